Context: an optimization exercise on an open-source flow, tuned for a short achievable clock period and few clock cycles. The choices shown serve that exercise and are no tape-out recipe. RTL that was checked went through simulation tests only; none was proved equivalent to the original. Runs are listed by start time; runs that overlapped did not see each other's results, and the first one shown may already differ from the original design. The series may have gaps, and a smaller design here may also do less where the tests do not look. For runs 5 and 9, only the layout was checked, not whether the RTL still works. Power figures rest on the tool's default switching activity, not on a simulated workload.

[design/flow/run.sh]
#!/bin/bash
# synth_recipe.tcl (not shown) runs the flow's synth.tcl, then flattens the netlist and writes it again
# the make line also repeats each setting of config.mk as NAME=value (left out here)
make -C /OpenROAD-flow-scripts/flow DESIGN_CONFIG=/design/flow/config.mk WORK_HOME=/design/flow/orfs CLKGATE_MAP_FILE= SYNTH_SCRIPT=/design/flow/synth_recipe.tcl finish
[design/flow/config.mk]
export PLATFORM = sky130hd
export DESIGN_NAME = dns_name_label_encoder
export DESIGN_NICKNAME = dns_name_label_encoder
export VERILOG_FILES = /design/flow/design.v
export SDC_FILE = /design/flow/constraint.sdc
export NUM_CORES = 4
export LEC_CHECK = 0
export CAP_MARGIN = 20
export CORE_MARGIN = 2
export CORE_UTILIZATION = 40
export SLEW_MARGIN = 20
[design/flow/constraint.sdc]
create_clock -name core_clock -period 5.5 [get_ports {clk}]
set_input_delay 1.1000 -clock core_clock [delete_from_list [all_inputs] [get_ports {clk}]]
set_output_delay 1.1000 -clock core_clock [all_outputs]
set_load 0.01 [all_outputs]
[design/flow/design.v]
package dnsle_pkg;
  localparam int MAX_LABEL   = 62;
  localparam int STORE_DEPTH = 64;    
  localparam int DESC_DEPTH  = 16;    
  localparam int CNT_W       = $clog2(MAX_LABEL + 1);
  localparam int BYTE_W      = 8;
  localparam int LEN_W       = 16;
  localparam int DESC_W      = CNT_W + 3;    
  localparam logic [BYTE_W-1:0] DOT_CHAR  = 8'd46;
  localparam logic [BYTE_W-1:0] TERM_BYTE = 8'd0;
  typedef struct packed {
    logic [CNT_W-1:0] len;
    logic             ovf;
    logic             emit;
    logic             term;
  } desc_t;
  typedef struct packed {
    logic [BYTE_W-1:0] byte_val;
    logic              last;
    logic [LEN_W-1:0]  enc_len;
    logic              ovf;
  } out_word_t;
endpackage
module dnsle_label_ram #(
  parameter int DEPTH = 64,
  parameter int WIDTH = 8
) (
  input  logic             clk,
  input  logic             rst_n,
  input  logic             push,
  input  logic [WIDTH-1:0] din,
  input  logic             pop,
  output logic [WIDTH-1:0] head,
  output logic             head_valid,
  output logic             room
);
  logic [WIDTH-1:0] mem [DEPTH];
  logic [DEPTH-1:0] occ, occ_sh, occ_nxt;
  always_comb begin
    occ_sh = pop ? {1'b0, occ[DEPTH-1:1]} : occ;
    for (int i = 0; i < DEPTH; i++) begin
      occ_nxt[i] = occ_sh[i] | (push & ((i == 0) ? 1'b1 : occ_sh[(i == 0) ? 0 : i-1]));
    end
  end
  always_ff @(posedge clk) begin
    if (!rst_n) begin
      occ  <= '0;
      room <= 1'b1;
    end else begin
      occ  <= occ_nxt;
      room <= !occ_nxt[DEPTH-2];
    end
  end
  always_ff @(posedge clk) begin
    for (int i = 0; i < DEPTH; i++) begin
      if (pop) begin
        if (i < DEPTH-1 && occ[(i < DEPTH-1) ? i+1 : i]) mem[i] <= mem[(i < DEPTH-1) ? i+1 : i];
        else                                               mem[i] <= din;
      end else if (!occ[i]) begin
        mem[i] <= din;
      end
    end
  end
  assign head       = mem[0];
  assign head_valid = occ[0];
endmodule
module dnsle_out_stage (
  input  logic                         clk,
  input  logic                         rst_n,
  input  dnsle_pkg::desc_t             dhead,
  input  logic                         dvalid,
  output logic                         dpop,
  input  logic [dnsle_pkg::BYTE_W-1:0] bhead,
  output logic                         bpop,
  output logic                         out_valid,
  input  logic                         out_ready,
  output logic [dnsle_pkg::BYTE_W-1:0] out_byte,
  output logic                         out_last_of_run,
  output logic [dnsle_pkg::LEN_W-1:0]  out_encoded_length,
  output logic                         out_label_overflow
);
  localparam int CNT_W = dnsle_pkg::CNT_W;
  localparam int LEN_W = dnsle_pkg::LEN_W;
  logic                 ph_data_r, ph_data_nxt;    
  logic                 ph_term_r, ph_term_nxt;    
  logic [CNT_W-1:0]     rem_r, rem_nxt;            
  logic [LEN_W-1:0]     elen_r, elen_nxt;          
  logic                 go;
  logic                 w_valid;
  logic                 w_term;
  dnsle_pkg::out_word_t w;
  logic                 o_valid_r;
  dnsle_pkg::out_word_t o_r;
  logic                 s_valid_r;
  dnsle_pkg::out_word_t s_r;
  logic                 o_take;
  assign go = !s_valid_r;
  always_comb begin
    ph_data_nxt = ph_data_r;
    ph_term_nxt = ph_term_r;
    rem_nxt     = rem_r;
    w_valid     = 1'b0;
    w_term      = 1'b0;
    w           = '0;
    dpop        = 1'b0;
    bpop        = 1'b0;
    w.ovf       = dhead.ovf;
    if (go) begin
      if (ph_data_r) begin
        w_valid    = 1'b1;
        w.byte_val = bhead;
        w.last     = (rem_r == CNT_W'(1)) && !dhead.term;
        bpop       = 1'b1;
        rem_nxt    = rem_r - CNT_W'(1);
        if (rem_r == CNT_W'(1)) begin
          ph_data_nxt = 1'b0;
          if (dhead.term) ph_term_nxt = 1'b1;
          else            dpop        = 1'b1;
        end
      end else if (ph_term_r) begin
        w_valid     = 1'b1;
        w_term      = 1'b1;
        dpop        = 1'b1;
        ph_term_nxt = 1'b0;
      end else if (dvalid) begin
        w_valid = 1'b1;
        if (dhead.emit) begin
          w.byte_val = dnsle_pkg::BYTE_W'(dhead.len);
          w.last     = (dhead.len == '0) && !dhead.term;
          rem_nxt    = dhead.len;
          if (dhead.len != '0) ph_data_nxt = 1'b1;
          else if (dhead.term) ph_term_nxt = 1'b1;
          else                 dpop        = 1'b1;
        end else begin
          w_term = 1'b1;
          dpop   = 1'b1;
        end
      end
    end
    if (w_term) begin
      w.byte_val = dnsle_pkg::TERM_BYTE;
      w.last     = 1'b1;
      w.enc_len  = elen_r;
    end
    elen_nxt = elen_r;
    if (w_valid) begin
      if (w_term)              elen_nxt = LEN_W'(1);
      else if (~&elen_r)       elen_nxt = elen_r + LEN_W'(1);
    end
  end
  always_ff @(posedge clk) begin
    if (!rst_n) begin
      ph_data_r <= 1'b0;
      ph_term_r <= 1'b0;
      rem_r     <= '0;
      elen_r    <= LEN_W'(1);
    end else begin
      ph_data_r <= ph_data_nxt;
      ph_term_r <= ph_term_nxt;
      rem_r     <= rem_nxt;
      elen_r    <= elen_nxt;
    end
  end
  assign o_take = !o_valid_r || out_ready;
  always_ff @(posedge clk) begin
    if (!rst_n) begin
      o_valid_r <= 1'b0;
      s_valid_r <= 1'b0;
    end else if (o_take) begin
      o_valid_r <= s_valid_r || w_valid;
      s_valid_r <= 1'b0;
    end else if (w_valid) begin
      s_valid_r <= 1'b1;
    end
  end
  always_ff @(posedge clk) begin
    if (o_take) begin
      o_r <= s_valid_r ? s_r : w;
    end
    if (!s_valid_r) begin
      s_r <= w;
    end
  end
  assign out_valid          = o_valid_r;
  assign out_byte           = o_r.byte_val;
  assign out_last_of_run    = o_r.last;
  assign out_encoded_length = o_r.enc_len;
  assign out_label_overflow = o_r.ovf;
endmodule
module dnsle_ctrl (
  input  logic                         clk,
  input  logic                         rst_n,
  input  logic                         in_valid,
  output logic                         in_ready,
  input  logic                         in_mode,
  input  logic [dnsle_pkg::BYTE_W-1:0] in_char_code,
  output logic                         bpush,
  output logic [dnsle_pkg::BYTE_W-1:0] bdata,
  input  logic                         broom,
  output logic                         dpush,
  output dnsle_pkg::desc_t             ddata,
  input  logic                         droom
);
  localparam int CNT_W = dnsle_pkg::CNT_W;
  logic                         iv_r;
  logic                         imode_r;
  logic [dnsle_pkg::BYTE_W-1:0] ichar_r;
  logic [CNT_W-1:0]             cnt_r, cnt_nxt;    
  logic                         pend_r, pend_nxt;  
  logic                         ovf_r, ovf_nxt;    
  logic                         is_dot;
  assign in_ready = broom && droom;
  always_ff @(posedge clk) begin
    if (!rst_n) iv_r <= 1'b0;
    else        iv_r <= in_valid && in_ready;
    imode_r <= in_mode;
    ichar_r <= in_char_code;
  end
  assign is_dot = (ichar_r == dnsle_pkg::DOT_CHAR);
  assign bdata  = ichar_r;
  always_comb begin
    cnt_nxt    = cnt_r;
    pend_nxt   = pend_r;
    ovf_nxt    = ovf_r;
    bpush      = 1'b0;
    dpush      = 1'b0;
    ddata.len  = cnt_r;
    ddata.ovf  = ovf_r;
    ddata.emit = 1'b1;
    ddata.term = 1'b0;
    if (iv_r) begin
      if (imode_r) begin
        dpush      = 1'b1;
        ddata.emit = (cnt_r != '0);
        ddata.term = 1'b1;
        cnt_nxt    = '0;
        pend_nxt   = 1'b0;
        ovf_nxt    = 1'b0;
      end else if (pend_r) begin
        dpush   = 1'b1;
        cnt_nxt = '0;
        if (!is_dot) begin
          bpush    = 1'b1;
          cnt_nxt  = CNT_W'(1);
          pend_nxt = 1'b0;
        end
      end else if (is_dot) begin
        pend_nxt = 1'b1;
      end else if (cnt_r < CNT_W'(dnsle_pkg::MAX_LABEL)) begin
        bpush   = 1'b1;
        cnt_nxt = cnt_r + CNT_W'(1);
      end else begin
        ovf_nxt = 1'b1;
      end
    end
  end
  always_ff @(posedge clk) begin
    if (!rst_n) begin
      cnt_r  <= '0;
      pend_r <= 1'b0;
      ovf_r  <= 1'b0;
    end else begin
      cnt_r  <= cnt_nxt;
      pend_r <= pend_nxt;
      ovf_r  <= ovf_nxt;
    end
  end
endmodule
module dns_name_label_encoder (
  input  logic        clk,
  input  logic        rst_n,
  input  logic        in_valid,
  output logic        in_ready,
  input  logic        in_mode,
  input  logic [7:0]  in_char_code,
  output logic        out_valid,
  input  logic        out_ready,
  output logic [7:0]  out_byte,
  output logic        out_last_of_run,
  output logic [15:0] out_encoded_length,
  output logic        out_label_overflow
);
  logic                         bpush, bpop, broom, bvalid;
  logic [dnsle_pkg::BYTE_W-1:0] bdata, bhead;
  logic                         dpush, dpop, droom, dvalid;
  dnsle_pkg::desc_t             ddata, dhead;
  dnsle_ctrl u_ctrl (
    .clk          (clk),
    .rst_n        (rst_n),
    .in_valid     (in_valid),
    .in_ready     (in_ready),
    .in_mode      (in_mode),
    .in_char_code (in_char_code),
    .bpush        (bpush),
    .bdata        (bdata),
    .broom        (broom),
    .dpush        (dpush),
    .ddata        (ddata),
    .droom        (droom)
  );
  dnsle_label_ram #(
    .DEPTH (dnsle_pkg::STORE_DEPTH),
    .WIDTH (dnsle_pkg::BYTE_W)
  ) u_bytes (
    .clk        (clk),
    .rst_n      (rst_n),
    .push       (bpush),
    .din        (bdata),
    .pop        (bpop),
    .head       (bhead),
    .head_valid (bvalid),
    .room       (broom)
  );
  dnsle_label_ram #(
    .DEPTH (dnsle_pkg::DESC_DEPTH),
    .WIDTH (dnsle_pkg::DESC_W)
  ) u_descs (
    .clk        (clk),
    .rst_n      (rst_n),
    .push       (dpush),
    .din        (ddata),
    .pop        (dpop),
    .head       (dhead),
    .head_valid (dvalid),
    .room       (droom)
  );
  dnsle_out_stage u_out (
    .clk                (clk),
    .rst_n              (rst_n),
    .dhead              (dhead),
    .dvalid             (dvalid),
    .dpop               (dpop),
    .bhead              (bhead),
    .bpop               (bpop),
    .out_valid          (out_valid),
    .out_ready          (out_ready),
    .out_byte           (out_byte),
    .out_last_of_run    (out_last_of_run),
    .out_encoded_length (out_encoded_length),
    .out_label_overflow (out_label_overflow)
  );
endmodule
==> results of run 1 <==
[final cells by class]
class	count	area, um^2
Clock buffer	132	2576
Fill cell	7511	41810
Sequential cell	834	17140
Timing Repair Buffer	62	565.5
Multi-Input combinational cell	2449	12910
Clock inverter	27	351.6
Inverter	115	432.9
Tap cell	1040	1301
[placed cells by master, fill, tap and decap left out, types with 13 or more instances in the layout]
cell             Yosys  final
clkdlybuf4s50_1      0     40
nor3_1              82     82
mux2i_1             47     47
mux2_2              22     22
a221oi_1            98     98
nor3b_1             23     23
clkbuf_8             0     23
nor2_1            1031   1031
a22o_1              18     18
o22ai_1            496    496
edfxtp_1            43     43
inv_1              100    100
o21ai_0             43     43
a21oi_1             99     99
clkinv_1            14     15
dfxtp_1            791    783
buf_4                1     22
nand2_1            237    237
clkbuf_16            0     87
a31oi_1             15     15
a21oi_2             13     13
clkbuf_1           128     22
clkinv_2             0     13
nand3_1             37     37
a22oi_1             71     71
[routing by layer]
metal | vias to the layer above | global-route usage
met1 | 11730 | 0.2661
met4 | 0 | 0.04545
li1 | 12750 | -
met2 | 434 | 0.2848
met3 | 78 | 0.02428
met5 | - | 0
[worst max path at each step]
stage | cells after the start | from | slack, ps | endpoint
2_1_floorplan | 9 | u_out.rem_r[1] | 3250 | u_descs.mem[0][0]
3_3_place_gp | 6 | u_out.ph_data_r | 1950 | u_descs.mem[0][1]
3_5_place_dp | 6 | u_out.ph_data_r | 1910 | u_descs.mem[0][1]
4_1_cts | 6 | u_out.ph_data_r | 1900 | u_descs.mem[0][1]
5_1_grt | 7 | u_out.ph_data_r | 1700 | u_descs.occ[11]
6_report | 7 | u_out.ph_data_r | 2050 | u_descs.mem[8][8]
[registers in the layout, indices dropped and copies added (netlist names), 6 cells and up]
| register | cells |
|---|---|
| u_bytes.mem | 512 |
| u_descs.mem | 144 |
| u_bytes.occ | 64 |
| u_out.o_r | 26 |
| u_out.s_r | 26 |
| u_descs.occ | 16 |
| u_out.elen_r | 16 |
| u_ctrl.ichar_r | 8 |
| u_ctrl.cnt_r | 6 |
| u_out.rem_r | 6 |
[power breakdown]
group / total [mW] / internal (mW) / leakage [nW] / switching [mW]
clock network: 5.96 / 3.53 / 1.45 / 2.43
registers: 6.57 / 6.38 / 7.08 / 0.195
logic: 0.584 / 0.214 / 5.17 / 0.370
total: 13.1 / 10.1 / 13.7 / 2.99
[through the flow]
| step | cell area, um^2 | hold WS, ps | setup slack (ps) | power [mW] |
|---|---|---|---|---|
| finish | 35280 | 455.8 | 2048 | 13.11 |
| global route | 35280 | 485.5 | 1700 | 13.60 |
| CTS | 35260 | 465.5 | 1897 | 13.24 |
| detailed placement | 32330 | 438.5 | 1914 | 7.286 |
| global placement | 32330 | 448.0 | 1947 | 7.270 |
| floorplan | 31030 | 419.7 | 3248 | 7.049 |
[Yosys cell counts, types with 2 or more instances]
| cell | number | area (um^2) |
|---|---|---|
| a31oi_1 | 15 | 93.84 |
| clkinv_1 | 14 | 52.55 |
| nand3_1 | 37 | 185.2 |
| o211ai_1 | 8 | 60.06 |
| o21bai_1 | 2 | 15.01 |
| o221a_2 | 2 | 22.52 |
| a22o_1 | 18 | 157.7 |
| ha_1 | 5 | 62.56 |
| nor4_1 | 4 | 25.02 |
| buf_2 | 22 | 110.1 |
| nor2_1 | 1031 | 3870 |
| a221oi_1 | 98 | 858.3 |
| o31a_1 | 2 | 17.52 |
| nand2b_1 | 4 | 25.02 |
| o31ai_1 | 14 | 105.1 |
| and3_1 | 6 | 37.54 |
| nor3_1 | 82 | 410.4 |
| clkbuf_1 | 128 | 480.5 |
| nand2_1 | 237 | 889.6 |
| nor4_4 | 9 | 191.4 |
| or4_1 | 7 | 52.55 |
| a21oi_2 | 13 | 113.9 |
| o22ai_1 | 496 | 3103 |
| nor4_2 | 4 | 50.05 |
| or3_1 | 9 | 56.30 |
| dfxtp_1 | 791 | 15840 |
| and4_1 | 3 | 26.28 |
| buf_1 | 4 | 15.01 |
| a211oi_1 | 5 | 37.54 |
| nand4_1 | 4 | 25.02 |
| o21a_1 | 2 | 15.01 |
| nor2b_1 | 9 | 56.30 |
| mux2_2 | 22 | 247.7 |
| inv_1 | 100 | 375.4 |
| edfxtp_1 | 43 | 1291 |
| or2_2 | 2 | 12.51 |
| o21ai_0 | 43 | 215.2 |
| and2_1 | 6 | 37.54 |
| a22oi_1 | 71 | 533.0 |
| mux2i_1 | 47 | 470.5 |
| nor3b_1 | 23 | 172.7 |
| a21oi_1 | 99 | 495.5 |
[logic make-up after synthesis]
family,after synthesis,synth area share
xor+xnor,1,0.0002823
buf+inv,271,0.03403
fa+ha+maj,5,0.002016
flops,834,0.5519
mux,69,0.02314
compound gates,893,0.1898
simple gates,1481,0.1989
[worst max-delay path: stages, from the launching register on]
cell and delay, ps:
dfxtp_1 950, and4bb_1 400, and4_1 190, buf_4 250
nor3_4 430, buf_4 700, nor3_1 110, a221oi_1 230
==> flow_metrics.env, run 1 <==
export IMPL_grt_max_degree=88
export IMPL_cts_resized_gates=0
export IMPL_drive_above_1_share=0.06272
export IMPL_ios=41
export IMPL_cts_hold_buffers=0
export IMPL_wl_um=73990
export IMPL_timing_setup_tns_ps=0
export IMPL_syn_inst=3554
export IMPL_die_area_um2=79830
export IMPL_hold_class="flip-flop to flip-flop"
export IMPL_fin_skew_ps=18.16
export IMPL_gp_congestion=0.7607
export IMPL_power_density_nw_per_um2=371.6
export IMPL_min_to="u_out.s_r[17]"
export IMPL_postRouteAntennaNets=0
export IMPL_p_leak_nw=13.70
export IMPL_start_kind="flip-flop"
export IMPL_cp_end_kind="flip-flop"
export IMPL_syn_nets=3572
export IMPL_grt_usage=0.1827
export IMPL_clk_latency_ps=630
export IMPL_grt_setup_unrepaired="no"
export IMPL_synth_seq_cells=834
export IMPL_reg2reg_depth=7
export IMPL_synth_cell_types=55
export IMPL_grt_first_pass_wirelength_um=122300
export IMPL_first_pass_iters=8
export IMPL_worst_r2r_setup_slack_ps=2050
export IMPL_wl_met1_um=37570
export IMPL_grt_remaining_overflow=0
export IMPL_dr_wl_met3_um=2956
export IMPL_clk_pin_slew_ps=60
export IMPL_cts_made_buffers=86
export IMPL_slew_limit_headroom=0.2676
export IMPL_cp_required_ps=6000
export IMPL_wl_met2_um=32410
export IMPL_holdCritStartpoint="u_out.s_r[17]"
export IMPL_hold_viol_final=0
export IMPL_nets=3566
export IMPL_status="finished clean"
export IMPL_die_height_um=282.5
export IMPL_tightest_slew_ps=1099
export IMPL_clockRootBuffer="clkbuf_16"
export IMPL_hold_depth=2
export IMPL_r2r_end="u_descs.mem[8][8]"
export IMPL_numPortBuffers=40
export IMPL_place_inst=4500
export IMPL_start_util=0.4026
export IMPL_synth_area_um2=31030
export IMPL_hpwl_um=45100
export IMPL_ir_worst_vdd_mv=0.2020
export IMPL_vias=24990
export IMPL_cts_sinks=834
export IMPL_drc=0
export IMPL_vias_per_cell=5.364
export IMPL_row_count=102
export IMPL_path_max_fanout=77
export IMPL_utilization=0.4577
export IMPL_syn_avg_cell_area_um2=8.732
export IMPL_n_antenna_cell=0
export IMPL_r2r_start="u_out.ph_data_r"
export IMPL_min_period_over_period=0.6277
export IMPL_worstPathArrival_ps=3950
export IMPL_wire_per_inst_um=15.88
export IMPL_synth_seq_area_share=0.5519
export IMPL_drt_iter0_markers=1829
export IMPL_tritoncts="built"
export IMPL_synth_edf_count=43
export IMPL_cts_path_max_buffers=3
export IMPL_fmax_mhz=289.7
export IMPL_synth_main_ff_cell="dfxtp_1"
export IMPL_yosysWarnings=6
export IMPL_maxCapViolCount=0
export IMPL_period_needed_ps=3452
export IMPL_grt_pass1_vias=23170
export IMPL_setup_viol=0
export IMPL_finalMaxSlewViolations=0
export IMPL_critPathKind="flip-flop to flip-flop"
export IMPL_async_reset_ff_frac=0
export IMPL_htreeDepth=3
export IMPL_highest_layer="met4"
export IMPL_die_w_um=282.5
export IMPL_finalNonFillerCells=4659
export IMPL_post_cts_setup_buffer_count=0
export IMPL_syn_to_final_growth_pct=13.68
export IMPL_grt_antenna_before_repair=0
export IMPL_fp_coreArea_um2=77080
Testbench counts, summed over its fixed seeds: cycles 27,279.
==> inputs of run 2 (changes only) <==
--- a/design/flow/config.mk
+++ b/design/flow/config.mk
@@ -7,2 +7,3 @@
 export LEC_CHECK = 0
+export ABC_CLOCK_PERIOD_IN_PS = 2000
 export CAP_MARGIN = 20
@@ -10,2 +11,3 @@
 export CORE_UTILIZATION = 40
+export SETUP_SLACK_MARGIN = 3.5
 export SLEW_MARGIN = 20
==> flow_metrics.env, run 2 <==
export IMPL_yosysTopAreaCell="dfxtp_1"
export IMPL_switching_share=0.2394
export IMPL_critPathKind="flip-flop to output pin"
export IMPL_grt_pass1_vias=25160
export IMPL_drc=0
export IMPL_fin_skew_ps=45.93
export IMPL_fmax_mhz=421.6
export IMPL_n_antenna_cell=0
export IMPL_placed_cell_area_um2=32480
export IMPL_wire_per_inst_um=18.48
export IMPL_grt_first_pass_wirelength_um=138400
export IMPL_setup_viol=0
export IMPL_first_pass_iters=5
export IMPL_reg_top3="u_bytes.mem: 512 flops, u_descs.mem: 144 flops, u_bytes.occ: 64 flops"
export IMPL_grt_max_degree=66
export IMPL_reg2reg_depth=9
export IMPL_row_count=102
export IMPL_final_common_cell="nor2_1"
export IMPL_ios=41
export IMPL_status="finished clean"
export IMPL_cts_path_max_buffers=3
export IMPL_syn_avg_cell_area_um2=8.732
export IMPL_p_switching_mw=3.263
export IMPL_hpwl_um=45720
export IMPL_synth_cell_types=55
export IMPL_top_register="u_bytes.mem"
export IMPL_clk_pin_slew_ps=60
export IMPL_die_height_um=282.5
export IMPL_r2r_end="u_descs.mem[13][5]"
export IMPL_gp_congestion=0.7651
export IMPL_r2r_start="u_descs.mem[0][8]"
export IMPL_wl_um=89550
export IMPL_die_w_um=282.5
export IMPL_drt_iter0_markers=2128
export IMPL_cp_end_kind="output pin"
export IMPL_path_max_fanout=2
export IMPL_syn_nets=3572
export IMPL_synth_most_common_cell="nor2_1"
export IMPL_p_comb_frac=0.074
export IMPL_syn_inst=3554
export IMPL_synth_seq_cells=834
export IMPL_largest_reg_flops=512
export IMPL_yosys_top_cells_area="dfxtp_1 51%, nor2_1 12%, o22ai_1 10%, edfxtp_1 4.2%, nand2_1 2.9%"
export IMPL_synth_edf_count=43
export IMPL_maxCapViolCount=0
export IMPL_fin_ws_ps=3128
export IMPL_hold_viol_final=0
export IMPL_start_kind="flip-flop"
export IMPL_grt_remaining_overflow=0
export IMPL_die_area_um2=79830
export IMPL_drive_above_1_share=0.2320
export IMPL_synth_area_um2=31030
export IMPL_design_area_um2=40410
export IMPL_slew_limit_headroom=0.2124
export IMPL_async_reset_ff_frac=0
export IMPL_numPortBuffers=40
export IMPL_timing_setup_tns_ps=0
export IMPL_cts_made_buffers=89
export IMPL_path_cells="and2_4 -> buf_6"
export IMPL_max_stage_delay_ps=310
export IMPL_tritoncts="built"
export IMPL_syn_to_final_growth_pct=30.21
export IMPL_finalMaxSlewViolations=0
export IMPL_grt_antenna_before_repair=1
export IMPL_vias_per_cell=5.586
export IMPL_synth_seq_area_share=0.5519
export IMPL_synthTopCellsByCount="1,031 x nor2_1, 791 x dfxtp_1, 496 x o22ai_1, 237 x nand2_1, 128 x clkbuf_1"
export IMPL_htreeDepth=3
export IMPL_p_leak_nw=15.48
export IMPL_ir_worst_vdd_mv=0.2351
export IMPL_start_util=0.4026
export IMPL_crit_slowest_cell="dfxtp_2"
export IMPL_min_to="u_descs.mem[6][6]"
export IMPL_pwr_share_clk=0.445
export IMPL_postRouteAntennaNets=0
export IMPL_pre_cts_slack_ps=2040
export IMPL_tightest_slew_ps=1180
export IMPL_grt_usage=0.2116
export IMPL_cp_required_ps=4400
export IMPL_worstPathArrival_ps=1270
export IMPL_min_period_over_period=0.4313
export IMPL_cts_sinks=834
export IMPL_clockRootBuffer="clkbuf_16"
export IMPL_vias=27070
export IMPL_holdCritStartpoint="u_descs.mem[6][6]"
export IMPL_fp_coreArea_um2=77080
export IMPL_synth_main_ff_cell="dfxtp_1"
export IMPL_final_cell_mix="1,028 x nor2_1, 772 x dfxtp_1, 496 x o22ai_1"
export IMPL_place_inst=4499
export IMPL_power_density_nw_per_um2=337.3
export IMPL_clk_latency_ps=660
export IMPL_p_seq_frac=0.481
export IMPL_intPower_mw=10.37
export IMPL_period_needed_ps=2372
export IMPL_hold_depth=2
export IMPL_worst_r2r_setup_slack_ps=3150
export IMPL_hold_class="flip-flop to flip-flop"
export IMPL_netlist_area_leader_share=0.5103
export IMPL_finalNonFillerCells=4846
export IMPL_yosysWarnings=6
export IMPL_nets=3754
export IMPL_grt_setup_unrepaired="yes"
==> run 2: cell counts after synthesis <==
No cell type changed its count.
==> run 2: cells by family after synthesis <==
logic type / share of synthesized area
DFF: 0.5519
and+or+nand+nor: 0.1989
AOI/OAI and AO/OA: 0.1898
buffers and inverters: 0.03403
adders and majority gates: 0.002016
muxes: 0.02314
xor gates and xnor gates: 0.0002823
==> run 2: power by group through the flow <==
stage               Sequential, mW  Combinational (mW)  Clock [mW]
detailed placement            6.68               0.607           0
global route                  6.58                1.08        6.46
CTS                           6.55               0.872        6.17
global placement              6.68               0.590           0
finish                        6.55                1.01        6.06
floorplan                     6.62               0.445           0
==> run 2: how the worst max path moves through the flow <==
stage                            startpoint           endpoint  slack (ps)  depth (start not counted)
final                          u_bytes.room           in_ready        3130                          2
after global routing      u_descs.mem[0][8]  u_descs.mem[0][6]        3090                          9
after CTS                      u_bytes.room           in_ready        3110                          2
after detailed placement    u_out.ph_data_r  u_descs.mem[0][3]        2040                          7
after global placement                rst_n    u_out.elen_r[3]        2040                          6
after floorplan           u_descs.mem[0][1]  u_descs.mem[0][1]        3370                          8
==> run 2: final cells by class <==
type | instances | area, um^2
sequential | 834 | 17180
clock buffer | 136 | 2605
multi-input combinational | 2458 | 15260
clock inverter | 25 | 355.3
timing repair inverter | 1 | 11.26
inverter | 115 | 465.4
fill | 6797 | 36680
tap | 1040 | 1301
timing repair buffer | 237 | 3232
==> run 2: worst max-delay path: cells and delay by family, from the launching register on <==
family	cells	cell delay, ps
buffers and inverters	1	120
AND/OR/NAND/NOR	1	200
flip-flops	1	310
==> run 2: timing repair <==
item	4_1_cts	5_1_grt
hold buffers	0	0
cloned	37	11
setup buffers	94	41
resized for setup	531	235
endpoints found under the setup margin	821	681
pin swaps	131	114
==> run 2: layer usage <==
| metal | share of wire | vias up | track usage |
|---|---|---|---|
| met5 | 0.00011 | - | 0 |
| met4 | 0.022 | 2 | 0.05630 |
| met3 | 0.056 | 163 | 0.04146 |
| met2 | 0.46 | 684 | 0.3333 |
| met1 | 0.47 | 13010 | 0.2959 |
| li1 | - | 13210 | - |
==> run 2: through the flow <==
stage | hold WS, ps | util | total power [mW]
after floorplan | 418.4 | - | 7.066
after global placement | 451.2 | 0.4213 | 7.271
after detailed placement | 445.4 | 0.4214 | 7.291
after CTS | 457.9 | 0.5039 | 13.59
after global routing | 479.7 | 0.5242 | 14.12
final | 460.2 | 0.5242 | 13.63
==> inputs of run 3 (changes only) <==
--- a/design/flow/config.mk
+++ b/design/flow/config.mk
@@ -10,3 +10,4 @@
 export CORE_MARGIN = 2
-export CORE_UTILIZATION = 40
+export CORE_UTILIZATION = 30
+export GPL_TIMING_DRIVEN = 1
 export SETUP_SLACK_MARGIN = 3.5
==> flow_metrics.env, run 3 <==
export IMPL_ir_worst_vdd_mv=0.2260
export IMPL_slew_limit_headroom=0.1900
export IMPL_final_common_cell="nor2_1"
export IMPL_largest_reg_flops=512
export IMPL_cp_required_ps=5980
export IMPL_netlist_area_leader_share=0.5103
export IMPL_synth_seq_cells=834
export IMPL_path_max_fanout=7
export IMPL_cp_end_kind="flip-flop"
export IMPL_crit_buf_inv=3
export IMPL_worst_r2r_setup_slack_ps=3140
export IMPL_finalNonFillerCells=5185
export IMPL_min_period_over_period=0.4294
export IMPL_p_leak_nw=15.29
export IMPL_die_height_um=325.6
export IMPL_wl_um=89350
export IMPL_grt_pass1_vias=25030
export IMPL_holdCritStartpoint="u_out.s_r[17]"
export IMPL_cts_sinks=834
export IMPL_cts_made_buffers=88
export IMPL_p_switching_mw=3.178
export IMPL_finalMaxSlewViolations=0
export IMPL_p_seq_frac=0.488
export IMPL_intPower_mw=10.25
export IMPL_synth_cell_types=55
export IMPL_yosys_top_cells_area="dfxtp_1 51%, nor2_1 12%, o22ai_1 10%, edfxtp_1 4.2%, nand2_1 2.9%"
export IMPL_synth_main_ff_cell="dfxtp_1"
export IMPL_syn_nets=3572
export IMPL_synth_area_um2=31030
export IMPL_clk_pin_slew_ps=70
export IMPL_synthTopCellsByCount="1,031 x nor2_1, 791 x dfxtp_1, 496 x o22ai_1, 237 x nand2_1, 128 x clkbuf_1"
export IMPL_first_pass_iters=5
export IMPL_die_w_um=325.6
export IMPL_r2r_start="u_descs.mem[0][1]"
export IMPL_fp_coreArea_um2=102200
export IMPL_crit_cells=8
export IMPL_async_reset_ff_frac=0
export IMPL_cp_top_family="simple AND/OR/NAND/NOR gates"
export IMPL_fill_cells=9940
export IMPL_gp_congestion=0.7668
export IMPL_finalPower_mw=13.43
export IMPL_synth_seq_area_share=0.5519
export IMPL_grt_remaining_overflow=0
export IMPL_setup_viol=0
export IMPL_timing_setup_tns_ps=0
export IMPL_critPathKind="flip-flop to flip-flop"
export IMPL_clockRootBuffer="clkbuf_16"
export IMPL_fin_skew_ps=40.04
export IMPL_max_stage_delay_ps=450
export IMPL_drc=0
export IMPL_drt_iter0_markers=2276
export IMPL_grt_setup_unrepaired="yes"
export IMPL_numPortBuffers=40
export IMPL_htreeDepth=3
export IMPL_drive_above_1_share=0.1958
export IMPL_grt_max_degree=90
export IMPL_hold_ws_ps=455.9
export IMPL_r2r_end="u_descs.mem[10][2]"
export IMPL_die_area_um2=106000
export IMPL_synth_most_common_cell="nor2_1"
export IMPL_power_density_nw_per_um2=336.2
export IMPL_grt_usage=0.1573
export IMPL_maxCapViolCount=0
export IMPL_reg2reg_depth=8
export IMPL_syn_to_final_growth_pct=28.72
export IMPL_pre_cts_slack_ps=1894
export IMPL_period_needed_ps=2362
export IMPL_final_cell_mix="1,027 x nor2_1, 774 x dfxtp_1, 496 x o22ai_1"
export IMPL_nets=3764
export IMPL_yosysTopAreaCell="dfxtp_1"
export IMPL_ios=41
export IMPL_vias_per_cell=5.167
export IMPL_pwr_share_clk=0.442
export IMPL_start_util=0.3037
export IMPL_syn_inst=3554
export IMPL_postRouteAntennaNets=0
export IMPL_hold_viol_final=0
export IMPL_fin_ws_ps=3138
export IMPL_crit_slowest_cell="or3_4"
export IMPL_vias=26790
export IMPL_path_cells="and4bb_2 -> and4_4 -> buf_12 -> buf_8 -> or3_4 -> buf_6 -> a21oi_4 -> a221oi_2"
export IMPL_tightest_slew_ps=1214
export IMPL_tritoncts="built"
export IMPL_worstPathArrival_ps=2840
export IMPL_place_inst=4824
export IMPL_hpwl_um=45460
export IMPL_cts_path_max_buffers=3
export IMPL_hold_class="flip-flop to flip-flop"
export IMPL_status="finished clean"
export IMPL_wire_per_inst_um=17.23
export IMPL_synth_edf_count=43
export IMPL_min_to="u_out.s_r[17]"
export IMPL_grt_first_pass_wirelength_um=138200
export IMPL_p_comb_frac=0.070
export IMPL_hold_depth=2
export IMPL_clk_latency_ps=650
export IMPL_syn_avg_cell_area_um2=8.732
export IMPL_row_count=117
export IMPL_yosysWarnings=6
export IMPL_start_kind="flip-flop"
export IMPL_reg_top3="u_bytes.mem: 512 flops, u_descs.mem: 144 flops, u_bytes.occ: 64 flops"
export IMPL_switching_share=0.2367
export IMPL_grt_antenna_before_repair=2
export IMPL_fmax_mhz=423.4
export IMPL_top_register="u_bytes.mem"
## run 3: worst max path at each step
stage / start / end / slack (ps)
after floorplan: u_descs.mem[0][1] / u_descs.mem[0][1] / 3370
after global placement: u_out.ph_data_r / u_descs.occ[11] / 1920
after detailed placement: u_out.ph_data_r / u_descs.occ[13] / 1890
after CTS: u_bytes.room / in_ready / 3130
after global routing: u_descs.mem[0][1] / u_descs.mem[10][2] / 3080
final: u_descs.mem[0][1] / u_descs.mem[10][2] / 3140
## run 3: power groups by stage
stage | clock [mW] | combinational (mW) | sequential (mW)
finish | 5.93 | 0.941 | 6.56
global route | 6.28 | 1.02 | 6.58
CTS | 6.04 | 0.822 | 6.55
detailed placement | 0 | 0.560 | 6.73
global placement | 0 | 0.543 | 6.72
floorplan | 0 | 0.445 | 6.62
## run 3: final cells by class
class                      instances  area, um^2  share of cell area
clock inverter                    25       257.7            0.006452
antenna                            2       5.005           0.0001253
multi-input combinational       2462       14700              0.3681
timing repair buffer             245        2993             0.07492
clock buffer                     134        2658             0.06653
sequential                       834       17180              0.4300
tap                             1368        1712             0.04285
inverter                         115       441.7             0.01106
## run 3: tightest hold or removal path, stage by stage, from the launching register on
cell and delay, ps:
dfxtp_1 310, nand2_1 50, nand2_1 70
## run 3: cell families after synthesis
logic type               synth area share
flip-flops                         0.5519
XOR/XNOR                        0.0002823
adder cells (fa/ha/maj)          0.002016
multiplexers                      0.02314
AO/OA/AOI/OAI                      0.1898
AND/OR/NAND/NOR                    0.1989
buffers and inverters             0.03403
## run 3: metal layers
| layer | wire [um] | global-route usage | share of wire |
|---|---|---|---|
| met1 | 41450 | 0.2142 | 0.46 |
| met2 | 40460 | 0.2489 | 0.45 |
| met3 | 5412 | 0.03313 | 0.061 |
| met4 | 2036 | 0.04939 | 0.023 |
| met5 | 0 | 0 | 0 |
## run 3: per-stage QoR
step | utilization | instance area [um^2]
after floorplan | - | 31260
after global placement | 0.3216 | 32860
after detailed placement | 0.3216 | 32860
after CTS | 0.3782 | 38640
after global routing | 0.3909 | 39940
final | 0.3909 | 39950
## run 3: repair_timing
action,4_1_cts,5_1_grt
setup buffers,117,49
gates cloned,25,9
pin swaps,79,76
endpoints found under the setup margin,837,772
hold buffers,0,0
resized for setup,407,186
==> inputs of run 4 (changes only) <==
--- a/design/flow/config.mk
+++ b/design/flow/config.mk
@@ -10,4 +10,5 @@
 export CORE_MARGIN = 2
-export CORE_UTILIZATION = 30
-export GPL_TIMING_DRIVEN = 1
+export CORE_UTILIZATION = 40
+export CTS_CLUSTER_DIAMETER = 150
+export CTS_CLUSTER_SIZE = 30
 export SETUP_SLACK_MARGIN = 3.5
==> flow_metrics.env, run 4 <==
export IMPL_vias=26390
export IMPL_path_max_fanout=2
export IMPL_wire_per_inst_um=18.23
export IMPL_synth_cell_types=55
export IMPL_tritoncts="built"
export IMPL_yosys_top_cells_area="dfxtp_1 51%, nor2_1 12%, o22ai_1 10%, edfxtp_1 4.2%, nand2_1 2.9%"
export IMPL_ir_worst_vdd_mv=0.2126
export IMPL_top_register="u_bytes.mem"
export IMPL_drive_above_1_share=0.2120
export IMPL_grt_remaining_overflow=0
export IMPL_hold_class="flip-flop to flip-flop"
export IMPL_yosysWarnings=6
export IMPL_p_seq_frac=0.615
export IMPL_start_kind="flip-flop"
export IMPL_path_cells="and2_4 -> buf_6"
export IMPL_netlist_area_leader_share=0.5103
export IMPL_n_antenna_cell=0
export IMPL_synth_seq_cells=834
export IMPL_yosysTopAreaCell="dfxtp_1"
export IMPL_grt_max_degree=66
export IMPL_largest_reg_flops=512
export IMPL_die_area_um2=79830
export IMPL_synthTopCellsByCount="1,031 x nor2_1, 791 x dfxtp_1, 496 x o22ai_1, 237 x nand2_1, 128 x clkbuf_1"
export IMPL_cp_required_ps=4400
export IMPL_fmax_mhz=427.6
export IMPL_slew_limit_headroom=0.2407
export IMPL_numPortBuffers=40
export IMPL_htreeDepth=2
export IMPL_p_switching_mw=2.653
export IMPL_row_count=102
export IMPL_p_leak_nw=14.43
export IMPL_synth_most_common_cell="nor2_1"
export IMPL_period_needed_ps=2339
export IMPL_critPathKind="flip-flop to output pin"
export IMPL_grt_pass1_vias=24380
export IMPL_final_cell_mix="1,029 x nor2_1, 772 x dfxtp_1, 496 x o22ai_1"
export IMPL_grt_usage=0.2067
export IMPL_syn_nets=3572
export IMPL_synth_seq_area_share=0.5519
export IMPL_wl_um=86120
export IMPL_final_common_cell="nor2_1"
export IMPL_async_reset_ff_frac=0
export IMPL_grt_antenna_before_repair=0
export IMPL_finalMaxSlewViolations=0
export IMPL_tightest_slew_ps=1132
export IMPL_synth_main_ff_cell="dfxtp_1"
export IMPL_die_height_um=282.5
export IMPL_worstPathArrival_ps=1240
export IMPL_synth_edf_count=43
export IMPL_hpwl_um=45720
export IMPL_reg_top3="u_bytes.mem: 512 flops, u_descs.mem: 144 flops, u_bytes.occ: 64 flops"
export IMPL_clk_pin_slew_ps=120
export IMPL_vias_per_cell=5.586
export IMPL_cp_end_kind="output pin"
export IMPL_gp_congestion=0.7651
export IMPL_clockRootBuffer="clkbuf_16"
export IMPL_synth_area_um2=31030
export IMPL_pwr_share_clk=0.293
export IMPL_first_pass_iters=5
export IMPL_hold_viol_final=0
export IMPL_cts_sinks=834
export IMPL_grt_setup_unrepaired="yes"
export IMPL_setup_viol=0
export IMPL_drc=0
export IMPL_syn_avg_cell_area_um2=8.732
export IMPL_fin_skew_ps=58.47
export IMPL_power_density_nw_per_um2=278.0
export IMPL_postRouteAntennaNets=0
export IMPL_start_util=0.4026
export IMPL_fill_cells=7070
export IMPL_switching_share=0.2492
export IMPL_grt_first_pass_wirelength_um=135600
export IMPL_fin_ws_ps=3161
export IMPL_cts_path_max_buffers=3
export IMPL_maxCapViolCount=0
export IMPL_finalPower_mw=10.65
export IMPL_max_stage_delay_ps=330
export IMPL_ios=41
export IMPL_timing_setup_tns_ps=0
export IMPL_die_w_um=282.5
export IMPL_fp_coreArea_um2=77080
export IMPL_intPower_mw=7.992
export IMPL_syn_to_final_growth_pct=23.38
export IMPL_pre_cts_slack_ps=2040
export IMPL_drt_iter0_markers=2083
export IMPL_hold_ws_ps=470.7
export IMPL_cts_made_buffers=34
export IMPL_p_comb_frac=0.092
export IMPL_syn_inst=3554
export IMPL_status="finished clean"
export IMPL_crit_slowest_cell="dfxtp_2"
export IMPL_clk_latency_ps=610
export IMPL_nets=3692
export IMPL_min_period_over_period=0.4252
[run 4: cell types whose count changed in the layout (fill, tap and decap cells not counted), moves of 9 or more]
cell,delta
clkbuf_1,-12
a21oi_2,+10
a21oi_1,-10
buf_6,-9
buf_16,+18
nand2_2,+73
a22oi_1,-58
clkbuf_8,-24
clkbuf_16,-56
nand2_1,-75
buf_4,-19
a22oi_2,+58
clkinv_2,-14
[run 4: power groups by stage]
stage	registers (mW)	clock network, mW	logic [mW]
final	6.55	3.12	0.984
after global routing	6.58	3.40	1.06
after CTS	6.54	3.20	0.880
after detailed placement	6.68	0	0.607
after global placement	6.68	0	0.590
after floorplan	6.62	0	0.445
[run 4: final timing paths]
check               startpoint                 end  slack, ps  depth (start not counted)
max               u_bytes.room            in_ready       3160                          2
min          u_descs.mem[6][6]   u_descs.mem[6][6]        470                          2
max reg2reg  u_descs.mem[0][1]  u_descs.mem[11][2]       3190                          9
min reg2reg  u_descs.mem[6][6]   u_descs.mem[6][6]        470                          2
[run 4: metrics by stage]
| step | area [um^2] | cells | util |
|---|---|---|---|
| 6_report | 38290 | 4724 | 0.4967 |
| 3_5_place_dp | 32480 | 4499 | 0.4214 |
| 3_3_place_gp | 32480 | 4498 | 0.4213 |
| 4_1_cts | 37080 | 4681 | 0.4811 |
| 2_1_floorplan | 31260 | 3554 | - |
| 5_1_grt | 38290 | 4724 | 0.4967 |
[run 4: cell families (layout without fill, tap and decap cells)]
kind of cell               Yosys count  count (layout)  synth area share
AOI/OAI and AO/OA                  893             893            0.1898
and+or+nand+nor                   1481            1489            0.1989
xor gates and xnor gates             1               1         0.0002823
DFF                                834             834            0.5519
muxes                               69              69           0.02314
adders and majority gates            5               5          0.002016
buffers and inverters              271             393           0.03403
[run 4: worst max-delay path, delay by kind of cell, from the launching register on]
family	cells	cell delay [ps]
buffers and inverters	1	110
DFF	1	330
and+or+nand+nor	1	190
[run 4: cell type report]
type | instances | area, um^2 | share of cell area
clock buffers | 43 | 905.9 | 0.02366
clock inverters | 3 | 47.55 | 0.001242
inverters | 115 | 469.2 | 0.01225
multi-input cells | 2457 | 15250 | 0.3982
flip-flops and latches | 834 | 17180 | 0.4486
well taps | 1040 | 1301 | 0.03398
repair buffers | 231 | 3131 | 0.08176
repair inverters | 1 | 11.26 | 0.0002941
[run 4: what timing repair did]
action,4_1_cts,5_1_grt
gates resized for setup,606,158
cloned,37,8
setup buffers,99,34
endpoints found under the setup margin,821,661
hold buffers,0,0
pin swaps,133,136
[run 4: metal layers]
layer,track usage,vias to the layer above,wire length [um]
met5,0,-,0
met4,0.03785,0,1508
met3,0.02982,94,4279
met2,0.3329,568,39320
met1,0.2960,12710,41010
li1,-,13010,-
==> inputs of run 5 (changes only) <==
--- a/design/flow/design.v
+++ b/design/flow/design.v
@@ -7,3 +7,3 @@
   localparam int LEN_W       = 16;
-  localparam int DESC_W      = CNT_W + 3;    
+  localparam int DESC_W      = CNT_W + 5;    
   localparam logic [BYTE_W-1:0] DOT_CHAR  = 8'd46;
@@ -15,2 +15,4 @@
     logic             term;
+    logic             len0;
+    logic             len1;
   } desc_t;
@@ -34,3 +36,3 @@
   output logic             head_valid,
-  output logic             room
+  output logic             room_nxt
 );
@@ -45,9 +47,4 @@
   always_ff @(posedge clk) begin
-    if (!rst_n) begin
-      occ  <= '0;
-      room <= 1'b1;
-    end else begin
-      occ  <= occ_nxt;
-      room <= !occ_nxt[DEPTH-2];
-    end
+    if (!rst_n) occ <= '0;
+    else        occ <= occ_nxt;
   end
@@ -65,2 +62,3 @@
   assign head_valid = occ[0];
+  assign room_nxt   = !occ_nxt[DEPTH-2];
 endmodule
@@ -86,2 +84,5 @@
   logic [CNT_W-1:0]     rem_r, rem_nxt;            
+  logic                 rem1_r, rem1_nxt;          
+  logic                 ovf_r, ovf_nxt;            
+  logic                 term_r, term_nxt;          
   logic [LEN_W-1:0]     elen_r, elen_nxt;          
@@ -93,6 +94,3 @@
   dnsle_pkg::out_word_t o_r;
-  logic                 s_valid_r;
-  dnsle_pkg::out_word_t s_r;
-  logic                 o_take;
-  assign go = !s_valid_r;
+  assign go = !o_valid_r || out_ready;
   always_comb begin
@@ -101,2 +99,5 @@
     rem_nxt     = rem_r;
+    rem1_nxt    = rem1_r;
+    ovf_nxt     = ovf_r;
+    term_nxt    = term_r;
     w_valid     = 1'b0;
@@ -106,33 +107,34 @@
     bpop        = 1'b0;
-    w.ovf       = dhead.ovf;
-    if (go) begin
-      if (ph_data_r) begin
-        w_valid    = 1'b1;
-        w.byte_val = bhead;
-        w.last     = (rem_r == CNT_W'(1)) && !dhead.term;
-        bpop       = 1'b1;
-        rem_nxt    = rem_r - CNT_W'(1);
-        if (rem_r == CNT_W'(1)) begin
-          ph_data_nxt = 1'b0;
-          if (dhead.term) ph_term_nxt = 1'b1;
-          else            dpop        = 1'b1;
-        end
-      end else if (ph_term_r) begin
-        w_valid     = 1'b1;
-        w_term      = 1'b1;
-        dpop        = 1'b1;
-        ph_term_nxt = 1'b0;
-      end else if (dvalid) begin
-        w_valid = 1'b1;
-        if (dhead.emit) begin
-          w.byte_val = dnsle_pkg::BYTE_W'(dhead.len);
-          w.last     = (dhead.len == '0) && !dhead.term;
-          rem_nxt    = dhead.len;
-          if (dhead.len != '0) ph_data_nxt = 1'b1;
-          else if (dhead.term) ph_term_nxt = 1'b1;
-          else                 dpop        = 1'b1;
-        end else begin
-          w_term = 1'b1;
-          dpop   = 1'b1;
-        end
+    if (ph_data_r) begin
+      w_valid    = 1'b1;
+      w.byte_val = bhead;
+      w.last     = rem1_r && !term_r;
+      w.ovf      = ovf_r;
+      bpop       = go;
+      rem_nxt    = rem_r - CNT_W'(1);
+      rem1_nxt   = (rem_r == CNT_W'(2));
+      if (rem1_r) begin
+        ph_data_nxt = 1'b0;
+        ph_term_nxt = term_r;
+      end
+    end else if (ph_term_r) begin
+      w_valid     = 1'b1;
+      w_term      = 1'b1;
+      w.ovf       = ovf_r;
+      ph_term_nxt = 1'b0;
+    end else if (dvalid) begin
+      w_valid  = 1'b1;
+      dpop     = go;
+      w.ovf    = dhead.ovf;
+      ovf_nxt  = dhead.ovf;
+      term_nxt = dhead.term;
+      rem_nxt  = dhead.len;
+      rem1_nxt = dhead.len1;
+      if (dhead.emit) begin
+        w.byte_val  = dnsle_pkg::BYTE_W'(dhead.len);
+        w.last      = dhead.len0 && !dhead.term;
+        ph_data_nxt = !dhead.len0;
+        ph_term_nxt = dhead.len0 && dhead.term;
+      end else begin
+        w_term = 1'b1;
       end
@@ -146,4 +148,4 @@
     if (w_valid) begin
-      if (w_term)              elen_nxt = LEN_W'(1);
-      else if (~&elen_r)       elen_nxt = elen_r + LEN_W'(1);
+      if (w_term)        elen_nxt = LEN_W'(1);
+      else if (~&elen_r) elen_nxt = elen_r + LEN_W'(1);
     end
@@ -154,8 +156,6 @@
       ph_term_r <= 1'b0;
-      rem_r     <= '0;
       elen_r    <= LEN_W'(1);
-    end else begin
+    end else if (go) begin
       ph_data_r <= ph_data_nxt;
       ph_term_r <= ph_term_nxt;
-      rem_r     <= rem_nxt;
       elen_r    <= elen_nxt;
@@ -163,3 +163,10 @@
   end
-  assign o_take = !o_valid_r || out_ready;
+  always_ff @(posedge clk) begin
+    if (go) begin
+      rem_r  <= rem_nxt;
+      rem1_r <= rem1_nxt;
+      ovf_r  <= ovf_nxt;
+      term_r <= term_nxt;
+    end
+  end
   always_ff @(posedge clk) begin
@@ -167,8 +174,4 @@
       o_valid_r <= 1'b0;
-      s_valid_r <= 1'b0;
-    end else if (o_take) begin
-      o_valid_r <= s_valid_r || w_valid;
-      s_valid_r <= 1'b0;
-    end else if (w_valid) begin
-      s_valid_r <= 1'b1;
+    end else if (go) begin
+      o_valid_r <= w_valid;
     end
@@ -176,7 +179,4 @@
   always_ff @(posedge clk) begin
-    if (o_take) begin
-      o_r <= s_valid_r ? s_r : w;
-    end
-    if (!s_valid_r) begin
-      s_r <= w;
+    if (go) begin
+      o_r <= w;
     end
@@ -198,6 +198,6 @@
   output logic [dnsle_pkg::BYTE_W-1:0] bdata,
-  input  logic                         broom,
+  input  logic                         broom_nxt,
   output logic                         dpush,
   output dnsle_pkg::desc_t             ddata,
-  input  logic                         droom
+  input  logic                         droom_nxt
 );
@@ -211,6 +211,12 @@
   logic                         is_dot;
-  assign in_ready = broom && droom;
+  logic                         ready_r;
+  assign in_ready = ready_r;
   always_ff @(posedge clk) begin
-    if (!rst_n) iv_r <= 1'b0;
-    else        iv_r <= in_valid && in_ready;
+    if (!rst_n) begin
+      iv_r    <= 1'b0;
+      ready_r <= 1'b1;
+    end else begin
+      iv_r    <= in_valid && ready_r;
+      ready_r <= broom_nxt && droom_nxt;
+    end
     imode_r <= in_mode;
@@ -230,2 +236,4 @@
     ddata.term = 1'b0;
+    ddata.len0 = (cnt_r == '0);
+    ddata.len1 = (cnt_r == CNT_W'(1));
     if (iv_r) begin
@@ -282,5 +290,5 @@
 );
-  logic                         bpush, bpop, broom, bvalid;
+  logic                         bpush, bpop, broom_nxt, bvalid;
   logic [dnsle_pkg::BYTE_W-1:0] bdata, bhead;
-  logic                         dpush, dpop, droom, dvalid;
+  logic                         dpush, dpop, droom_nxt, dvalid;
   dnsle_pkg::desc_t             ddata, dhead;
@@ -295,6 +303,6 @@
     .bdata        (bdata),
-    .broom        (broom),
+    .broom_nxt    (broom_nxt),
     .dpush        (dpush),
     .ddata        (ddata),
-    .droom        (droom)
+    .droom_nxt    (droom_nxt)
   );
@@ -311,3 +319,3 @@
     .head_valid (bvalid),
-    .room       (broom)
+    .room_nxt   (broom_nxt)
   );
@@ -324,3 +332,3 @@
     .head_valid (dvalid),
-    .room       (droom)
+    .room_nxt   (droom_nxt)
   );
--- a/design/flow/config.mk
+++ b/design/flow/config.mk
@@ -11,4 +11,2 @@
 export CORE_UTILIZATION = 40
-export CTS_CLUSTER_DIAMETER = 150
-export CTS_CLUSTER_SIZE = 30
 export SETUP_SLACK_MARGIN = 3.5
==> flow_metrics.env, run 5 <==
export IMPL_grt_remaining_overflow=0
export IMPL_reg_top3="u_bytes.mem: 512 flops, u_descs.mem: 176 flops, u_bytes.occ: 64 flops"
export IMPL_clockRootBuffer="clkbuf_16"
export IMPL_synth_area_um2=31320
export IMPL_die_w_um=283.8
export IMPL_timing_setup_tns_ps=0
export IMPL_power_density_nw_per_um2=319.4
export IMPL_multi_input_area_um2=16600
export IMPL_period_needed_ps=2417
export IMPL_fin_skew_ps=32.07
export IMPL_numPortBuffers=40
export IMPL_fp_coreArea_um2=77470
export IMPL_design_area_um2=42290
export IMPL_hpwl_um=48770
export IMPL_syn_inst=3654
export IMPL_cts_path_max_buffers=3
export IMPL_syn_avg_cell_area_um2=8.571
export IMPL_final_cell_mix="1,165 x nor2_1, 761 x dfxtp_1, 507 x o22ai_1"
export IMPL_start_kind="flip-flop"
export IMPL_ir_worst_vdd_mv=0.2125
export IMPL_synth_main_ff_cell="dfxtp_1"
export IMPL_row_count=102
export IMPL_die_height_um=283.8
export IMPL_die_area_um2=80550
export IMPL_fill_cells=6871
export IMPL_syn_nets=3673
export IMPL_cp_end_kind="output pin"
export IMPL_cts_made_buffers=90
export IMPL_maxCapViolCount=0
export IMPL_crit_buf_inv=1
export IMPL_max_stage_delay_ps=480
export IMPL_grt_first_pass_wirelength_um=141900
export IMPL_setup_viol=0
export IMPL_async_reset_ff_frac=0
export IMPL_fmax_mhz=413.7
export IMPL_yosysTopAreaCell="dfxtp_1"
export IMPL_start_util=0.4043
export IMPL_yosys_top_cells_area="dfxtp_1 50%, nor2_1 15%, o22ai_1 12%, edfxtp_1 5.2%, clkbuf_1 2.1%"
export IMPL_critPathKind="flip-flop to output pin"
export IMPL_slew_limit_headroom=0.2160
export IMPL_wl_um=94930
export IMPL_status="finished clean"
export IMPL_final_seq_area_um2=17430
export IMPL_wire_per_inst_um=18.88
export IMPL_worstPathArrival_ps=1320
export IMPL_cp_required_ps=4400
export IMPL_crit_slowest_cell="edfxtp_1"
export IMPL_tightest_slew_ps=1176
export IMPL_first_pass_iters=10
export IMPL_grt_antenna_before_repair=0
export IMPL_syn_to_final_growth_pct=35.04
export IMPL_min_period_over_period=0.4394
export IMPL_cts_hold_buffers=0
export IMPL_clk_latency_ps=660
export IMPL_postRouteAntennaNets=0
export IMPL_gp_congestion=0.7703
export IMPL_synth_seq_cells=841
export IMPL_synth_edf_count=54
export IMPL_drc=0
export IMPL_placed_cell_area_um2=34030
export IMPL_nets=3937
export IMPL_synthTopCellsByCount="1,272 x nor2_1, 787 x dfxtp_1, 594 x o22ai_1, 173 x clkbuf_1, 163 x nand2_1"
export IMPL_yosysWarnings=6
export IMPL_grt_usage=0.2139
export IMPL_ios=41
export IMPL_netlist_area_leader_share=0.5030
export IMPL_hold_ws_ps=438.2
export IMPL_vias_per_cell=5.588
export IMPL_drt_iter0_markers=2198
export IMPL_hold_viol_final=0
export IMPL_grt_setup_unrepaired="yes"
export IMPL_grt_max_degree=66
export IMPL_path_cells="buf_2"
export IMPL_p_leak_nw=16.71
export IMPL_synth_most_common_cell="nor2_1"
export IMPL_vias=28100
export IMPL_finalMaxSlewViolations=0
export IMPL_path_max_fanout=1
export IMPL_largest_reg_flops=512
export IMPL_grt_pass1_vias=25040
export IMPL_top_register="u_bytes.mem"
export IMPL_clk_pin_slew_ps=60
export IMPL_cp_top_family="flip-flops"
export IMPL_final_common_cell="nor2_1"
export IMPL_tritoncts="built"
export IMPL_cts_sinks=841
export IMPL_synth_cell_types=64
export IMPL_drive_above_1_share=0.2531
export IMPL_hold_class="flip-flop to flip-flop"
export IMPL_htreeDepth=3
export IMPL_synth_seq_area_share=0.5548
run 5: cell count changes after synthesis, sizes merged, moves of 45 or more:
cell	change
nor3	-77
o21ai	+68
a221oi	-98
nand3	+47
a22oi	-56
nor2	+242
clkbuf	+45
inv	-92
o22ai	+98
a222oi	+60
nand2	-74
run 5: final cells by class:
cell class | instances | share of cell area
flip-flops and latches | 841 | 0.4120
diodes | 1 | 0.00005917
multi-input cells | 2629 | 0.3926
inverters | 11 | 0.002071
clock buffers | 129 | 0.06201
well taps | 1040 | 0.03077
clock inverters | 32 | 0.009141
repair inverters | 4 | 0.001657
repair buffers | 341 | 0.08967
run 5: report_power, final:
part | leakage [nW] | switching [mW] | internal (mW)
registers | 7.17 | 0.183 | 6.43
clock network | 1.49 | 2.53 | 3.65
logic | 8.05 | 0.427 | 0.290
total | 16.7 | 3.14 | 10.4
run 5: cell families (layout without fill, tap and decap cells):
kind of cell    Yosys count  in the layout  share of synthesized area
compound gates          936            948                     0.1904
flops                   841            841                     0.5548
simple gates           1586           1592                     0.2009
xor+xnor                  8              8                   0.002237
other cells               0              1                          0
fa+ha+maj                 6              6                   0.002397
buf+inv                 202            517                    0.02457
mux                      75             75                    0.02465
run 5: stage by stage:
stage,setup WS [ps],util,cells,power (mW)
3_5_place_dp,1508,0.4393,4566,7.266
4_1_cts,3088,0.5034,4841,13.50
5_1_grt,3071,0.5459,5027,13.94
6_report,3083,0.5460,5028,13.51
2_1_floorplan,3130,-,3654,7.070
3_3_place_gp,1523,0.4393,4566,7.250
run 5: timing repair:
action,4_1_cts,5_1_grt
setup buffers,89,160
cloned,25,26
pin swaps,42,154
gates resized for setup,297,367
endpoints found under the setup margin,874,683
run 5: metal layers:
layer | vias up | global-route usage | wire [um]
li1 | 13760 | - | -
met2 | 696 | 0.3380 | 44000
met1 | 13480 | 0.3042 | 43420
met3 | 153 | 0.03296 | 5407
met5 | - | 0 | 0
met4 | 0 | 0.05582 | 2107
run 5: worst paths after layout:
check	startpoint	endpoint	slack, ps	depth (start not counted)
worst min register to register	u_descs.mem[15][8]	u_descs.mem[15][8]	440	2
worst max register to register	u_ctrl.ichar_r[4]	u_bytes.occ[41]	3340	10
worst max-delay path	u_out.o_r[22]	out_byte[4]	3080	1
worst min-delay path	u_descs.mem[15][8]	u_descs.mem[15][8]	440	2
==> inputs of run 6 (changes only) <==
--- a/design/flow/design.v
+++ b/design/flow/design.v
@@ -8,2 +8,3 @@
   localparam int DESC_W      = CNT_W + 5;    
+  localparam int WORD_W      = BYTE_W + LEN_W + 2;   
   localparam logic [BYTE_W-1:0] DOT_CHAR  = 8'd46;
@@ -94,2 +95,3 @@
   dnsle_pkg::out_word_t o_r;
+  dnsle_pkg::out_word_t o2_r;
   assign go = !o_valid_r || out_ready;
@@ -179,5 +181,4 @@
   always_ff @(posedge clk) begin
-    if (go) begin
-      o_r <= w;
-    end
+    o_r  <= go ? w : o2_r;
+    o2_r <= go ? w : o_r;
   end
==> flow_metrics.env, run 6 <==
export IMPL_cts_made_buffers=92
export IMPL_row_count=104
export IMPL_syn_to_final_growth_pct=24.34
export IMPL_grt_first_pass_wirelength_um=140000
export IMPL_pre_cts_slack_ps=1819
export IMPL_power_density_nw_per_um2=337.9
export IMPL_start_util=0.4034
export IMPL_max_stage_delay_ps=370
export IMPL_hold_viol_final=0
export IMPL_period_needed_ps=2228
export IMPL_synthTopCellsByCount="1,249 x nor2_1, 839 x dfxtp_1, 594 x o22ai_1, 142 x nand2_1, 135 x clkbuf_1"
export IMPL_grt_met2_usage=0.3455
export IMPL_yosys_top_cells_area="dfxtp_1 52%, nor2_1 14%, o22ai_1 11%, edfxtp_1 2.6%, mux2i_1 1.9%"
export IMPL_grt_busiest_layer="met2"
export IMPL_grt_max_degree=65
export IMPL_vias_per_cell=5.572
export IMPL_die_height_um=288.6
export IMPL_drc=0
export IMPL_design_area_um2=40270
export IMPL_synth_edf_count=28
export IMPL_critPathKind="flip-flop to output pin"
export IMPL_synth_cell_types=68
export IMPL_wl_um=89260
export IMPL_yosysTopAreaCell="dfxtp_1"
export IMPL_hold_ws_ps=425.4
export IMPL_worstPathArrival_ps=1130
export IMPL_grt_setup_unrepaired="yes"
export IMPL_largest_reg_flops=512
export IMPL_tritoncts="built"
export IMPL_gp_congestion=0.7638
export IMPL_crit_buf_inv=1
export IMPL_synth_main_ff_cell="dfxtp_1"
export IMPL_r2r_start="u_ctrl.ichar_r[7]"
export IMPL_synth_area_um2=32390
export IMPL_wire_per_inst_um=18.10
export IMPL_netlist_area_leader_share=0.5186
export IMPL_cts_hold_buffers=0
export IMPL_die_w_um=288.6
export IMPL_cts_sinks=867
export IMPL_reg_top3="u_bytes.mem: 512 flops, u_descs.mem: 176 flops, u_bytes.occ: 64 flops"
export IMPL_cts_path_max_buffers=3
export IMPL_path_cells="buf_6"
export IMPL_clk_pin_slew_ps=60
export IMPL_gr_usage_met3=0.02686
export IMPL_syn_inst=3716
export IMPL_cp_end_kind="output pin"
export IMPL_n_antenna_cell=0
export IMPL_grt_antenna_before_repair=0
export IMPL_holdCritStartpoint="u_out.o2_r[23]"
export IMPL_die_area_um2=83270
export IMPL_top_register="u_bytes.mem"
export IMPL_clockRootBuffer="clkbuf_16"
export IMPL_hold_class="flip-flop to flip-flop"
export IMPL_cp_required_ps=4400
export IMPL_grt_usage=0.2056
export IMPL_timing_setup_tns_ps=0
export IMPL_fin_skew_ps=34.65
export IMPL_finalMaxSlewViolations=0
export IMPL_clk_latency_ps=650
export IMPL_crit_slowest_cell="dfxtp_2"
export IMPL_start_kind="flip-flop"
export IMPL_setup_viol=0
export IMPL_synth_most_common_cell="nor2_1"
export IMPL_p_leak_nw=16.16
export IMPL_placed_cell_area_um2=34400
export IMPL_async_reset_ff_frac=0
export IMPL_yosysWarnings=6
export IMPL_nets=3816
export IMPL_utilization=0.5016
export IMPL_final_cell_mix="1,239 x nor2_1, 795 x dfxtp_1, 594 x o22ai_1"
export IMPL_numPortBuffers=40
export IMPL_fin_ws_ps=3272
export IMPL_path_max_fanout=2
export IMPL_slew_limit_headroom=0.3929
export IMPL_crit_start="u_out.o_r[24]"
export IMPL_cp_top_family="flip-flops"
export IMPL_met1_usage=0.2728
export IMPL_vias=27480
export IMPL_drive_above_1_share=0.1730
export IMPL_maxCapViolCount=0
export IMPL_grt_pass1_vias=25390
export IMPL_ir_worst_vdd_mv=0.2304
export IMPL_hpwl_um=50480
export IMPL_synth_seq_cells=867
export IMPL_final_common_cell="nor2_1"
export IMPL_status="finished clean"
export IMPL_postRouteAntennaNets=0
export IMPL_grt_remaining_overflow=0
export IMPL_syn_avg_cell_area_um2=8.716
export IMPL_drt_iter0_markers=2485
export IMPL_fp_coreArea_um2=80290
export IMPL_htreeDepth=3
export IMPL_tightest_slew_ps=910.7
export IMPL_syn_nets=3735
export IMPL_synth_seq_area_share=0.5445
export IMPL_first_pass_iters=10
export IMPL_ios=41
export IMPL_min_period_over_period=0.4052
export IMPL_fmax_mhz=448.7
==> run 6: cell count changes after synthesis, moves of 13 or more <==
cell and delta:
dfxtp_1 +52, a31oi_1 +14, buf_2 +49, a22o_1 +36, and2_1 -18, edfxtp_1 -26, o21ai_1 -51, buf_4 +13
nand2_1 -21, nor2_1 -23, clkbuf_1 -38, o21ai_2 +52
==> run 6: layout make-up <==
cell class	count	area [um^2]
multi-input cells	2637	15650
inverters	11	78.83
well taps	1060	1326
clock inverters	27	304.0
flip-flops and latches	867	17730
fillers	7286	40010
repair buffers	188	2465
clock buffers	142	2721
==> run 6: final timing paths <==
check / end / slack [ps] / cells past startpoint
max: out_byte[6] / 3270 / 1
min: u_out.o_r[23] / 430 / 1
max reg2reg: u_bytes.occ[50] / 3400 / 10
min reg2reg: u_out.o_r[23] / 430 / 1
==> run 6: metal layers <==
layer / up-vias / share of wire
li1: 13600 / -
met1: 13120 / 0.45
met2: 611 / 0.48
met3: 147 / 0.043
met4: 0 / 0.032
met5: - / 0
==> run 6: repair_timing <==
item,4_1_cts,5_1_grt
cloned,20,19
resized for setup,301,124
setup endpoints to repair,891,662
endpoints found under the hold margin,0,0
pin swaps,21,32
setup buffers,58,36
==> run 6: cells by family (layout without fill, tap and decap cells) <==
| kind of cell | count (synthesis) | after routing | share of synthesized area |
|---|---|---|---|
| flops | 867 | 867 | 0.5445 |
| mux | 79 | 79 | 0.02519 |
| compound gates | 1000 | 1008 | 0.2064 |
| buf+inv | 224 | 368 | 0.03133 |
| simple gates | 1532 | 1536 | 0.1880 |
| fa+ha+maj | 6 | 6 | 0.002318 |
| xor+xnor | 8 | 8 | 0.002163 |
==> run 6: through the flow <==
step           cells  power [mW]
3_5_place_dp    4630       7.420
4_1_cts         4877       13.68
3_3_place_gp    4630       7.402
5_1_grt         4932       14.07
2_1_floorplan   3716       7.254
6_report        4932       13.61
==> run 6: report_power, final <==
group / internal (mW) / leakage (nW) / switching (mW) / total [mW]
Clock: 3.64 / 1.49 / 2.53 / 6.18
Sequential: 6.59 / 7.28 / 0.171 / 6.76
Combinational: 0.273 / 7.39 / 0.401 / 0.675
Total: 10.5 / 16.2 / 3.11 / 13.6
Testbench counts for the RTL of run 6, summed over its fixed seeds: cycles 27,279.
==> inputs of run 7 (changes only) <==
--- a/design/flow/config.mk
+++ b/design/flow/config.mk
@@ -11,2 +11,4 @@
 export CORE_UTILIZATION = 40
+export CTS_CLUSTER_DIAMETER = 100
+export CTS_CLUSTER_SIZE = 20
 export SETUP_SLACK_MARGIN = 3.5
==> flow_metrics.env, run 7 <==
export IMPL_vias_per_cell=5.580
export IMPL_cts_made_buffers=49
export IMPL_clk_latency_ps=620
export IMPL_cp_end_kind="output pin"
export IMPL_place_inst=4630
export IMPL_gp_congestion=0.7638
export IMPL_worstPathArrival_ps=1090
export IMPL_crit_slowest_cell="dfxtp_4"
export IMPL_utilization=0.4860
export IMPL_clockRootBuffer="clkbuf_16"
export IMPL_grt_setup_unrepaired="yes"
export IMPL_synth_compound_area_share=0.2064
export IMPL_die_area_um2=83270
export IMPL_grt_usage=0.2063
export IMPL_r2r_end="u_bytes.occ[11]"
export IMPL_grt_pass1_vias=25270
export IMPL_path_max_fanout=2
export IMPL_cts_sinks=867
export IMPL_cts_path_max_buffers=3
export IMPL_row_count=104
export IMPL_top_register="u_bytes.mem"
export IMPL_first_pass_iters=9
export IMPL_tightest_slew_ps=887.2
export IMPL_async_reset_ff_frac=0
export IMPL_grt_antenna_before_repair=0
export IMPL_critPathKind="flip-flop to output pin"
export IMPL_finalMaxSlewViolations=0
export IMPL_wire_per_inst_um=18.08
export IMPL_status="finished clean"
export IMPL_htreeDepth=2
export IMPL_cp_required_ps=4400
export IMPL_max_stage_delay_ps=370
export IMPL_path_cells="buf_6"
export IMPL_syn_avg_cell_area_um2=8.716
export IMPL_n_antenna_cell=0
export IMPL_synth_main_ff_cell="dfxtp_1"
export IMPL_maxCapViolCount=0
export IMPL_final_seq_area_um2=17730
export IMPL_hold_depth=1
export IMPL_postRouteAntennaNets=0
export IMPL_power_density_nw_per_um2=284.5
export IMPL_yosys_top_cells_area="dfxtp_1 52%, nor2_1 14%, o22ai_1 11%, edfxtp_1 2.6%, mux2i_1 1.9%"
export IMPL_r2r_start="u_ctrl.ichar_r[4]"
export IMPL_wl_um=87940
export IMPL_drive_above_1_share=0.1677
export IMPL_finalNonFillerCells=4864
export IMPL_yosysWarnings=6
export IMPL_largest_reg_flops=512
export IMPL_yosys_area_share_simple=0.1880
export IMPL_netlist_area_leader_share=0.5186
export IMPL_crit_buf_inv=1
export IMPL_min_period_over_period=0.3980
export IMPL_synth_seq_cells=867
export IMPL_reg_top3="u_bytes.mem: 512 flops, u_descs.mem: 176 flops, u_bytes.occ: 64 flops"
export IMPL_synth_cell_types=68
export IMPL_multi_input_area_um2=15750
export IMPL_fill_cells=7425
export IMPL_ios=41
export IMPL_final_common_cell="nor2_1"
export IMPL_tritoncts="built"
export IMPL_synth_fa_ha_area_frac=0.002318
export IMPL_synth_edf_count=28
export IMPL_fin_skew_ps=37.37
export IMPL_min_to="u_out.o_r[22]"
export IMPL_period_needed_ps=2189
export IMPL_die_height_um=288.6
export IMPL_fmax_mhz=456.8
export IMPL_die_w_um=288.6
export IMPL_synth_mux_area_frac=0.02519
export IMPL_hpwl_um=50480
export IMPL_drt_iter0_markers=2447
export IMPL_numPortBuffers=40
export IMPL_ir_worst_vdd_mv=0.2331
export IMPL_synth_area_um2=32390
export IMPL_worst_r2r_setup_slack_ps=3390
export IMPL_drc=0
export IMPL_fp_coreArea_um2=80290
export IMPL_timing_setup_tns_ps=0
export IMPL_syn_nets=3735
export IMPL_grt_max_degree=65
export IMPL_holdCritStartpoint="u_out.o2_r[22]"
export IMPL_synth_comb_area_leader="compound AO/OA/AOI/OAI gates"
export IMPL_grt_first_pass_wirelength_um=141100
export IMPL_vias=27140
export IMPL_synth_seq_area_share=0.5445
export IMPL_clk_pin_slew_ps=80
export IMPL_synth_xor_area_share=0.002163
export IMPL_setup_viol=0
export IMPL_nets=3816
export IMPL_grt_remaining_overflow=0
export IMPL_p_leak_nw=15.46
export IMPL_cp_top_family="flip-flops"
export IMPL_syn_inst=3716
export IMPL_hold_class="flip-flop to flip-flop"
export IMPL_synthTopCellsByCount="1,249 x nor2_1, 839 x dfxtp_1, 594 x o22ai_1, 142 x nand2_1, 135 x clkbuf_1"
export IMPL_final_cell_mix="1,238 x nor2_1, 793 x dfxtp_1, 593 x o22ai_1"
export IMPL_cts_hold_buffers=0
export IMPL_slew_limit_headroom=0.4085
export IMPL_syn_to_final_growth_pct=20.47
export IMPL_hold_viol_final=0
export IMPL_reg2reg_depth=10
export IMPL_start_util=0.4034
export IMPL_start_kind="flip-flop"
export IMPL_synth_most_common_cell="nor2_1"
export IMPL_yosysTopAreaCell="dfxtp_1"
[run 7: logic make-up after synthesis]
| group | count (synthesis) |
|---|---|
| fa+ha+maj | 6 |
| buf+inv | 224 |
| simple gates | 1532 |
| compound gates | 1000 |
| flops | 867 |
| xor+xnor | 8 |
| mux | 79 |
[run 7: area by class of cell]
type	instances	share of cell area
Clock inverter	2	0.0008337
Timing Repair Buffer	234	0.07250
Sequential cell	867	0.4544
Tap cell	1060	0.03399
Inverter	11	0.001924
Clock buffer	56	0.03264
Multi-Input combinational cell	2634	0.4037
[run 7: through the flow]
stage	hold WS (ps)	power, mW	setup slack, ps	cell area (um^2)
floorplan	403.0	7.254	3280	33710
global placement	405.6	7.402	1839	34400
detailed placement	413.2	7.420	1819	34400
CTS	435.1	11.19	3263	38210
global route	447.1	11.51	3258	39020
finish	430.8	11.10	3311	39020
[run 7: repair_timing]
action / CTS / global route
endpoints found under the setup margin: 893 / 474
setup buffers: 95 / 52
pin swaps: 38 / 58
endpoints found under the hold margin: 0 / 0
gates cloned: 23 / 6
gates resized for setup: 385 / 76
[run 7: worst max-delay path by stage]
stage                        start          endpoint  slack [ps]  cells after the start
floorplan                out_ready  u_out.elen_r[13]        3280                      6
global placement         out_ready    u_bytes.occ[2]        1840                      7
detailed placement       out_ready   u_bytes.occ[18]        1820                      7
CTS                 u_ctrl.ready_r          in_ready        3260                      1
global route        u_ctrl.ready_r          in_ready        3260                      1
finish               u_out.o_r[24]       out_byte[6]        3310                      1
[run 7: where the power goes]
part | internal [mW] | total (mW) | leakage [nW] | switching [mW]
clock | 1.64 | 3.68 | 0.637 | 2.04
combinational | 0.272 | 0.673 | 7.54 | 0.401
sequential | 6.58 | 6.75 | 7.28 | 0.170
total | 8.49 | 11.1 | 15.5 | 2.61
[run 7: metal layers]
| layer | global-route usage | routed length, um | vias to the layer above |
|---|---|---|---|
| met5 | 0 | 0 | - |
| met4 | 0.05635 | 2118 | 0 |
| met3 | 0.02338 | 3697 | 114 |
| met2 | 0.3508 | 42200 | 589 |
| met1 | 0.2771 | 39930 | 12920 |
| li1 | - | - | 13520 |
==> inputs of run 8 (changes only) <==
--- a/design/flow/config.mk
+++ b/design/flow/config.mk
@@ -10,3 +10,3 @@
 export CORE_MARGIN = 2
-export CORE_UTILIZATION = 40
+export CORE_UTILIZATION = 55
 export CTS_CLUSTER_DIAMETER = 100
==> flow_metrics.env, run 8 <==
export IMPL_drc=0
export IMPL_syn_avg_cell_area_um2=8.716
export IMPL_row_count=88
export IMPL_synth_xor_area_share=0.002163
export IMPL_grt_pass1_vias=26860
export IMPL_synth_area_um2=32390
export IMPL_final_common_cell="nor2_1"
export IMPL_maxCapViolCount=0
export IMPL_nets=3830
export IMPL_drt_iter0_markers=2411
export IMPL_slew_limit_headroom=0.2803
export IMPL_synth_main_ff_cell="dfxtp_1"
export IMPL_grt_usage=0.3002
export IMPL_start_kind="flip-flop"
export IMPL_timing_setup_tns_ps=0
export IMPL_yosysTopAreaCell="dfxtp_1"
export IMPL_vias_per_cell=6.230
export IMPL_clk_latency_ps=620
export IMPL_crit_buf_inv=1
export IMPL_synth_mux_area_frac=0.02519
export IMPL_grt_antenna_before_repair=1
export IMPL_fin_skew_ps=22.78
export IMPL_htreeDepth=2
export IMPL_cts_made_buffers=49
export IMPL_yosysWarnings=6
export IMPL_yosys_area_share_simple=0.1880
export IMPL_synthTopCellsByCount="1,249 x nor2_1, 839 x dfxtp_1, 594 x o22ai_1, 142 x nand2_1, 135 x clkbuf_1"
export IMPL_met1_usage=0.3974
export IMPL_die_height_um=246.7
export IMPL_syn_inst=3716
export IMPL_hold_viol_final=0
export IMPL_clk_pin_slew_ps=80
export IMPL_crit_slowest_cell="dfxtp_4"
export IMPL_top_register="u_bytes.mem"
export IMPL_n_antenna_cell=0
export IMPL_cp_top_family="flip-flops"
export IMPL_path_max_fanout=2
export IMPL_cts_sinks=867
export IMPL_worst_r2r_setup_slack_ps=3410
export IMPL_clockRootBuffer="clkbuf_16"
export IMPL_critPathKind="flip-flop to output pin"
export IMPL_tightest_slew_ps=1080
export IMPL_fmax_mhz=456.3
export IMPL_power_density_nw_per_um2=287.6
export IMPL_grt_busiest_layer="met2"
export IMPL_grt_remaining_overflow=0
export IMPL_wire_per_inst_um=20.99
export IMPL_first_pass_iters=8
export IMPL_finalMaxSlewViolations=0
export IMPL_largest_reg_flops=512
export IMPL_synth_compound_area_share=0.2064
export IMPL_postRouteAntennaNets=0
export IMPL_finalNonFillerCells=4584
export IMPL_hpwl_um=51330
export IMPL_reg_top3="u_bytes.mem: 512 flops, u_descs.mem: 176 flops, u_bytes.occ: 64 flops"
export IMPL_grt_setup_unrepaired="yes"
export IMPL_path_cells="buf_6"
export IMPL_grt_met2_usage=0.5053
export IMPL_start_util=0.5593
export IMPL_synth_most_common_cell="nor2_1"
export IMPL_async_reset_ff_frac=0
export IMPL_gp_congestion=0.8186
export IMPL_syn_nets=3735
export IMPL_grt_max_degree=65
export IMPL_cp_end_kind="output pin"
export IMPL_fp_coreArea_um2=57920
export IMPL_min_period_over_period=0.3985
export IMPL_die_w_um=246.7
export IMPL_hold_class="flip-flop to flip-flop"
export IMPL_setup_viol=0
export IMPL_wl_um=96230
export IMPL_synth_edf_count=28
export IMPL_synth_seq_cells=867
export IMPL_vias=28560
export IMPL_synth_fa_ha_area_frac=0.002318
export IMPL_cts_path_max_buffers=3
export IMPL_tritoncts="built"
export IMPL_max_stage_delay_ps=360
export IMPL_drive_above_1_share=0.1686
export IMPL_cp_required_ps=4400
export IMPL_die_area_um2=60850
export IMPL_period_needed_ps=2192
export IMPL_p_leak_nw=15.52
export IMPL_grt_first_pass_wirelength_um=146900
export IMPL_synth_cell_types=68
export IMPL_status="finished clean"
export IMPL_ir_worst_vdd_mv=0.2397
export IMPL_ios=41
export IMPL_netlist_area_leader_share=0.5186
export IMPL_final_cell_mix="1,235 x nor2_1, 794 x dfxtp_1, 589 x o22ai_1"
export IMPL_yosys_top_cells_area="dfxtp_1 52%, nor2_1 14%, o22ai_1 11%, edfxtp_1 2.6%, mux2i_1 1.9%"
export IMPL_synth_comb_area_leader="compound AO/OA/AOI/OAI gates"
export IMPL_synth_seq_area_share=0.5445
export IMPL_syn_to_final_growth_pct=20.13
export IMPL_gr_usage_met3=0.04537
export IMPL_place_inst=4328
export IMPL_worstPathArrival_ps=1090
export IMPL_numPortBuffers=40
run 8: routing by layer:
layer	wire (um)	vias to the layer above
li1	-	13590
met1	41720	13810
met2	45110	971
met3	6492	186
met4	2895	2
met5	13	-
run 8: worst paths after layout:
path / start / end / cells after the start
setup / recovery: u_out.o_valid_r / out_valid / 1
hold / removal: u_out.o2_r[23] / u_out.o_r[23] / 1
hold reg to reg: u_out.o2_r[23] / u_out.o_r[23] / 1
setup reg to reg: u_ctrl.ichar_r[4] / u_bytes.occ[5] / 9
run 8: metrics by stage:
stage	utilization	setup WS [ps]	hold WS (ps)	total power [mW]	area, um^2
2_1_floorplan	-	3280	403.0	7.254	33710
3_3_place_gp	0.5867	1736	408.4	7.410	33980
3_5_place_dp	0.5867	1660	415.3	7.442	33980
4_1_cts	0.6488	3273	436.4	11.19	37580
5_1_grt	0.6718	3280	439.9	11.57	38910
6_report	0.6718	3309	427.2	11.19	38910
run 8: report_power, final:
part | total (mW) | switching (mW) | leakage [nW] | internal, mW
clock | 3.72 | 2.05 | 0.647 | 1.67
combinational | 0.714 | 0.437 | 7.59 | 0.278
sequential | 6.76 | 0.182 | 7.28 | 6.58
total | 11.2 | 2.67 | 15.5 | 8.52
run 8: logic make-up (layout without fill, tap and decap cells):
kind of cell,Yosys count,count (layout)
fa+ha+maj,6,6
simple gates,1532,1535
mux,79,79
compound gates,1000,1016
flops,867,867
xor+xnor,8,8
buf+inv,224,308
run 8: layout make-up:
cell class	count	area, um^2
fillers	4610	19010
flip-flops and latches	867	17710
multi-input cells	2644	15950
repair buffers	238	2888
clock buffers	57	1299
well taps	765	957.2
inverters	11	80.08
clock inverters	2	25.02
run 8: timing repair:
item,4_1_cts,5_1_grt
setup buffers,60,88
gates cloned,34,15
setup endpoints to repair,891,460
resized for setup,377,79
pin swaps,45,50
hold buffers,0,0
==> inputs of run 9 (changes only) <==
--- a/design/flow/design.v
+++ b/design/flow/design.v
@@ -96,3 +96,7 @@
   dnsle_pkg::out_word_t o2_r;
-  assign go = !o_valid_r || out_ready;
+  logic                 s_valid_r;
+  dnsle_pkg::out_word_t s_r;
+  logic                 o_take;
+  dnsle_pkg::out_word_t o_new;
+  assign go = !s_valid_r;
   always_comb begin
@@ -173,2 +177,4 @@
   end
+  assign o_take = !o_valid_r || out_ready;
+  assign o_new  = s_valid_r ? s_r : w;
   always_ff @(posedge clk) begin
@@ -176,4 +182,8 @@
       o_valid_r <= 1'b0;
-    end else if (go) begin
-      o_valid_r <= w_valid;
+      s_valid_r <= 1'b0;
+    end else if (o_take) begin
+      o_valid_r <= s_valid_r || w_valid;
+      s_valid_r <= 1'b0;
+    end else if (w_valid) begin
+      s_valid_r <= 1'b1;
     end
@@ -181,4 +191,7 @@
   always_ff @(posedge clk) begin
-    o_r  <= go ? w : o2_r;
-    o2_r <= go ? w : o_r;
+    o_r  <= o_take ? o_new : o2_r;
+    o2_r <= o_take ? o_new : o_r;
+    if (!s_valid_r) begin
+      s_r <= w;
+    end
   end
@@ -205,24 +218,31 @@
   localparam int CNT_W = dnsle_pkg::CNT_W;
-  logic                         iv_r;
-  logic                         imode_r;
+  logic                         ready_r;
+  logic                         iend_r;    
+  logic                         idot_r;    
+  logic                         ichr_r;    
   logic [dnsle_pkg::BYTE_W-1:0] ichar_r;
   logic [CNT_W-1:0]             cnt_r, cnt_nxt;    
+  logic                         full_r;            
   logic                         pend_r, pend_nxt;  
   logic                         ovf_r, ovf_nxt;    
-  logic                         is_dot;
-  logic                         ready_r;
+  logic                         take;
+  logic                         in_dot;
   assign in_ready = ready_r;
+  assign take     = in_valid && ready_r;
+  assign in_dot   = (in_char_code == dnsle_pkg::DOT_CHAR);
   always_ff @(posedge clk) begin
     if (!rst_n) begin
-      iv_r    <= 1'b0;
       ready_r <= 1'b1;
+      iend_r  <= 1'b0;
+      idot_r  <= 1'b0;
+      ichr_r  <= 1'b0;
     end else begin
-      iv_r    <= in_valid && ready_r;
       ready_r <= broom_nxt && droom_nxt;
+      iend_r  <= take && in_mode;
+      idot_r  <= take && !in_mode && in_dot;
+      ichr_r  <= take && !in_mode && !in_dot;
     end
-    imode_r <= in_mode;
     ichar_r <= in_char_code;
   end
-  assign is_dot = (ichar_r == dnsle_pkg::DOT_CHAR);
-  assign bdata  = ichar_r;
+  assign bdata = ichar_r;
   always_comb begin
@@ -231,4 +251,2 @@
     ovf_nxt    = ovf_r;
-    bpush      = 1'b0;
-    dpush      = 1'b0;
     ddata.len  = cnt_r;
@@ -239,26 +257,18 @@
     ddata.len1 = (cnt_r == CNT_W'(1));
-    if (iv_r) begin
-      if (imode_r) begin
-        dpush      = 1'b1;
-        ddata.emit = (cnt_r != '0);
-        ddata.term = 1'b1;
-        cnt_nxt    = '0;
-        pend_nxt   = 1'b0;
-        ovf_nxt    = 1'b0;
-      end else if (pend_r) begin
-        dpush   = 1'b1;
-        cnt_nxt = '0;
-        if (!is_dot) begin
-          bpush    = 1'b1;
-          cnt_nxt  = CNT_W'(1);
-          pend_nxt = 1'b0;
-        end
-      end else if (is_dot) begin
-        pend_nxt = 1'b1;
-      end else if (cnt_r < CNT_W'(dnsle_pkg::MAX_LABEL)) begin
-        bpush   = 1'b1;
-        cnt_nxt = cnt_r + CNT_W'(1);
-      end else begin
-        ovf_nxt = 1'b1;
-      end
+    bpush = ichr_r && (pend_r || !full_r);
+    dpush = iend_r || ((ichr_r || idot_r) && pend_r);
+    if (iend_r) begin
+      ddata.emit = (cnt_r != '0);
+      ddata.term = 1'b1;
+      cnt_nxt    = '0;
+      pend_nxt   = 1'b0;
+      ovf_nxt    = 1'b0;
+    end else if (idot_r) begin
+      if (pend_r) cnt_nxt = '0;
+      pend_nxt = 1'b1;
+    end else if (ichr_r) begin
+      pend_nxt = 1'b0;
+      if (pend_r)       cnt_nxt = CNT_W'(1);
+      else if (!full_r) cnt_nxt = cnt_r + CNT_W'(1);
+      else              ovf_nxt = 1'b1;
     end
@@ -268,2 +278,3 @@
       cnt_r  <= '0;
+      full_r <= 1'b0;
       pend_r <= 1'b0;
@@ -272,2 +283,3 @@
       cnt_r  <= cnt_nxt;
+      full_r <= (cnt_nxt == CNT_W'(dnsle_pkg::MAX_LABEL));
       pend_r <= pend_nxt;
--- a/design/flow/config.mk
+++ b/design/flow/config.mk
@@ -10,3 +10,3 @@
 export CORE_MARGIN = 2
-export CORE_UTILIZATION = 55
+export CORE_UTILIZATION = 40
 export CTS_CLUSTER_DIAMETER = 100
==> flow_metrics.env, run 9 <==
export IMPL_final_common_cell="nor2_1"
export IMPL_yosysTopAreaCell="dfxtp_1"
export IMPL_critPathKind="flip-flop to output pin"
export IMPL_grt_setup_unrepaired="yes"
export IMPL_grt_remaining_overflow=0
export IMPL_syn_to_final_growth_pct=13.46
export IMPL_path_max_fanout=2
export IMPL_p_leak_nw=15.05
export IMPL_yosysWarnings=6
export IMPL_numPortBuffers=40
export IMPL_fmax_mhz=449.0
export IMPL_clockRootBuffer="clkbuf_16"
export IMPL_synth_edf_count=28
export IMPL_hold_class="flip-flop to flip-flop"
export IMPL_path_cells="buf_6"
export IMPL_wire_per_inst_um=16.27
export IMPL_first_pass_iters=5
export IMPL_gp_congestion=0.7574
export IMPL_hpwl_um=47740
export IMPL_slew_limit_headroom=0.3303
export IMPL_synth_fa_ha_area_frac=0.002279
export IMPL_largest_reg_flops=512
export IMPL_timing_setup_tns_ps=0
export IMPL_max_stage_delay_ps=370
export IMPL_fin_skew_ps=26.96
export IMPL_grt_max_degree=75
export IMPL_hold_viol_final=0
export IMPL_n_antenna_cell=0
export IMPL_synth_compound_area_share=0.1973
export IMPL_final_cell_mix="1,169 x nor2_1, 823 x dfxtp_1, 567 x o22ai_1"
export IMPL_cts_path_max_buffers=3
export IMPL_syn_inst=3817
export IMPL_synth_seq_area_share=0.5530
export IMPL_row_count=105
export IMPL_postRouteAntennaNets=0
export IMPL_cts_sinks=896
export IMPL_setup_viol=0
export IMPL_cp_required_ps=4400
export IMPL_synth_main_ff_cell="dfxtp_1"
export IMPL_htreeDepth=2
export IMPL_clk_pin_slew_ps=80
export IMPL_synth_seq_cells=896
export IMPL_grt_pass1_vias=24640
export IMPL_fp_coreArea_um2=81850
export IMPL_wl_met2_um=36230
export IMPL_start_util=0.4025
export IMPL_highest_layer="met4"
export IMPL_min_period_over_period=0.4049
export IMPL_grt_usage=0.1804
export IMPL_synth_xor_area_share=0.002127
export IMPL_synth_most_common_cell="nor2_1"
export IMPL_worstPathArrival_ps=1130
export IMPL_power_density_nw_per_um2=303.4
export IMPL_cts_hold_buffers=0
export IMPL_netlist_area_leader_share=0.5275
export IMPL_synth_cell_types=67
export IMPL_ios=41
export IMPL_period_needed_ps=2227
export IMPL_die_w_um=291.0
export IMPL_reg_top3="u_bytes.mem: 512 flops, u_descs.mem: 176 flops, u_bytes.occ: 64 flops"
export IMPL_grt_first_pass_wirelength_um=130500
export IMPL_fin_ws_ps=3273
export IMPL_grt_antenna_before_repair=0
export IMPL_yosys_top_cells_area="dfxtp_1 53%, nor2_1 13%, o22ai_1 11%, nand2_1 3.5%, edfxtp_1 2.6%"
export IMPL_cts_made_buffers=51
export IMPL_drt_iter0_markers=1550
export IMPL_async_reset_ff_frac=0
export IMPL_crit_buf_inv=1
export IMPL_synth_area_um2=32940
export IMPL_design_area_um2=37380
export IMPL_synth_mux_area_frac=0.02119
export IMPL_pre_cts_slack_ps=2175
export IMPL_syn_nets=3836
export IMPL_ir_worst_vdd_mv=0.2258
export IMPL_drive_above_1_share=0.1167
export IMPL_crit_slowest_cell="dfxtp_4"
export IMPL_synth_comb_area_leader="compound AO/OA/AOI/OAI gates"
export IMPL_maxCapViolCount=0
export IMPL_yosys_area_share_simple=0.1915
export IMPL_wl_um=79440
export IMPL_tightest_slew_ps=1003
export IMPL_drc=0
export IMPL_die_height_um=291.0
export IMPL_status="finished clean"
export IMPL_fill_cells=7892
export IMPL_dr_wl_met3_um=2738
export IMPL_top_register="u_bytes.mem"
export IMPL_synthTopCellsByCount="1,182 x nor2_1, 868 x dfxtp_1, 604 x o22ai_1, 309 x nand2_1, 132 x a21oi_1"
export IMPL_placed_cell_area_um2=33950
export IMPL_cp_end_kind="output pin"
export IMPL_finalMaxSlewViolations=0
export IMPL_finalNonFillerCells=4883
export IMPL_place_inst=4751
export IMPL_vias_per_cell=5.416
export IMPL_die_area_um2=84670
export IMPL_wl_met1_um=39100
export IMPL_vias=26440
export IMPL_syn_avg_cell_area_um2=8.631
export IMPL_cp_top_family="flip-flops"
export IMPL_start_kind="flip-flop"
export IMPL_clk_latency_ps=640
export IMPL_nets=3823
export IMPL_tritoncts="built"
[run 9: final timing paths]
path	start	end	slack, ps	depth (start not counted)
setup / recovery	u_ctrl.ready_r	in_ready	3270	1
hold / removal	u_out.o2_r[25]	u_out.o_r[25]	440	1
setup reg to reg	u_out.s_valid_r	u_descs.mem[0][7]	3350	6
hold reg to reg	u_out.o2_r[25]	u_out.o_r[25]	440	1
[run 9: area by class of cell]
cell class / instances / area (um^2) / share of cell area
flip-flops and latches: 896 / 18300 / 0.4896
multi-input cells: 2711 / 14840 / 0.3970
repair buffers: 116 / 1368 / 0.03659
well taps: 1070 / 1339 / 0.03582
clock buffers: 56 / 1316 / 0.03521
inverters: 25 / 127.6 / 0.003414
clock inverters: 6 / 56.30 / 0.001506
repair inverters: 3 / 32.53 / 0.0008703
[run 9: power by group]
group | internal (mW) | total, mW | switching, mW
combinational | 0.223 | 0.529 | 0.307
clock | 1.71 | 3.84 | 2.13
sequential | 6.79 | 6.97 | 0.178
[run 9: routing by layer]
layer	GRT usage	vias up
met3	0.01947	96
met4	0.04082	0
met5	0	-
met1	0.2566	12470
met2	0.2943	383
li1	-	13500
[run 9: per-stage QoR]
step / total power, mW / hold WS [ps] / util
floorplan: 7.406 / 416.4 / -
global placement: 7.561 / 421.0 / 0.4144
detailed placement: 7.582 / 425.0 / 0.4148
CTS: 11.43 / 443.2 / 0.4419
global route: 11.78 / 460.1 / 0.4567
finish: 11.34 / 442.1 / 0.4567
[run 9: repair_timing]
action	CTS	global route
gates cloned	11	12
gates resized for setup	287	196
pin swaps	6	61
setup endpoints to repair	881	416
setup buffers	31	16
[run 9: logic make-up after synthesis]
kind of cell | after synthesis
buf+inv | 223
xor+xnor | 8
simple gates | 1590
fa+ha+maj | 6
mux | 67
compound gates | 1027
flops | 896
==> inputs of run 10 (changes only) <==
--- a/design/flow/design.v
+++ b/design/flow/design.v
@@ -93,3 +93,5 @@
   dnsle_pkg::out_word_t w;
-  logic                 o_valid_r;
+  logic                 o_valid_r;      
+  logic                 o_empty_r;      
+  logic                 head_r;         
   dnsle_pkg::out_word_t o_r;
@@ -125,3 +127,4 @@
       end
-    end else if (ph_term_r) begin
+    end
+    if (ph_term_r) begin
       w_valid     = 1'b1;
@@ -130,3 +133,4 @@
       ph_term_nxt = 1'b0;
-    end else if (dvalid) begin
+    end
+    if (head_r && dvalid) begin
       w_valid  = 1'b1;
@@ -162,2 +166,3 @@
       ph_term_r <= 1'b0;
+      head_r    <= 1'b1;
       elen_r    <= LEN_W'(1);
@@ -166,2 +171,3 @@
       ph_term_r <= ph_term_nxt;
+      head_r    <= !ph_data_nxt && !ph_term_nxt;
       elen_r    <= elen_nxt;
@@ -177,3 +183,3 @@
   end
-  assign o_take = !o_valid_r || out_ready;
+  assign o_take = o_empty_r || out_ready;
   assign o_new  = s_valid_r ? s_r : w;
@@ -182,2 +188,3 @@
       o_valid_r <= 1'b0;
+      o_empty_r <= 1'b1;
       s_valid_r <= 1'b0;
@@ -185,2 +192,3 @@
       o_valid_r <= s_valid_r || w_valid;
+      o_empty_r <= !(s_valid_r || w_valid);
       s_valid_r <= 1'b0;
@@ -218,3 +226,4 @@
   localparam int CNT_W = dnsle_pkg::CNT_W;
-  logic                         ready_r;
+  logic                         ready_r;   
+  logic                         busy_r;    
   logic                         iend_r;    
@@ -230,3 +239,3 @@
   assign in_ready = ready_r;
-  assign take     = in_valid && ready_r;
+  assign take     = in_valid && !busy_r;
   assign in_dot   = (in_char_code == dnsle_pkg::DOT_CHAR);
@@ -235,2 +244,3 @@
       ready_r <= 1'b1;
+      busy_r  <= 1'b0;
       iend_r  <= 1'b0;
@@ -240,2 +250,3 @@
       ready_r <= broom_nxt && droom_nxt;
+      busy_r  <= !(broom_nxt && droom_nxt);
       iend_r  <= take && in_mode;
--- a/design/flow/config.mk
+++ b/design/flow/config.mk
@@ -11,4 +11,4 @@
 export CORE_UTILIZATION = 40
-export CTS_CLUSTER_DIAMETER = 100
-export CTS_CLUSTER_SIZE = 20
+export CTS_CLUSTER_DIAMETER = 80
+export CTS_CLUSTER_SIZE = 25
 export SETUP_SLACK_MARGIN = 3.5
==> flow_metrics.env, run 10 <==
export IMPL_crit_start="u_out.o_r[18]"
export IMPL_wire_per_inst_um=16.12
export IMPL_synth_most_common_cell="nor2_1"
export IMPL_grt_remaining_overflow=0
export IMPL_syn_avg_cell_area_um2=8.575
export IMPL_finalPower_mw=11.52
export IMPL_clk_pin_slew_ps=100
export IMPL_maxCapViolCount=0
export IMPL_cts_sinks=899
export IMPL_hold_class="flip-flop to flip-flop"
export IMPL_path_max_fanout=2
export IMPL_drt_iter0_markers=1763
export IMPL_yosys_top_cells_area="dfxtp_1 53%, nor2_1 14%, o22ai_1 12%, nand2_1 3.7%, edfxtp_1 2.6%"
export IMPL_die_w_um=290.4
export IMPL_reg_top3="u_bytes.mem: 512 flops, u_descs.mem: 176 flops, u_bytes.occ: 64 flops"
export IMPL_pwr_share_clk=0.349
export IMPL_slew_limit_headroom=0.2929
export IMPL_drc=0
export IMPL_power_density_nw_per_um2=316.2
export IMPL_grt_pass1_vias=24690
export IMPL_multi_input_area_um2=14070
export IMPL_hpwl_um=47430
export IMPL_wl_um=78660
export IMPL_start_kind="flip-flop"
export IMPL_period_needed_ps=2189
export IMPL_vias_per_cell=5.401
export IMPL_grt_first_pass_wirelength_um=130300
export IMPL_critPathKind="flip-flop to output pin"
export IMPL_finalMaxSlewViolations=0
export IMPL_timing_setup_tns_ps=0
export IMPL_cp_top_family="flip-flops"
export IMPL_r2r_start="u_ctrl.cnt_r[1]"
export IMPL_start_util=0.4016
export IMPL_fp_coreArea_um2=81720
export IMPL_vias=26360
export IMPL_grt_usage=0.1810
export IMPL_final_cell_mix="1,201 x nor2_1, 827 x dfxtp_1, 608 x o22ai_1"
export IMPL_clockRootBuffer="clkbuf_16"
export IMPL_ir_worst_vdd_mv=0.2144
export IMPL_status="finished clean"
export IMPL_tightest_slew_ps=1059
export IMPL_die_area_um2=84340
export IMPL_holdCritStartpoint="u_descs.mem[15][7]"
export IMPL_synth_area_um2=32820
export IMPL_clk_latency_ps=620
export IMPL_yosysTopAreaCell="dfxtp_1"
export IMPL_max_stage_delay_ps=360
export IMPL_top_register="u_bytes.mem"
export IMPL_synth_seq_cells=899
export IMPL_cts_hold_buffers=0
export IMPL_crit_slowest_cell="dfxtp_2"
export IMPL_synth_edf_count=28
export IMPL_postRouteAntennaNets=0
export IMPL_synth_cell_types=64
export IMPL_die_height_um=290.4
export IMPL_netlist_area_leader_share=0.5314
export IMPL_cp_required_ps=4400
export IMPL_row_count=105
export IMPL_synth_main_ff_cell="dfxtp_1"
export IMPL_switching_share=0.2326
export IMPL_ios=41
export IMPL_fill_cells=8038
export IMPL_gp_congestion=0.7879
export IMPL_cts_made_buffers=46
export IMPL_min_period_over_period=0.3980
export IMPL_path_cells="buf_6"
export IMPL_p_switching_mw=2.679
export IMPL_synth_seq_area_share=0.5570
export IMPL_cp_end_kind="output pin"
export IMPL_p_leak_nw=14.71
export IMPL_setup_viol=0
export IMPL_p_seq_frac=0.607
export IMPL_grt_setup_unrepaired="yes"
export IMPL_syn_inst=3827
export IMPL_intPower_mw=8.840
export IMPL_n_antenna_cell=0
export IMPL_worstPathArrival_ps=1090
export IMPL_nets=3804
export IMPL_cts_path_max_buffers=3
export IMPL_drive_above_1_share=0.09265
export IMPL_hold_viol_final=0
export IMPL_htreeDepth=2
export IMPL_syn_to_final_growth_pct=11.02
export IMPL_first_pass_iters=5
export IMPL_grt_antenna_before_repair=0
export IMPL_grt_max_degree=70
export IMPL_numPortBuffers=40
export IMPL_final_common_cell="nor2_1"
export IMPL_tritoncts="built"
export IMPL_largest_reg_flops=512
export IMPL_syn_nets=3846
export IMPL_crit_buf_inv=1
export IMPL_fmax_mhz=456.9
export IMPL_synthTopCellsByCount="1,201 x nor2_1, 871 x dfxtp_1, 608 x o22ai_1, 320 x nand2_1, 138 x clkbuf_1"
export IMPL_yosysWarnings=6
export IMPL_async_reset_ff_frac=0
export IMPL_p_comb_frac=0.044
export IMPL_final_seq_area_um2=18350
export IMPL_fin_skew_ps=31.94
## run 10: path summary, 6_finish.rpt
| check | depth (start not counted) | end | slack [ps] |
|---|---|---|---|
| hold reg to reg | 2 | u_descs.mem[15][7] | 440 |
| hold / removal | 2 | u_descs.mem[15][7] | 440 |
| setup / recovery | 1 | out_byte[0] | 3310 |
| setup reg to reg | 6 | u_ctrl.full_r | 3520 |
## run 10: cells by family after synthesis
family,after synthesis,synth area share
xor gates and xnor gates,17,0.004538
DFF,899,0.5570
muxes,76,0.02410
and+or+nand+nor,1608,0.1926
buffers and inverters,210,0.02608
adders and majority gates,6,0.002288
AOI/OAI and AO/OA,1011,0.1934
## run 10: worst min-delay path, stage by stage (launching register included)
cell and delay [ps]:
dfxtp_1 320, nand2_1 50, nand2_1 40
## run 10: metrics by stage
step	instances	instance area, um^2	hold slack (ps)	setup WS [ps]	util
after floorplan	3827	32890	403.5	3413	-
after global placement	4766	33980	408.9	2581	0.4158
after detailed placement	4766	33980	418.8	2555	0.4158
after CTS	4864	36170	443.1	3269	0.4427
after global routing	4880	36430	455.9	3264	0.4458
final	4880	36430	443.0	3311	0.4458
## run 10: layout make-up
cell class,instances,area share
well taps,1070,0.03675
clock buffers,58,0.03452
repair inverters,2,0.0003778
inverters,16,0.002610
multi-input cells,2721,0.3864
repair buffers,99,0.02974
flip-flops and latches,899,0.5036
clock inverters,15,0.006079
## run 10: repair_timing
item	in CTS	in global routing
setup buffers	19	12
pin swaps	3	7
gates resized for setup	288	37
endpoints found under the setup margin	881	750
gates cloned	6	4
hold endpoints to repair	0	0
## run 10: metal layers
| metal | track usage | vias to the layer above | part of all wire |
|---|---|---|---|
| met3 | 0.02279 | 66 | 0.038 |
| met5 | 0 | - | 0 |
| li1 | - | 13440 | - |
| met4 | 0.03134 | 0 | 0.013 |
| met2 | 0.3011 | 371 | 0.46 |
| met1 | 0.2548 | 12480 | 0.49 |
## run 10: power by group through the flow
stage / clock (mW) / sequential, mW / combinational (mW)
detailed placement: 0 / 7.14 / 0.472
CTS: 4.15 / 6.99 / 0.495
finish: 4.02 / 6.99 / 0.502
floorplan: 0 / 7.08 / 0.356
global placement: 0 / 7.14 / 0.455
global route: 4.36 / 7.03 / 0.568
Testbench counts for the RTL of run 10, summed over its fixed seeds: cycles 27,279.
==> inputs of run 11 (changes only) <==
--- a/design/flow/config.mk
+++ b/design/flow/config.mk
@@ -11,4 +11,4 @@
 export CORE_UTILIZATION = 40
-export CTS_CLUSTER_DIAMETER = 80
-export CTS_CLUSTER_SIZE = 25
+export CTS_CLUSTER_DIAMETER = 100
+export CTS_CLUSTER_SIZE = 20
 export SETUP_SLACK_MARGIN = 3.5
==> flow_metrics.env, run 11 <==
export IMPL_status="finished clean"
export IMPL_grt_antenna_before_repair=0
export IMPL_hold_class="flip-flop to flip-flop"
export IMPL_max_stage_delay_ps=360
export IMPL_final_common_cell="nor2_1"
export IMPL_first_pass_iters=5
export IMPL_finalMaxSlewViolations=0
export IMPL_path_cells="buf_6"
export IMPL_grt_usage=0.1809
export IMPL_synth_seq_area_share=0.5570
export IMPL_hpwl_um=47430
export IMPL_clk_latency_ps=620
export IMPL_fp_coreArea_um2=81720
export IMPL_fill_cells=8023
export IMPL_start_kind="flip-flop"
export IMPL_postRouteAntennaNets=0
export IMPL_crit_start="u_out.o_r[18]"
export IMPL_multi_input_area_um2=14020
export IMPL_start_util=0.4016
export IMPL_crit_buf_inv=1
export IMPL_tightest_slew_ps=1052
export IMPL_async_reset_ff_frac=0
export IMPL_period_needed_ps=2185
export IMPL_timing_setup_tns_ps=0
export IMPL_path_max_fanout=2
export IMPL_wire_per_inst_um=16.13
export IMPL_syn_avg_cell_area_um2=8.575
export IMPL_pwr_share_clk=0.335
export IMPL_min_period_over_period=0.3973
export IMPL_switching_share=0.2278
export IMPL_cp_top_family="flip-flops"
export IMPL_hold_ws_ps=441.9
export IMPL_die_height_um=290.4
export IMPL_drt_iter0_markers=1742
export IMPL_syn_inst=3827
export IMPL_power_density_nw_per_um2=310.8
export IMPL_clk_pin_slew_ps=90
export IMPL_grt_max_degree=70
export IMPL_p_comb_frac=0.045
export IMPL_largest_reg_flops=512
export IMPL_drc=0
export IMPL_die_w_um=290.4
export IMPL_grt_remaining_overflow=0
export IMPL_p_seq_frac=0.621
export IMPL_syn_nets=3846
export IMPL_cts_sinks=899
export IMPL_crit_slowest_cell="dfxtp_2"
export IMPL_cts_made_buffers=50
export IMPL_drive_above_1_share=0.08377
export IMPL_r2r_start="u_ctrl.cnt_r[1]"
export IMPL_grt_first_pass_wirelength_um=130100
export IMPL_fmax_mhz=457.6
export IMPL_p_leak_nw=14.63
export IMPL_intPower_mw=8.696
export IMPL_numPortBuffers=40
export IMPL_nets=3808
export IMPL_fin_skew_ps=19.37
export IMPL_synth_most_common_cell="nor2_1"
export IMPL_clockRootBuffer="clkbuf_16"
export IMPL_tritoncts="built"
export IMPL_final_cell_mix="1,201 x nor2_1, 829 x dfxtp_1, 608 x o22ai_1"
export IMPL_grt_pass1_vias=24690
export IMPL_p_switching_mw=2.565
export IMPL_htreeDepth=2
export IMPL_synth_edf_count=28
export IMPL_gp_congestion=0.7879
export IMPL_worstPathArrival_ps=1090
export IMPL_holdCritStartpoint="u_descs.mem[15][7]"
export IMPL_synth_seq_cells=899
export IMPL_setup_viol=0
export IMPL_critPathKind="flip-flop to output pin"
export IMPL_synthTopCellsByCount="1,201 x nor2_1, 871 x dfxtp_1, 608 x o22ai_1, 320 x nand2_1, 138 x clkbuf_1"
export IMPL_grt_setup_unrepaired="yes"
export IMPL_syn_to_final_growth_pct=10.41
export IMPL_cts_path_max_buffers=3
export IMPL_top_register="u_bytes.mem"
export IMPL_row_count=105
export IMPL_ios=41
export IMPL_maxCapViolCount=0
export IMPL_reg_top3="u_bytes.mem: 512 flops, u_descs.mem: 176 flops, u_bytes.occ: 64 flops"
export IMPL_cp_required_ps=4400
export IMPL_wl_um=78470
export IMPL_ir_worst_vdd_mv=0.2173
export IMPL_cts_hold_buffers=0
export IMPL_synth_area_um2=32820
export IMPL_cp_end_kind="output pin"
export IMPL_yosys_top_cells_area="dfxtp_1 53%, nor2_1 14%, o22ai_1 12%, nand2_1 3.7%, edfxtp_1 2.6%"
export IMPL_n_antenna_cell=0
export IMPL_netlist_area_leader_share=0.5314
export IMPL_hold_viol_final=0
export IMPL_synth_cell_types=64
export IMPL_final_seq_area_um2=18340
export IMPL_synth_main_ff_cell="dfxtp_1"
export IMPL_yosysWarnings=6
export IMPL_die_area_um2=84340
export IMPL_vias=26440
export IMPL_slew_limit_headroom=0.2976
export IMPL_vias_per_cell=5.433
export IMPL_yosysTopAreaCell="dfxtp_1"
[run 11: cell counts after synthesis]
No cell type changed its count.
[run 11: area by class of cell]
class                      count  share of cell area
clock buffer                  58             0.03595
tap                         1070             0.03695
inverter                      16            0.002625
clock inverter                 1           0.0002417
timing repair buffer          99             0.03056
multi-input combinational   2721              0.3871
sequential                   899              0.5062
timing repair inverter         2           0.0003799
[run 11: metrics by stage]
stage | cell area, um^2 | util | instances | total power [mW] | worst slack [ps]
2_1_floorplan | 32890 | - | 3827 | 7.432 | 3413
3_3_place_gp | 33980 | 0.4158 | 4766 | 7.591 | 2581
3_5_place_dp | 33980 | 0.4158 | 4766 | 7.613 | 2555
4_1_cts | 35920 | 0.4396 | 4850 | 11.37 | 3264
5_1_grt | 36230 | 0.4434 | 4866 | 11.71 | 3256
6_report | 36230 | 0.4434 | 4866 | 11.26 | 3315
[run 11: power groups by stage]
stage	logic [mW]	clock network, mW	registers [mW]
2_1_floorplan	0.356	0	7.08
3_3_place_gp	0.455	0	7.14
3_5_place_dp	0.472	0	7.14
4_1_cts	0.495	3.88	6.99
5_1_grt	0.568	4.12	7.02
6_report	0.502	3.77	6.99
[run 11: path summary, 6_finish.rpt]
path | end | slack [ps] | depth (start not counted)
setup reg to reg | u_ctrl.full_r | 3540 | 6
hold reg to reg | u_descs.mem[15][7] | 440 | 2
hold / removal | u_descs.mem[15][7] | 440 | 2
setup / recovery | out_byte[0] | 3310 | 1
[run 11: cell families (layout without fill, tap and decap cells)]
logic type,Yosys count,count (layout),synth area share
xor+xnor,17,17,0.004538
fa+ha+maj,6,6,0.002288
buf+inv,210,176,0.02608
mux,76,76,0.02410
compound gates,1011,1011,0.1934
flops,899,899,0.5570
simple gates,1608,1611,0.1926
[run 11: per-layer routing]
| layer | GRT usage | part of all wire | up-vias |
|---|---|---|---|
| met5 | 0 | 0 | - |
| met4 | 0.03450 | 0.015 | 0 |
| met3 | 0.02180 | 0.037 | 78 |
| met2 | 0.3001 | 0.46 | 395 |
| met1 | 0.2548 | 0.49 | 12530 |
| li1 | - | - | 13440 |
[run 11: timing repair]
action	in CTS	in global routing
pin swaps	3	3
setup buffers	19	12
gates cloned	6	4
endpoints found under the setup margin	881	731
gates resized for setup	250	56
==> inputs of run 12 (changes only) <==
--- a/design/flow/config.mk
+++ b/design/flow/config.mk
@@ -13,2 +13,4 @@
 export CTS_CLUSTER_SIZE = 20
+export GPL_TIMING_DRIVEN = 1
+export PLACE_DENSITY = 0.35
 export SETUP_SLACK_MARGIN = 3.5
==> flow_metrics.env, run 12 <==
export IMPL_status="finished clean"
export IMPL_finalMaxSlewViolations=0
export IMPL_critPathKind="flip-flop to output pin"
export IMPL_fp_coreArea_um2=81720
export IMPL_maxCapViolCount=0
export IMPL_yosys_top_cells_area="dfxtp_1 53%, nor2_1 14%, o22ai_1 12%, nand2_1 3.7%, edfxtp_1 2.6%"
export IMPL_die_height_um=290.4
export IMPL_worstPathArrival_ps=1100
export IMPL_ios=41
export IMPL_finalNonFillerCells=4873
export IMPL_numPortBuffers=40
export IMPL_pre_cts_slack_ps=2030
export IMPL_netlist_area_leader_share=0.5314
export IMPL_first_pass_iters=5
export IMPL_period_needed_ps=2204
export IMPL_reg_top3="u_bytes.mem: 512 flops, u_descs.mem: 176 flops, u_bytes.occ: 64 flops"
export IMPL_tightest_slew_ps=978.5
export IMPL_nets=3815
export IMPL_cts_sinks=899
export IMPL_hold_viol_final=0
export IMPL_final_common_cell="nor2_1"
export IMPL_worst_r2r_setup_slack_ps=3450
export IMPL_top_register="u_bytes.mem"
export IMPL_synth_seq_cells=899
export IMPL_synthTopCellsByCount="1,201 x nor2_1, 871 x dfxtp_1, 608 x o22ai_1, 320 x nand2_1, 138 x clkbuf_1"
export IMPL_path_max_fanout=2
export IMPL_cp_top_family="flip-flops"
export IMPL_power_density_nw_per_um2=310.9
export IMPL_n_antenna_cell=0
export IMPL_reg2reg_depth=6
export IMPL_drt_iter0_markers=1749
export IMPL_async_reset_ff_frac=0
export IMPL_final_cell_mix="1,201 x nor2_1, 825 x dfxtp_1, 608 x o22ai_1"
export IMPL_fmax_mhz=453.7
export IMPL_vias_per_cell=5.469
export IMPL_cp_end_kind="output pin"
export IMPL_grt_first_pass_wirelength_um=145100
export IMPL_setup_viol=0
export IMPL_cp_required_ps=4400
export IMPL_grt_setup_unrepaired="yes"
export IMPL_die_area_um2=84340
export IMPL_hpwl_um=56620
export IMPL_placed_cell_area_um2=33990
export IMPL_clk_pin_slew_ps=90
export IMPL_wl_um=90250
export IMPL_yosysWarnings=6
export IMPL_syn_to_final_growth_pct=11.59
export IMPL_grt_remaining_overflow=0
export IMPL_timing_setup_tns_ps=0
export IMPL_synth_most_common_cell="nor2_1"
export IMPL_place_inst=4767
export IMPL_min_to="u_out.o_r[17]"
export IMPL_synth_seq_area_share=0.5570
export IMPL_grt_pass1_vias=25930
export IMPL_drive_above_1_share=0.1157
export IMPL_synth_edf_count=28
export IMPL_design_area_um2=36620
export IMPL_cts_made_buffers=50
export IMPL_tritoncts="built"
export IMPL_clk_latency_ps=630
export IMPL_fin_ws_ps=3296
export IMPL_min_period_over_period=0.4007
export IMPL_synth_main_ff_cell="dfxtp_1"
export IMPL_hold_depth=1
export IMPL_cts_path_max_buffers=3
export IMPL_largest_reg_flops=512
export IMPL_grt_antenna_before_repair=0
export IMPL_grt_usage=0.2095
export IMPL_row_count=105
export IMPL_syn_nets=3846
export IMPL_r2r_start="u_ctrl.cnt_r[1]"
export IMPL_synth_area_um2=32820
export IMPL_syn_avg_cell_area_um2=8.575
export IMPL_max_stage_delay_ps=360
export IMPL_start_util=0.4016
export IMPL_grt_max_degree=65
export IMPL_r2r_end="u_ctrl.full_r"
export IMPL_hold_class="flip-flop to flip-flop"
export IMPL_cts_hold_buffers=0
export IMPL_crit_cells=1
export IMPL_fin_skew_ps=27.72
export IMPL_die_w_um=290.4
export IMPL_clockRootBuffer="clkbuf_16"
export IMPL_vias=26650
export IMPL_path_cells="buf_6"
export IMPL_crit_buf_inv=1
export IMPL_drc=0
export IMPL_slew_limit_headroom=0.3476
export IMPL_p_leak_nw=14.68
export IMPL_synth_cell_types=64
export IMPL_yosysTopAreaCell="dfxtp_1"
export IMPL_wire_per_inst_um=18.52
export IMPL_crit_slowest_cell="dfxtp_2"
export IMPL_syn_inst=3827
export IMPL_holdCritStartpoint="u_out.o2_r[17]"
export IMPL_htreeDepth=2
export IMPL_start_kind="flip-flop"
export IMPL_ir_worst_vdd_mv=0.2720
export IMPL_gp_congestion=0.7534
export IMPL_postRouteAntennaNets=0
run 12: cell counts after synthesis:
No cell type changed its count.
run 12: logic make-up (layout without fill, tap and decap cells):
kind of cell | Yosys count | count (layout) | share of synthesized area
AO/OA/AOI/OAI | 1011 | 1012 | 0.1934
XOR/XNOR | 17 | 17 | 0.004538
adder cells (fa/ha/maj) | 6 | 6 | 0.002288
buffers and inverters | 210 | 181 | 0.02608
flip-flops | 899 | 899 | 0.5570
multiplexers | 76 | 76 | 0.02410
AND/OR/NAND/NOR | 1608 | 1612 | 0.1926
run 12: stage by stage:
step	utilization	power [mW]	hold slack, ps
2_1_floorplan	-	7.432	403.5
3_3_place_gp	0.4159	7.632	411.1
3_5_place_dp	0.4159	7.656	414.5
4_1_cts	0.4421	11.56	434.3
5_1_grt	0.4481	11.88	459.5
6_report	0.4481	11.38	431.1
run 12: per-layer routing:
| layer | GRT usage | vias to the layer above | wire, um |
|---|---|---|---|
| li1 | - | 13440 | - |
| met1 | 0.2848 | 12700 | 42800 |
| met2 | 0.3555 | 406 | 42510 |
| met3 | 0.02248 | 110 | 2898 |
| met4 | 0.05371 | 0 | 2045 |
| met5 | 0 | - | 0 |
run 12: cell type report:
cell class,instances,area [um^2]
timing repair buffer,105,1132
clock buffer,59,1349
inverter,16,108.9
timing repair inverter,1,5.005
multi-input combinational,2723,14330
tap,1070,1339
sequential,899,18350
fill,7958,45100
run 12: worst max path at each step:
| stage | from | endpoint |
|---|---|---|
| floorplan | u_ctrl.cnt_r[0] | u_ctrl.full_r |
| global placement | rst_n | u_bytes.occ[0] |
| detailed placement | rst_n | u_bytes.occ[0] |
| CTS | u_out.o_r[15] | out_encoded_length[14] |
| global route | u_out.o_r[15] | out_encoded_length[14] |
| finish | u_out.o_r[15] | out_encoded_length[14] |
run 12: repair_timing:
item / in CTS / in global routing
gates cloned: 8 / 1
resized for setup: 285 / 147
setup buffers: 30 / 8
pin swaps: 6 / 7
endpoints found under the setup margin: 884 / 569
run 12: report_power, final:
part           internal (mW)  switching [mW]  total [mW]
combinational          0.206           0.293       0.498
clock                   1.72            2.13        3.85
sequential              6.82           0.212        7.03
total                   8.75            2.64        11.4
==> inputs of run 13 (changes only) <==
--- a/design/flow/config.mk
+++ b/design/flow/config.mk
@@ -11,6 +11,4 @@
 export CORE_UTILIZATION = 40
-export CTS_CLUSTER_DIAMETER = 100
-export CTS_CLUSTER_SIZE = 20
-export GPL_TIMING_DRIVEN = 1
-export PLACE_DENSITY = 0.35
+export CTS_CLUSTER_DIAMETER = 60
+export CTS_CLUSTER_SIZE = 15
 export SETUP_SLACK_MARGIN = 3.5
==> flow_metrics.env, run 13 <==
export IMPL_synth_seq_area_share=0.5570
export IMPL_syn_avg_cell_area_um2=8.575
export IMPL_crit_cells=1
export IMPL_wl_um=78920
export IMPL_wire_per_inst_um=16.05
export IMPL_hpwl_um=47430
export IMPL_timing_setup_tns_ps=0
export IMPL_top_register="u_bytes.mem"
export IMPL_cts_hold_buffers=0
export IMPL_clk_pin_slew_ps=70
export IMPL_clk_latency_ps=630
export IMPL_gp_congestion=0.7879
export IMPL_utilization=0.4552
export IMPL_setup_viol=0
export IMPL_synth_fa_ha_area_frac=0.002288
export IMPL_synth_compound_area_share=0.1934
export IMPL_critPathKind="flip-flop to output pin"
export IMPL_fmax_mhz=459.2
export IMPL_placed_cell_area_um2=33980
export IMPL_fin_ws_ps=3322
export IMPL_reg_top3="u_bytes.mem: 512 flops, u_descs.mem: 176 flops, u_bytes.occ: 64 flops"
export IMPL_grt_usage=0.1823
export IMPL_design_area_um2=37190
export IMPL_cp_required_ps=4400
export IMPL_synth_main_ff_cell="dfxtp_1"
export IMPL_numPortBuffers=40
export IMPL_path_max_fanout=2
export IMPL_syn_nets=3846
export IMPL_start_kind="flip-flop"
export IMPL_crit_slowest_cell="dfxtp_2"
export IMPL_grt_max_degree=70
export IMPL_synth_mux_area_frac=0.02410
export IMPL_synth_most_common_cell="nor2_1"
export IMPL_tritoncts="built"
export IMPL_cp_top_family="flip-flops"
export IMPL_hold_ws_ps=438.8
export IMPL_p_leak_nw=15.05
export IMPL_hold_depth=2
export IMPL_yosysTopAreaCell="dfxtp_1"
export IMPL_htreeDepth=3
export IMPL_path_cells="buf_6"
export IMPL_cts_made_buffers=76
export IMPL_clockRootBuffer="clkbuf_16"
export IMPL_ios=41
export IMPL_netlist_area_leader_share=0.5314
export IMPL_drc=0
export IMPL_fp_coreArea_um2=81720
export IMPL_syn_inst=3827
export IMPL_vias_per_cell=5.397
export IMPL_row_count=105
export IMPL_vias=26530
export IMPL_synth_cell_types=64
export IMPL_drt_iter0_markers=1620
export IMPL_fill_cells=7929
export IMPL_multi_input_area_um2=14060
export IMPL_finalNonFillerCells=4916
export IMPL_fin_skew_ps=26.99
export IMPL_first_pass_iters=5
export IMPL_reg2reg_depth=7
export IMPL_period_needed_ps=2178
export IMPL_cts_path_max_buffers=3
export IMPL_max_stage_delay_ps=350
export IMPL_synth_xor_area_share=0.004537
export IMPL_tightest_slew_ps=1062
export IMPL_synth_seq_cells=899
export IMPL_die_area_um2=84340
export IMPL_postRouteAntennaNets=0
export IMPL_final_cell_mix="1,201 x nor2_1, 829 x dfxtp_1, 608 x o22ai_1"
export IMPL_yosys_top_cells_area="dfxtp_1 53%, nor2_1 14%, o22ai_1 12%, nand2_1 3.7%, edfxtp_1 2.6%"
export IMPL_pre_cts_slack_ps=2555
export IMPL_yosys_area_share_simple=0.1926
export IMPL_grt_first_pass_wirelength_um=130800
export IMPL_grt_remaining_overflow=0
export IMPL_nets=3832
export IMPL_power_density_nw_per_um2=341.0
export IMPL_ir_worst_vdd_mv=0.2105
export IMPL_hold_class="flip-flop to flip-flop"
export IMPL_cts_sinks=899
export IMPL_syn_to_final_growth_pct=13.34
export IMPL_grt_pass1_vias=25030
export IMPL_slew_limit_headroom=0.2908
export IMPL_maxCapViolCount=0
export IMPL_hold_viol_final=0
export IMPL_synthTopCellsByCount="1,201 x nor2_1, 871 x dfxtp_1, 608 x o22ai_1, 320 x nand2_1, 138 x clkbuf_1"
export IMPL_yosysWarnings=6
export IMPL_start_util=0.4016
export IMPL_grt_antenna_before_repair=0
export IMPL_crit_buf_inv=1
export IMPL_place_inst=4766
export IMPL_final_common_cell="nor2_1"
export IMPL_n_antenna_cell=0
export IMPL_synth_area_um2=32820
export IMPL_min_period_over_period=0.3960
export IMPL_cp_end_kind="output pin"
export IMPL_final_seq_area_um2=18340
export IMPL_synth_comb_area_leader="compound AO/OA/AOI/OAI gates"
export IMPL_async_reset_ff_frac=0
export IMPL_drive_above_1_share=0.1019
export IMPL_grt_setup_unrepaired="yes"
export IMPL_largest_reg_flops=512
export IMPL_die_w_um=290.4
export IMPL_die_height_um=290.4
export IMPL_finalPower_mw=12.68
export IMPL_worstPathArrival_ps=1080
export IMPL_synth_edf_count=28
export IMPL_status="finished clean"
export IMPL_finalMaxSlewViolations=0
==> run 13: layout make-up <==
type / count / area share
inverter: 16 / 0.002557
tap: 1070 / 0.03600
timing repair inverter: 1 / 0.0001346
sequential: 899 / 0.4932
multi-input combinational: 2721 / 0.3780
timing repair buffer: 98 / 0.02870
clock inverter: 22 / 0.006224
clock buffer: 89 / 0.05524
==> run 13: worst reg2reg max path: stages, from the launching register on <==
cell and delay, ps:
dfxtp_4 370, buf_4 160, ha_1 210, nor2b_1 150, a21oi_1 150, a311oi_1 80
or4b_4 560, nor4b_2 220
==> run 13: repair_timing <==
action                     CTS  global route
gates resized for setup    270            55
setup endpoints to repair  881           747
setup buffers               18            12
gates cloned                 4             5
pin swaps                    4             3
==> run 13: kinds of logic after synthesis <==
| logic type | count (synthesis) |
|---|---|
| AND/OR/NAND/NOR | 1608 |
| multiplexers | 76 |
| AO/OA/AOI/OAI | 1011 |
| XOR/XNOR | 17 |
| buffers and inverters | 210 |
| flip-flops | 899 |
| adder cells (fa/ha/maj) | 6 |
==> run 13: where the power goes <==
part | total [mW] | switching [mW] | internal (mW)
clock | 5.19 | 2.42 | 2.76
combinational | 0.498 | 0.296 | 0.202
sequential | 6.99 | 0.168 | 6.83
==> run 13: per-layer routing <==
metal / track usage / part of all wire
met5: 0 / 0
met4: 0.04916 / 0.018
met3: 0.02355 / 0.037
met2: 0.3008 / 0.46
met1: 0.2516 / 0.49
==> run 13: worst paths after layout <==
| check | from | to | slack (ps) |
|---|---|---|---|
| worst min register to register | u_descs.mem[15][7] | u_descs.mem[15][7] | 440 |
| worst max-delay path | u_out.o_r[5] | out_encoded_length[4] | 3320 |
| worst min-delay path | u_descs.mem[15][7] | u_descs.mem[15][7] | 440 |
| worst max register to register | u_ctrl.cnt_r[0] | u_ctrl.full_r | 3520 |

-- afterwards: timing with drivers on the ports --
The flow's constraints put no driver on any port. The routed layouts listed below were extracted and timed again, unchanged, in two steps.
Step 1: set_driving_cell puts a clkbuf_16 on clk and a buf_2 on each other input, an assumption about the parent block.
Step 2 also shifts input and output timing later by t, the mid clock arrival at the registers, as if the neighbouring blocks saw the same clock.
Slacks: no drivers / after step 1 / after step 2; pairs: no drivers / after step 1.
run | t, ns | setup WS [ns] | hold WS [ns]
run 1 | 0.682 | 2.048 / 2.048 / 2.048 | 0.456 / 0.456 / 0.456
run 2 | 0.707 | 3.128 / 3.060 / 2.850 | 0.460 / 0.460 / 0.460
run 3 | 0.694 | 3.138 / 3.084 / 3.012 | 0.456 / 0.456 / 0.456
run 4 | 0.648 | 3.161 / 3.093 / 2.923 | 0.471 / 0.471 / 0.471
run 5 | 0.705 | 3.083 / 3.017 / 2.683 | 0.438 / 0.438 / 0.438
run 6 | 0.695 | 3.272 / 3.211 / 2.776 | 0.425 / 0.425 / 0.425
run 7 | 0.663 | 3.311 / 3.251 / 2.835 | 0.431 / 0.431 / 0.431
run 8 | 0.671 | 3.308 / 3.246 / 2.778 | 0.427 / 0.427 / 0.427
run 9 | 0.686 | 3.273 / 3.213 / 2.973 | 0.442 / 0.442 / 0.442
run 10 | 0.671 | 3.311 / 3.250 / 2.937 | 0.443 / 0.443 / 0.443
run 11 | 0.675 | 3.315 / 3.253 / 2.898 | 0.442 / 0.442 / 0.442
run 12 | 0.678 | 3.296 / 3.230 / 2.871 | 0.431 / 0.431 / 0.431
run 13 | 0.682 | 3.322 / 3.256 / 2.888 | 0.439 / 0.439 / 0.439
After both steps every run listed still meets setup and hold. For run 8, which loses most, drivers alone change the setup slack by -0.062 ns; drivers and shift together by -0.530 ns.
